Context: an optimization exercise on an open-source flow, tuned for small area. The choices shown serve that exercise and are no tape-out recipe.
Function was checked by simulation only, so behaviour that the tests miss may differ from the original.
The runs stand in the order in which they began. Some may have run side by side, so a run need not build on the results above it, and the first need not be the original design.
Some runs may be left out. An edit can pass the tests and still lose a function that they never use. The clock port is modelled as an ideal driver; clocking choices that lean on that would not hold on a real chip.

==> design.v <==
`default_nettype none
package dbg_pkg;
	localparam int NB_DATA   = 32;	 
	localparam int NB_ADDR   = 6;	 
	localparam int NB_REG    = 3;	 
	localparam int NB_CYCLES = 16;	 
	localparam int NB_BYTE   = 8;
	localparam int CLKS_PER_BIT = 8;	 
	localparam int NB_BIT_CNT   = $clog2(CLKS_PER_BIT);
	typedef logic [NB_DATA-1:0]    data_t;
	typedef logic [NB_ADDR-1:0]    addr_t;
	typedef logic [NB_REG-1:0]     reg_idx_t;
	typedef logic [NB_CYCLES-1:0]  cycles_t;
	typedef logic [NB_BYTE-1:0]    byte_t;
	typedef logic [NB_BIT_CNT-1:0] bit_cnt_t;
	localparam logic [5:0] OP_RTYPE  = 6'd0;
	localparam logic [5:0] OP_ADDI   = 6'd8;
	localparam logic [5:0] OP_HALT   = 6'd63;
	localparam logic [5:0] FUNCT_ADD = 6'd32;
	localparam byte_t CMD_LOAD = 8'h4c;	 
	localparam byte_t CMD_RUN  = 8'h52;	 
	localparam byte_t CMD_STEP = 8'h53;	 
	localparam int DUMP_HDR_BYTES = 3;
	localparam int DUMP_BYTES     = 35;
	localparam int NB_DUMP_IDX    = $clog2(DUMP_BYTES);
	typedef logic [NB_DUMP_IDX-1:0] dump_idx_t;
	typedef enum logic [2:0] {
		IDLE,
		LOAD_BYTES,
		RUNNING,
		STEPPING,
		DUMP_SEND,
		DUMP_WAIT
	} dbg_state_t;
endpackage
`default_nettype wire
`timescale 1ns/1ns
`default_nettype none
module uart_rx (
	input  logic           i_clock,
	input  logic           i_rst_n,
	input  logic           i_rx,
	output dbg_pkg::byte_t o_byte,
	output logic           o_valid
);
	typedef enum logic [1:0] {RX_IDLE, RX_START, RX_DATA, RX_STOP} rx_state_t;
	rx_state_t         state;
	logic              rx_meta;
	logic              rx_sync;
	dbg_pkg::bit_cnt_t clk_cnt;
	logic [2:0]        bit_idx;
	dbg_pkg::byte_t    shift;
	always_ff @(posedge i_clock) begin
		if (!i_rst_n) begin
			rx_meta <= 1'b1;	 
			rx_sync <= 1'b1;
		end else begin
			rx_meta <= i_rx;
			rx_sync <= rx_meta;
		end
	end
	always_ff @(posedge i_clock) begin
		if (!i_rst_n) begin
			state   <= RX_IDLE;
			clk_cnt <= '0;
			bit_idx <= '0;
			o_valid <= 1'b0;
		end else begin
			o_valid <= 1'b0;
			case (state)
			RX_IDLE: begin
				clk_cnt <= '0;
				if (!rx_sync) state <= RX_START;	 
			end
			RX_START: begin
				if (clk_cnt == dbg_pkg::bit_cnt_t'(dbg_pkg::CLKS_PER_BIT / 2 - 1)) begin
					clk_cnt <= '0;
					bit_idx <= '0;
					state   <= rx_sync ? RX_IDLE : RX_DATA;	 
				end else begin
					clk_cnt <= clk_cnt + 1'b1;
				end
			end
			RX_DATA: begin
				if (clk_cnt == dbg_pkg::bit_cnt_t'(dbg_pkg::CLKS_PER_BIT - 1)) begin
					clk_cnt <= '0;
					shift   <= {rx_sync, shift[7:1]};	 
					bit_idx <= bit_idx + 1'b1;
					if (bit_idx == 3'd7) state <= RX_STOP;
				end else begin
					clk_cnt <= clk_cnt + 1'b1;
				end
			end
			default: begin
				if (clk_cnt == dbg_pkg::bit_cnt_t'(dbg_pkg::CLKS_PER_BIT - 1)) begin
					o_valid <= rx_sync;	 
					state   <= RX_IDLE;
				end else begin
					clk_cnt <= clk_cnt + 1'b1;
				end
			end
			endcase
		end
	end
	assign o_byte = shift;
endmodule
`default_nettype wire
`timescale 1ns/1ns
`default_nettype none
module uart_tx (
	input  logic           i_clock,
	input  logic           i_rst_n,
	input  dbg_pkg::byte_t i_byte,
	input  logic           i_valid,
	output logic           o_ready,
	output logic           o_tx
);
	logic              busy;
	logic [8:0]        shift;	 
	dbg_pkg::bit_cnt_t clk_cnt;
	logic [3:0]        bit_idx;	 
	assign o_ready = !busy;
	always_ff @(posedge i_clock) begin
		if (!i_rst_n) begin
			busy    <= 1'b0;
			o_tx    <= 1'b1;
			clk_cnt <= '0;
			bit_idx <= '0;
		end else if (!busy) begin
			if (i_valid) begin
				busy    <= 1'b1;
				o_tx    <= 1'b0;	 
				clk_cnt <= '0;
				bit_idx <= '0;
			end
		end else if (clk_cnt == dbg_pkg::bit_cnt_t'(dbg_pkg::CLKS_PER_BIT - 1)) begin
			clk_cnt <= '0;
			if (bit_idx == 4'd9) begin
				busy <= 1'b0;	 
			end else begin
				o_tx    <= shift[0];
				bit_idx <= bit_idx + 1'b1;
			end
		end else begin
			clk_cnt <= clk_cnt + 1'b1;
		end
	end
	always_ff @(posedge i_clock) begin
		if (!busy && i_valid)
			shift <= {1'b1, i_byte};
		else if (busy && clk_cnt == dbg_pkg::bit_cnt_t'(dbg_pkg::CLKS_PER_BIT - 1))
			shift <= {1'b1, shift[8:1]};
	end
endmodule
`default_nettype wire
`timescale 1ns/1ns
`default_nettype none
module debug_unit (
	input  logic                i_clock,
	input  logic                i_rst_n,
	input  dbg_pkg::byte_t      i_rx_byte,
	input  logic                i_rx_valid,
	output dbg_pkg::byte_t      o_tx_byte,
	output logic                o_tx_valid,
	input  logic                i_tx_ready,
	output logic                o_inst_we,
	output dbg_pkg::addr_t      o_inst_addr,
	output dbg_pkg::data_t      o_inst_data,
	output logic                o_exec_en,
	input  logic                i_halted,
	input  dbg_pkg::addr_t      i_pc,
	input  dbg_pkg::cycles_t    i_count,
	output dbg_pkg::reg_idx_t   o_reg_sel,
	input  dbg_pkg::data_t      i_reg_data,
	output dbg_pkg::dbg_state_t o_state
);
	dbg_pkg::dbg_state_t state;
	dbg_pkg::addr_t      load_addr;
	dbg_pkg::data_t      word;
	logic [1:0]          byte_cnt;
	dbg_pkg::dump_idx_t  dump_idx;
	dbg_pkg::dump_idx_t  dump_rel;
	dbg_pkg::byte_t      dump_byte;
	assign o_state     = state;
	assign o_inst_addr = load_addr;
	assign o_inst_data = word;
	assign o_exec_en   = (state == dbg_pkg::RUNNING) || (state == dbg_pkg::STEPPING);
	assign dump_rel  = dump_idx - dbg_pkg::NB_DUMP_IDX'(dbg_pkg::DUMP_HDR_BYTES);
	assign o_reg_sel = dump_rel[4:2];
	always_comb begin
		case (dump_idx)
		dbg_pkg::NB_DUMP_IDX'(0): dump_byte = dbg_pkg::byte_t'(i_pc);	 
		dbg_pkg::NB_DUMP_IDX'(1): dump_byte = i_count[7:0];
		dbg_pkg::NB_DUMP_IDX'(2): dump_byte = i_count[15:8];
		default:                 dump_byte = i_reg_data[8*dump_rel[1:0] +: 8];
		endcase
	end
	always_ff @(posedge i_clock) begin
		if (!i_rst_n) begin
			state      <= dbg_pkg::IDLE;
			load_addr  <= '0;
			byte_cnt   <= '0;
			dump_idx   <= '0;
			o_inst_we  <= 1'b0;
			o_tx_valid <= 1'b0;
		end else begin
			o_inst_we <= 1'b0;
			if (o_inst_we) load_addr <= load_addr + 1'b1;	 
			case (state)
			dbg_pkg::IDLE: begin
				if (i_rx_valid) begin
					case (i_rx_byte)
					dbg_pkg::CMD_LOAD: state <= dbg_pkg::LOAD_BYTES;
					dbg_pkg::CMD_RUN:  state <= dbg_pkg::RUNNING;
					dbg_pkg::CMD_STEP: state <= dbg_pkg::STEPPING;
					default:           state <= dbg_pkg::IDLE;	 
					endcase
				end
			end
			dbg_pkg::LOAD_BYTES: begin
				if (i_rx_valid) begin
					byte_cnt <= byte_cnt + 1'b1;
					if (byte_cnt == 2'd3) begin
						o_inst_we <= 1'b1;	 
						state     <= dbg_pkg::IDLE;
					end
				end
			end
			dbg_pkg::RUNNING: begin
				if (i_halted) state <= dbg_pkg::DUMP_SEND;
			end
			dbg_pkg::STEPPING: begin
				state <= dbg_pkg::DUMP_SEND;	 
			end
			dbg_pkg::DUMP_SEND: begin
				o_tx_valid <= 1'b1;
				state      <= dbg_pkg::DUMP_WAIT;
			end
			dbg_pkg::DUMP_WAIT: begin
				if (o_tx_valid && i_tx_ready) begin
					o_tx_valid <= 1'b0;
					if (dump_idx == dbg_pkg::NB_DUMP_IDX'(dbg_pkg::DUMP_BYTES - 1)) begin
						dump_idx <= '0;
						state    <= dbg_pkg::IDLE;
					end else begin
						dump_idx <= dump_idx + 1'b1;
						state    <= dbg_pkg::DUMP_SEND;
					end
				end
			end
			default: state <= dbg_pkg::IDLE;
			endcase
		end
	end
	always_ff @(posedge i_clock) begin
		if (state == dbg_pkg::LOAD_BYTES && i_rx_valid)
			word <= {i_rx_byte, word[31:8]};	 
		if (state == dbg_pkg::DUMP_SEND)
			o_tx_byte <= dump_byte;
	end
endmodule
`default_nettype wire
`timescale 1ns/1ns
`default_nettype none
module core_datapath (
	input  logic              i_clock,
	input  logic              i_rst_n,
	input  logic              i_inst_we,
	input  dbg_pkg::addr_t    i_inst_addr,
	input  dbg_pkg::data_t    i_inst_data,
	input  logic              i_exec_en,
	input  dbg_pkg::reg_idx_t i_reg_sel,
	output dbg_pkg::data_t    o_reg_data,
	output dbg_pkg::addr_t    o_pc,
	output dbg_pkg::cycles_t  o_count,
	output logic              o_halted
);
	dbg_pkg::data_t    imem [2**dbg_pkg::NB_ADDR];
	dbg_pkg::data_t    regs [2**dbg_pkg::NB_REG];
	dbg_pkg::data_t    inst;
	logic [5:0]        opcode;
	logic [5:0]        funct;
	dbg_pkg::reg_idx_t rs;
	dbg_pkg::reg_idx_t rt;
	dbg_pkg::reg_idx_t rd;
	dbg_pkg::data_t    imm_ext;
	dbg_pkg::data_t    rs_val;
	dbg_pkg::data_t    rt_val;
	logic              wr_en;
	dbg_pkg::reg_idx_t wr_idx;
	dbg_pkg::data_t    wr_val;
	logic              is_halt;
	logic              step;
	always_ff @(posedge i_clock) begin
		if (i_inst_we) imem[i_inst_addr] <= i_inst_data;
	end
	assign inst    = imem[o_pc];
	assign opcode  = inst[31:26];
	assign rs      = inst[23:21];
	assign rt      = inst[18:16];
	assign rd      = inst[13:11];
	assign funct   = inst[5:0];
	assign imm_ext = {{16{inst[15]}}, inst[15:0]};	 
	assign rs_val     = regs[rs];
	assign rt_val     = regs[rt];
	assign o_reg_data = regs[i_reg_sel];
	always_comb begin
		wr_en   = 1'b0;
		wr_idx  = rt;
		wr_val  = rs_val + imm_ext;
		is_halt = 1'b0;
		case (opcode)
		dbg_pkg::OP_ADDI: wr_en = 1'b1;
		dbg_pkg::OP_RTYPE: begin
			if (funct == dbg_pkg::FUNCT_ADD) begin
				wr_en  = 1'b1;
				wr_idx = rd;
				wr_val = rs_val + rt_val;
			end
		end
		dbg_pkg::OP_HALT: is_halt = 1'b1;
		default: wr_en = 1'b0;	 
		endcase
	end
	assign step = i_exec_en && !o_halted;	 
	always_ff @(posedge i_clock) begin
		if (!i_rst_n) begin
			o_pc     <= '0;
			o_count  <= '0;
			o_halted <= 1'b0;
			for (int i = 0; i < 2**dbg_pkg::NB_REG; i++) begin
				regs[i] <= '0;
			end
		end else if (step) begin
			o_pc    <= o_pc + 1'b1;
			o_count <= o_count + 1'b1;
			if (is_halt) o_halted <= 1'b1;
			if (wr_en && wr_idx != '0) regs[wr_idx] <= wr_val;	 
		end
	end
endmodule
`default_nettype wire
`timescale 1ns/1ns
`default_nettype none
module dbg_top (
	input  logic                i_clock,
	input  logic                i_rst_n,
	input  logic                i_rx,
	output logic                o_tx,
	output logic [2:0]          o_state
);
	dbg_pkg::byte_t    rx_byte;
	logic              rx_valid;
	dbg_pkg::byte_t    tx_byte;
	logic              tx_valid;
	logic              tx_ready;
	logic              inst_we;
	dbg_pkg::addr_t    inst_addr;
	dbg_pkg::data_t    inst_data;	 
	logic              exec_en;
	logic              halted;
	dbg_pkg::addr_t    pc;
	dbg_pkg::cycles_t  count;
	dbg_pkg::reg_idx_t reg_sel;	 
	dbg_pkg::data_t    reg_data;
	uart_rx u_uart_rx (
		.i_clock (i_clock),
		.i_rst_n (i_rst_n),
		.i_rx    (i_rx),
		.o_byte  (rx_byte),
		.o_valid (rx_valid)
	);
	uart_tx u_uart_tx (
		.i_clock (i_clock),
		.i_rst_n (i_rst_n),
		.i_byte  (tx_byte),
		.i_valid (tx_valid),
		.o_ready (tx_ready),
		.o_tx    (o_tx)
	);
	debug_unit u_debug_unit (
		.i_clock     (i_clock),
		.i_rst_n     (i_rst_n),
		.i_rx_byte   (rx_byte),
		.i_rx_valid  (rx_valid),
		.o_tx_byte   (tx_byte),
		.o_tx_valid  (tx_valid),
		.i_tx_ready  (tx_ready),
		.o_inst_we   (inst_we),
		.o_inst_addr (inst_addr),
		.o_inst_data (inst_data),
		.o_exec_en   (exec_en),
		.i_halted    (halted),
		.i_pc        (pc),
		.i_count     (count),
		.o_reg_sel   (reg_sel),
		.i_reg_data  (reg_data),
		.o_state     (o_state)
	);
	core_datapath u_core (
		.i_clock     (i_clock),
		.i_rst_n     (i_rst_n),
		.i_inst_we   (inst_we),
		.i_inst_addr (inst_addr),
		.i_inst_data (inst_data),
		.i_exec_en   (exec_en),
		.i_reg_sel   (reg_sel),
		.o_reg_data  (reg_data),
		.o_pc        (pc),
		.o_count     (count),
		.o_halted    (halted)
	);
endmodule
`default_nettype wire
==> run.sh <==
#!/bin/bash
# synth_recipe.tcl (not shown) runs the flow's synth.tcl, then flattens the netlist and writes it again
# the make line also repeats each setting of config.mk as NAME=value (left out here)
make -C /OpenROAD-flow-scripts/flow DESIGN_CONFIG=/design/flow/config.mk WORK_HOME=/design/flow/orfs CLKGATE_MAP_FILE= SYNTH_SCRIPT=/design/flow/synth_recipe.tcl finish
==> config.mk <==
export PLATFORM = sky130hd
export DESIGN_NAME = dbg_top
export DESIGN_NICKNAME = dbg_top
export VERILOG_FILES = /design/flow/design.v
export SDC_FILE = /design/flow/constraint.sdc
export NUM_CORES = 4
export LEC_CHECK = 0
export CAP_MARGIN = 20
export CORE_MARGIN = 2
export CORE_UTILIZATION = 40
export SLEW_MARGIN = 20
==> constraint.sdc <==
create_clock -name core_clock -period 10.0 [get_ports {i_clock}]
set_input_delay 2.0000 -clock core_clock [delete_from_list [all_inputs] [get_ports {i_clock}]]
set_output_delay 2.0000 -clock core_clock [all_outputs]
set_load 0.01 [all_outputs]
==> results of run 1 <==
==> cells by family (layout without fill, tap and decap cells) <==
group	after synthesis	after routing	share of synthesized area, %
AO/OA/AOI/OAI	512	512	3.55
XOR/XNOR	93	93	0.875
adder cells (fa/ha/maj)	83	83	1.11
buffers and inverters	358	608	1.74
flip-flops	2172	2172	69.3
multiplexers	849	849	17.5
other	1	41	0.00403
AND/OR/NAND/NOR	1248	1248	5.90
==> cells in the mapped netlist, types with 12 or more instances <==
master | instances | area share [%]
mux4_1 | 15 | 0.42
buf_4 | 21 | 0.17
o211ai_1 | 36 | 0.29
nand2_1 | 482 | 1.9
inv_1 | 41 | 0.17
and2_1 | 17 | 0.11
o21bai_1 | 16 | 0.13
dfxtp_1 | 68 | 1.5
mux2i_1 | 164 | 1.8
o21ai_0 | 165 | 0.89
clkbuf_1 | 154 | 0.62
nor2_1 | 394 | 1.6
nand2b_1 | 23 | 0.15
a22oi_1 | 22 | 0.18
and3_1 | 22 | 0.15
xor2_1 | 46 | 0.43
buf_1 | 61 | 0.25
a21oi_1 | 110 | 0.59
xnor2_1 | 47 | 0.44
nor2b_1 | 31 | 0.21
a211oi_1 | 20 | 0.16
a21o_1 | 37 | 0.30
nand3_1 | 164 | 0.88
mux2_2 | 70 | 0.85
nand4_1 | 28 | 0.19
ha_1 | 81 | 1.1
edfxtp_1 | 2104 | 68
mux4_2 | 595 | 14
buf_2 | 70 | 0.38
nor3_1 | 27 | 0.15
o21a_1 | 12 | 0.097
a31oi_1 | 14 | 0.094
==> stage by stage <==
| step | cell area, µm² | worst slack, ns | utilization (%) | std cells | hold WS [ns] |
|---|---|---|---|---|---|
| 6_report | 104000 | 1.80 | 45.0 | 8649 | 0.394 |
| 5_1_grt | 104000 | 1.40 | 45.0 | 8641 | 0.424 |
| 4_1_cts | 104000 | 1.99 | 45.0 | 8638 | 0.407 |
| 3_5_place_dp | 97700 | 2.09 | 42.1 | 8248 | 0.406 |
| 3_3_place_gp | 97700 | 2.20 | 42.1 | 8247 | 0.402 |
| 2_1_floorplan | 93200 | 2.53 | - | 5347 | 0.386 |
==> final cells by class <==
cell class                      instances  area, µm²  area share (%)
Antenna cell                            9       22.5          0.0216
Clock buffer                          267       5580            5.35
Clock inverter                        123       1060            1.01
Inverter                               41        163           0.156
Multi-Input combinational cell       2817      27700            26.5
Sequential cell                      2172      64600            61.8
Tap cell                             3043       3810            3.65
Timing Repair Buffer                  177       1520            1.46
==> path summary, 6_finish.rpt <==
check / endpoint / slack [ns] / depth (start not counted) / from
hold / removal: u_debug_unit.word[16] / 0.39 / 0 / u_debug_unit.word[24]
setup / recovery: u_core.regs[2][28] / 1.80 / 21 / flip-flop
setup reg to reg: u_core.regs[2][28] / 1.80 / 21 / flip-flop
hold reg to reg: u_debug_unit.word[16] / 0.39 / 0 / u_debug_unit.word[24]
==> routing by layer <==
layer	share of wire [%]	routed length [µm]	vias to the layer above
met5	0.011	27	-
met1	41	104000	27000
met2	49	124000	2080
met4	3.1	7810	4
li1	-	-	21400
met3	7.1	18100	384
==> worst max-delay path: stages (launching register included) <==
cell and delay (ns):
dfxtp_2 0.97, buf_4 0.42, mux2i_1 0.22, a211oi_1 0.10, nand3_1 0.15, nand4_1 0.59
mux2i_4 1.03, buf_4 0.67, nand2_1 0.11, nand3_1 0.10, o21ai_0 0.09, o21ai_0 0.43
ha_1 0.36, a21oi_1 0.24, o21ai_0 0.27, o2111ai_1 0.33, nand2_1 0.16, o21ai_0 0.52
o21ai_0 0.22, xor2_1 0.18, mux2i_1 0.48, nor2_1 0.09
==> flip-flops by register name, summed over array words and instances (netlist names), 8 cells and up, named ones only <==
signal,count
u_debug_unit.o_tx_byte,8
u_core.imem,1792
u_core.o_count,16
u_uart_rx.shift,8
u_debug_unit.word,32
u_uart_tx.shift,8
u_core.regs,256
==> reports/results.ini, run 1 <==
[floorplanning]
initial_utilization_pct = 40.1
die_y_um = 486
die_x_um = 486
core_um2 = 232000
rows = 177
io_pins = 7
dieArea_um2 = 237000

[detailed_routing]
dr.pass1.iters = 8
viasPerCell = 5.88
vias = 50900
drcViolationCount = 0
ant_nets = 0
initialDrtViolationCount = 6379
wl_per_cell_um = 29.4
drt-total-wl_mm = 254

[grt]
grt.total_usage_pct = 21.3
top_usage_layer = met2
gr-usage-met1_pct = 29.1
antenna_found_initial = 18
grt_start_max_net_pins = 122
grt_pass1_wl_mm = 365
grt_overflow_total = 0
grt_pass1_vias = 50600
grtUsageMet3_pct = 3.47
use_met2_pct = 35.2

[worst_setup_path]
crit_fanout = 56
critical_path_class = flip-flop to flip-flop
startpoint_type = flip-flop
crit_path_end_kind = flip-flop
required_ns = 10.51
crit_arrival_ns = 8.71

[synth]
synth.avg_cell_area_um2 = 17.5
synth-seq-cells = 2172
synth-edff-count = 2104
ys.warnings.count = 4
ys_async_sr_fraction_pct = 0
syn_inst = 5316
yosysSeqAreaShare_pct = 69.3
syn_area_um2 = 93100
synth_cell_types = 93
synthFlopType = edfxtp_1

[cts]
cts_sinks = 2172
hold_buffers = 0
cts_root_buffer = clkbuf_16
cts_tree = built
cts_buffer_depth = 3
clk_pin_slew_ns = 0.06
h-tree-depth = 4
cts_made_buffers = 211
postCtsResizedCells = 0
post_cts_buffers = 0
insertion_delay_ns = 0.87

[sta]
rsz0062_at_grt = false
finalSetupViolations = 0
drv_slew = 0
relSlewSlack_pct = 24.8
tns_ns = 0
fmax_mhz = 122
min_period_ns = 8.20
hold_viol = 0
period_share_pct = 82.0
tightest_slew_ns = 1.12
final.setup_skew_ns = 0.0845

[place]
hpwl_mm = 146
place_congestion = 0.927
io_buffers = 6

[run]
max_cap_viol_count = 0

[cells_and_area]
mostFrequentLayoutCell = edfxtp_1
nets = 5504
drive_gt1_share_pct = 22.5
area_growth_pct = 12.1
fillCellCount = 19700
final_cell_mix = edfxtp_1 (2104), mux4_2 (595), nand2_1 (474)

[hold_path]
worstHoldPathType = flip-flop to flip-flop

[run_status]
status = timing/DRC/antenna clean

Power of run 1 is not shown: the default activity estimate is doubtful for this run.
==> run 2: changes to the inputs <==
==> design.v (replaced) <==
`timescale 1ns/1ns
`default_nettype none
module uart_rx (
	input  logic       i_clock,
	input  logic       i_rst_n,
	input  logic       i_rx,
	output logic [7:0] o_byte,
	output logic       o_valid
);
	localparam logic [1:0] RX_IDLE = 2'd0, RX_START = 2'd1, RX_DATA = 2'd2, RX_STOP = 2'd3;
	logic [1:0] state;
	logic       rx_meta;
	logic       rx_sync;
	logic [2:0] clk_cnt;
	logic [2:0] bit_idx;
	logic [7:0] shift;
	always_ff @(posedge i_clock) begin
		if (!i_rst_n) begin
			rx_meta <= 1'b1;
			rx_sync <= 1'b1;
		end else begin
			rx_meta <= i_rx;
			rx_sync <= rx_meta;
		end
	end
	always_ff @(posedge i_clock) begin
		if (!i_rst_n) begin
			state   <= RX_IDLE;
			clk_cnt <= '0;
			bit_idx <= '0;
			o_valid <= 1'b0;
		end else begin
			o_valid <= 1'b0;
			case (state)
			RX_IDLE: begin
				clk_cnt <= '0;
				if (!rx_sync) state <= RX_START;
			end
			RX_START: begin
				if (clk_cnt == 3'd3) begin
					clk_cnt <= '0;
					bit_idx <= '0;
					state   <= rx_sync ? RX_IDLE : RX_DATA;
				end else begin
					clk_cnt <= clk_cnt + 1'b1;
				end
			end
			RX_DATA: begin
				if (clk_cnt == 3'd7) begin
					clk_cnt <= '0;
					shift   <= {rx_sync, shift[7:1]};
					bit_idx <= bit_idx + 1'b1;
					if (bit_idx == 3'd7) state <= RX_STOP;
				end else begin
					clk_cnt <= clk_cnt + 1'b1;
				end
			end
			default: begin
				if (clk_cnt == 3'd7) begin
					o_valid <= rx_sync;
					state   <= RX_IDLE;
				end else begin
					clk_cnt <= clk_cnt + 1'b1;
				end
			end
			endcase
		end
	end
	assign o_byte = shift;
endmodule
`default_nettype wire
`timescale 1ns/1ns
`default_nettype none
module dbg_top (
	input  logic       i_clock,
	input  logic       i_rst_n,
	input  logic       i_rx,
	output logic       o_tx,
	output logic [2:0] o_state
);
	localparam logic [2:0] IDLE = 3'd0, LOAD_BYTES = 3'd1, RUNNING = 3'd2,
	                       STEPPING = 3'd3, DUMP_SEND = 3'd4, DUMP_WAIT = 3'd5;
	logic [7:0] rx_byte;
	logic       rx_valid;
	uart_rx u_uart_rx (
		.i_clock (i_clock),
		.i_rst_n (i_rst_n),
		.i_rx    (i_rx),
		.o_byte  (rx_byte),
		.o_valid (rx_valid)
	);
	logic [2:0] state;
	logic [1:0] byte_cnt;
	logic [5:0] u;	 
	logic       tx_busy;
	logic       halted;
	assign o_state = state;
	wire tx_accept = (state == DUMP_WAIT) && !tx_busy;
	always_ff @(posedge i_clock) begin
		if (!i_rst_n) begin
			state    <= IDLE;
			byte_cnt <= '0;
			u        <= 6'd63;
		end else begin
			case (state)
			IDLE: begin
				if (rx_valid) begin
					case (rx_byte)
					8'h4c:   state <= LOAD_BYTES;
					8'h52:   state <= RUNNING;
					8'h53:   state <= STEPPING;
					default: state <= IDLE;
					endcase
				end
			end
			LOAD_BYTES: begin
				if (rx_valid) begin
					byte_cnt <= byte_cnt + 1'b1;
					if (byte_cnt == 2'd3) state <= IDLE;
				end
			end
			RUNNING:   if (halted) state <= DUMP_SEND;
			STEPPING:  state <= DUMP_SEND;
			DUMP_SEND: state <= DUMP_WAIT;
			DUMP_WAIT: begin
				if (!tx_busy) begin
					u     <= (u == 6'd63) ? 6'd29 : u + 1'b1;
					state <= (u == 6'd62) ? IDLE : DUMP_SEND;
				end
			end
			default: state <= IDLE;
			endcase
		end
	end
	logic [22:0] wbuf;	 
	logic        pend;	 
	logic        rst_seen;
	logic [5:0]  la;
	logic [5:0]  rot;
	wire  [5:0]  nrot = rot + 6'd55;
	wire         mem_wr = pend && (nrot == la);
	wire         ld_byte = (state == LOAD_BYTES) && rx_valid;
	wire  [5:0]  op      = rx_byte[7:2];
	wire         is_addi = (op == 6'd8);
	wire         is_add  = (op == 6'd0) && (wbuf[5:0] == 6'd32);
	always_ff @(posedge i_clock) begin
		if (ld_byte) begin
			case (byte_cnt)
			2'd0: wbuf[7:0]  <= rx_byte;
			2'd1: wbuf[15:8] <= rx_byte;
			2'd2: begin
				wbuf[21:19] <= rx_byte[7:5];
				wbuf[18:16] <= rx_byte[2:0];
			end
			default: begin
				wbuf[22]    <= (op == 6'd63);
				wbuf[18:16] <= is_addi ? wbuf[18:16] : 3'd0;
				wbuf[2:0]   <= is_add ? wbuf[18:16] : wbuf[2:0];
				wbuf[13:11] <= (is_add || (is_addi && wbuf[18:16] != 3'd0)) ? wbuf[13:11] : 3'd0;
			end
			endcase
		end
	end
	always_ff @(posedge i_clock) begin
		if (mem_wr) begin
			pend     <= 1'b0;
			rst_seen <= 1'b0;
			la       <= (!i_rst_n || rst_seen) ? 6'd0 : la + 1'b1;
		end else if (!i_rst_n) begin
			rst_seen <= pend;
			if (!pend) la <= 6'd0;
		end else if (ld_byte && byte_cnt == 2'd3) begin
			pend <= 1'b1;
		end
	end
	logic [63:0][22:0] mem;
	always_ff @(posedge i_clock) begin
		rot <= nrot;
		for (int i = 0; i < 63; i++) mem[i] <= mem[i+1];
		mem[63] <= mem[0];
		if (mem_wr) mem[0] <= wbuf;
	end
	logic [5:0]  pc;
	logic [15:0] count;
	logic [6:0]  backlog;	 
	logic [5:0]  rp;	 
	wire  [5:0]  pc_off = pc - rot;
	wire  [5:0]  hsel   = 6'(pc_off * 6'd7);	 
	logic [63:0] hplane;
	always_comb begin
		for (int i = 0; i < 64; i++) hplane[i] = mem[i][22];
	end
	wire halt_pc = hplane[hsel];
	wire exec    = ((state == RUNNING) || (state == STEPPING)) && !halted;
	wire fetch   = (backlog != '0) && (rot == rp) && !(tx_busy && u == 6'd63);
	always_ff @(posedge i_clock) begin
		if (!i_rst_n) begin
			pc      <= '0;
			count   <= '0;
			halted  <= 1'b0;
			backlog <= '0;
			rp      <= '0;
		end else begin
			if (exec) begin
				pc    <= pc + 1'b1;
				count <= count + 1'b1;
				if (halt_pc) halted <= 1'b1;
			end
			backlog <= backlog + 7'(exec) - 7'(fetch);
			if (fetch) rp <= rp + 1'b1;
		end
	end
	logic [1:0]  ph;	 
	logic [22:0] ir;
	logic        act;	 
	logic        exe;	 
	logic        carry;
	logic [1:0]  zc;
	logic [7:1][3:0][7:0] regs;	 
	wire start = act && (ph == 2'd0);
	wire proc  = start || exe;
	wire zero  = !i_rst_n || (zc != 2'd0);
	always_ff @(posedge i_clock) begin
		ph <= ph + 1'b1;
		if (fetch) ir <= mem[0];
		if (!i_rst_n) begin
			act <= 1'b0;
			exe <= 1'b0;
			zc  <= 2'd3;
		end else begin
			if (fetch)      act <= 1'b1;
			else if (start) act <= 1'b0;
			if (start)            exe <= 1'b1;
			else if (ph == 2'd3)  exe <= 1'b0;
			if (zc != 2'd0) zc <= zc - 1'b1;
		end
	end
	logic [7:0] head [8];
	always_comb begin
		head[0] = 8'd0;
		for (int r = 1; r < 8; r++) head[r] = regs[r][0];
	end
	wire [2:0] rs_i   = ir[21:19];
	wire [2:0] t_i    = ir[18:16];
	wire [2:0] dest   = ir[22] ? 3'd0 : (t_i != 3'd0) ? t_i : ir[13:11];
	wire       add_i  = (t_i == 3'd0);
	wire [7:0] imm_b  = (ph == 2'd0) ? ir[7:0] : (ph == 2'd1) ? ir[15:8] : {8{ir[15]}};
	wire [7:0] opa    = head[rs_i];
	wire [7:0] opb    = add_i ? head[ir[2:0]] : imm_b;
	wire [8:0] sum    = {1'b0, opa} + {1'b0, opb} + {8'd0, (ph != 2'd0) && carry};
	always_ff @(posedge i_clock) begin
		carry <= sum[8];
		for (int r = 1; r < 8; r++) begin
			regs[r][0] <= regs[r][1];
			regs[r][1] <= regs[r][2];
			regs[r][2] <= regs[r][3];
			regs[r][3] <= zero ? 8'd0 : (proc && dest == 3'(r)) ? sum[7:0] : regs[r][0];
		end
	end
	logic [2:0] tx_clk;
	logic [3:0] tx_bit;
	logic       nb;	 
	logic [7:0] src;
	always_comb begin
		if (!u[5]) begin
			case (u[1:0])
			2'd1:    src = {2'b00, pc};
			2'd2:    src = count[7:0];
			default: src = count[15:8];
			endcase
		end else begin
			src = head[u[4:2]];
		end
	end
	always_ff @(posedge i_clock) begin
		if (!u[5] || ph == u[1:0]) nb <= src[tx_bit[2:0]];
	end
	always_ff @(posedge i_clock) begin
		if (!i_rst_n) begin
			tx_busy <= 1'b0;
			o_tx    <= 1'b1;
			tx_clk  <= '0;
			tx_bit  <= '0;
		end else if (!tx_busy) begin
			if (tx_accept) begin
				tx_busy <= 1'b1;
				o_tx    <= 1'b0;
				tx_clk  <= '0;
				tx_bit  <= '0;
			end
		end else if (tx_clk == 3'd7) begin
			tx_clk <= '0;
			if (tx_bit == 4'd9) begin
				tx_busy <= 1'b0;
			end else begin
				o_tx   <= (tx_bit == 4'd8) ? 1'b1 : nb;
				tx_bit <= tx_bit + 1'b1;
			end
		end else begin
			tx_clk <= tx_clk + 1'b1;
		end
	end
endmodule
`default_nettype wire
==> reports/results.ini, run 2 <==
[detailed_routing]
vias = 19500  ; was 50900
drcViolationCount = 0  ; unchanged
initialDrtViolationCount = 1103  ; was 6379
viasPerCell = 4.23  ; was 5.88
wl_per_cell_um = 13.7  ; was 29.4 µm
ant_nets = 0  ; unchanged
dr.pass1.iters = 6  ; was 8
drt-total-wl_mm = 63.2  ; was 254 mm

[sta]
min_period_ns = 4.17  ; was 8.20 ns
relSlewSlack_pct = 29.9  ; was 24.8%
period_share_pct = 41.7  ; was 82.0%
final.setup_skew_ns = 0.0390  ; was 0.0845 ns
finalSetupViolations = 0  ; unchanged
tightest_slew_ns = 1.05  ; was 1.12 ns
drv_slew = 0  ; unchanged
rsz0062_at_grt = false  ; unchanged
tns_ns = 0  ; unchanged
hold_viol = 0  ; unchanged
fmax_mhz = 240  ; was 122 MHz

[place]
hpwl_mm = 36.0  ; was 146 mm
io_buffers = 6  ; unchanged
place_congestion = 0.833  ; was 0.927
placedCellCount = 4313  ; was 8248

[synth]
yosys.area.top_type = dfxtp_1  ; was edfxtp_1
synth_top_area_share_pct = 79.5  ; was 67.8%
yosysSeqAreaShare_pct = 83.6  ; was 69.3%
synth.most_common_cell = dfxtp_1  ; was edfxtp_1
ys_async_sr_fraction_pct = 0  ; unchanged
syn_inst = 2877  ; was 5316
synth_cell_types = 75  ; was 93
synthFlopType = dfxtp_1  ; was edfxtp_1
syn_area_um2 = 44800  ; was 93100 µm²
synthTopCellsByCount = dfxtp_1 (1778), nand2_1 (124), a21oi_1 (91)  ; was edfxtp_1 (2104), mux4_2 (595), nand2_1 (482)
synth.avg_cell_area_um2 = 15.6  ; was 17.5 µm²
synth-edff-count = 61  ; was 2104
synthTopCellsByArea = dfxtp_1 (79%), edfxtp_1 (4.1%), mux4_2 (1.8%)  ; was edfxtp_1 (68%), mux4_2 (14%), nand2_1 (1.9%)
synth-seq-cells = 1839  ; was 2172
ys.warnings.count = 3  ; was 4

[worst_setup_path]
critical_path_class = flip-flop to flip-flop  ; unchanged
crit_fanout = 25  ; was 56
required_ns = 10.60  ; was 10.51 ns
startpoint_type = flip-flop  ; unchanged
crit_arrival_ns = 4.77  ; was 8.71 ns
crit_path_end_kind = flip-flop  ; unchanged

[cells_and_area]
largest_reg_flops = 1472  ; was 1792
final_cell_mix = dfxtp_1 (1778), clkbuf_16 (171), nand2_1 (124)  ; was edfxtp_1 (2104), mux4_2 (595), nand2_1 (474)
drive_gt1_share_pct = 11.8  ; was 22.5%
fillCellCount = 9581  ; was 19700
largestRegisters = mem (1472), regs (224)  ; was u_core.imem (1792), u_core.regs (256), u_debug_unit.word (32)
mostFrequentLayoutCell = dfxtp_1  ; was edfxtp_1
largest_register = mem  ; was u_core.imem
fin_util_pct = 47.1  ; was 45.0%
nets = 3062  ; was 5504
area_growth_pct = 16.6  ; was 12.1%
stdcell_count = 4619  ; was 8649

[cts]
cts_root_buffer = clkbuf_16  ; unchanged
cts_made_buffers = 167  ; was 211
hold_buffers = 0  ; unchanged
insertion_delay_ns = 0.73  ; was 0.87 ns
clk_pin_slew_ns = 0.06  ; about the same
cts_tree = built  ; unchanged
cts_sinks = 1839  ; was 2172
cts_buffer_depth = 3  ; unchanged
postCtsResizedCells = 0  ; unchanged
h-tree-depth = 4  ; unchanged
post_cts_buffers = 0  ; unchanged

[floorplanning]
rows = 122  ; was 177
die_x_um = 339  ; was 486 µm
io_pins = 7  ; unchanged
core_um2 = 111000  ; was 232000 µm²
initial_utilization_pct = 40.4  ; was 40.1%
die_y_um = 339  ; was 486 µm
dieArea_um2 = 115000  ; was 237000 µm²

[grt]
grt_pass1_wl_mm = 104  ; was 365 mm
top_usage_layer = met1  ; was met2
grt_overflow_total = 0  ; unchanged
antenna_found_initial = 6  ; was 18
grt_pass1_vias = 19500  ; was 50600
use_met2_pct = 16.0  ; was 35.2%
gr-usage-met1_pct = 16.2  ; was 29.1%
grtUsageMet3_pct = 2.73  ; was 3.47%
grt_start_max_net_pins = 68  ; was 122
grt.total_usage_pct = 11.3  ; was 21.3%

[hold_path]
worstHoldPathType = flip-flop to flip-flop  ; unchanged

[run_status]
status = timing/DRC/antenna clean  ; unchanged

[run]
max_cap_viol_count = 0  ; unchanged

run 2: cell count changes after synthesis, moves of 117 or more:
cell / change
mux2i_1: -119
mux4_2: -560
nand3_1: -121
nor2_1: -305
dfxtp_1: +1710
nand2_1: -358
edfxtp_1: -2043
o21ai_0: -117
run 2: critical path: stages, from the launching register on:
cell	delay [ns]
edfxtp_1	0.98
mux4_2	0.61
a21oi_1	0.18
o22ai_1	0.13
fa_1	0.45
a21o_1	0.17
a21oi_1	0.23
o21ai_0	0.12
a21oi_1	0.33
o21a_1	0.40
nor4_1	0.10
a311o_1	0.35
run 2: final timing paths:
kind              slack, ns        end  depth (start not counted)      start
setup / recovery       5.83   regs[95]                         11      ir[0]
hold / removal         0.30  regs[175]                          0  regs[183]
setup reg to reg       5.83   regs[95]                         11      ir[0]
hold reg to reg        0.30  regs[175]                          0  regs[183]
run 2: final cells by class:
class	count	area (µm²)	area share, %
Timing Repair Buffer	19	153	0.292
Clock buffer	253	4950	9.48
Sequential cell	1839	37400	71.7
Tap cell	1488	1860	3.57
Clock inverter	52	751	1.44
Inverter	54	203	0.388
Antenna cell	1	2.50	0.00479
Multi-Input combinational cell	913	6860	13.1
run 2: metrics by stage:
stage | instance area, µm² | setup WS, ns | hold WS (ns)
2_1_floorplan | 44800 | 6.19 | 0.310
3_3_place_gp | 46500 | 5.97 | 0.310
3_5_place_dp | 46500 | 5.86 | 0.312
4_1_cts | 52200 | 5.82 | 0.298
5_1_grt | 52200 | 5.54 | 0.309
6_report | 52200 | 5.83 | 0.296
run 2: cell families after synthesis:
| logic type | after synthesis | share of synthesized area (%) |
|---|---|---|
| compound gates | 244 | 3.42 |
| xor+xnor | 62 | 1.25 |
| fa+ha+maj | 65 | 1.95 |
| buf+inv | 125 | 1.13 |
| flops | 1839 | 83.6 |
| mux | 123 | 3.98 |
| simple gates | 419 | 4.68 |
run 2: routing by layer:
metal	routed length (µm)	share of wire [%]
met1	32200	51
met2	26000	41
met3	3140	5.0
met4	1810	2.9
met5	0	0
Power of run 2 is not shown: the default activity estimate is doubtful for this run.
==> run 3: changes to the inputs <==
--- a/design.v
+++ b/design.v
@@ -132,7 +132,7 @@
 			endcase
 		end
 	end
-	logic [22:0] wbuf;	 
+	logic [21:0] wbuf;	 
 	logic        pend;	 
 	logic        rst_seen;
 	logic [5:0]  la;
@@ -153,7 +153,7 @@
 				wbuf[18:16] <= rx_byte[2:0];
 			end
 			default: begin
-				wbuf[22]    <= (op == 6'd63);
+				wbuf[15]    <= (is_addi && wbuf[18:16] != 3'd0) ? wbuf[15] : (op == 6'd63);
 				wbuf[18:16] <= is_addi ? wbuf[18:16] : 3'd0;
 				wbuf[2:0]   <= is_add ? wbuf[18:16] : wbuf[2:0];
 				wbuf[13:11] <= (is_add || (is_addi && wbuf[18:16] != 3'd0)) ? wbuf[13:11] : 3'd0;
@@ -173,7 +173,7 @@
 			pend <= 1'b1;
 		end
 	end
-	logic [63:0][22:0] mem;
+	logic [63:0][21:0] mem;
 	always_ff @(posedge i_clock) begin
 		rot <= nrot;
 		for (int i = 0; i < 63; i++) mem[i] <= mem[i+1];
@@ -184,13 +184,10 @@
 	logic [15:0] count;
 	logic [6:0]  backlog;	 
 	logic [5:0]  rp;	 
-	wire  [5:0]  pc_off = pc - rot;
-	wire  [5:0]  hsel   = 6'(pc_off * 6'd7);	 
-	logic [63:0] hplane;
-	always_comb begin
-		for (int i = 0; i < 64; i++) hplane[i] = mem[i][22];
-	end
-	wire halt_pc = hplane[hsel];
+	logic [6:0]  hd;	 
+	wire [5:0] hdist  = rot - pc;
+	wire [21:0] hword = (pend && rot == la) ? wbuf : mem[0];	 
+	wire        h_head = (hword[18:16] == 3'd0) && (hword[13:11] == 3'd0) && hword[15];
 	wire exec    = ((state == RUNNING) || (state == STEPPING)) && !halted;
 	wire fetch   = (backlog != '0) && (rot == rp) && !(tx_busy && u == 6'd63);
 	always_ff @(posedge i_clock) begin
@@ -200,18 +197,25 @@
 			halted  <= 1'b0;
 			backlog <= '0;
 			rp      <= '0;
+			hd      <= 7'd64;
 		end else begin
+			if (ld_byte && byte_cnt == 2'd3)
+				hd <= 7'd64;	 
+			else if (exec)
+				hd <= hd[6] ? hd : hd - 1'b1;
+			else if (h_head && (hd[6] || hdist < hd[5:0]))
+				hd <= {1'b0, hdist};
 			if (exec) begin
 				pc    <= pc + 1'b1;
 				count <= count + 1'b1;
-				if (halt_pc) halted <= 1'b1;
+				if (hd == 7'd0) halted <= 1'b1;
 			end
 			backlog <= backlog + 7'(exec) - 7'(fetch);
 			if (fetch) rp <= rp + 1'b1;
 		end
 	end
 	logic [1:0]  ph;	 
-	logic [22:0] ir;
+	logic [21:0] ir;
 	logic        act;	 
 	logic        exe;	 
 	logic        carry;
@@ -242,19 +246,21 @@
 	end
 	wire [2:0] rs_i   = ir[21:19];
 	wire [2:0] t_i    = ir[18:16];
-	wire [2:0] dest   = ir[22] ? 3'd0 : (t_i != 3'd0) ? t_i : ir[13:11];
+	wire [2:0] dest   = (t_i != 3'd0) ? t_i : ir[13:11];
 	wire       add_i  = (t_i == 3'd0);
 	wire [7:0] imm_b  = (ph == 2'd0) ? ir[7:0] : (ph == 2'd1) ? ir[15:8] : {8{ir[15]}};
-	wire [7:0] opa    = head[rs_i];
+	wire       dumpr  = tx_busy && u[5] && (u[4:2] != 3'd0);	 
+	wire [7:0] opa    = head[dumpr ? u[4:2] : rs_i];
 	wire [7:0] opb    = add_i ? head[ir[2:0]] : imm_b;
 	wire [8:0] sum    = {1'b0, opa} + {1'b0, opb} + {8'd0, (ph != 2'd0) && carry};
+	wire [7:0] wdat = zero ? 8'd0 : sum[7:0];
 	always_ff @(posedge i_clock) begin
 		carry <= sum[8];
 		for (int r = 1; r < 8; r++) begin
 			regs[r][0] <= regs[r][1];
 			regs[r][1] <= regs[r][2];
 			regs[r][2] <= regs[r][3];
-			regs[r][3] <= zero ? 8'd0 : (proc && dest == 3'(r)) ? sum[7:0] : regs[r][0];
+			regs[r][3] <= (zero || (proc && dest == 3'(r))) ? wdat : regs[r][0];
 		end
 	end
 	logic [2:0] tx_clk;
@@ -269,7 +275,7 @@
 			default: src = count[15:8];
 			endcase
 		end else begin
-			src = head[u[4:2]];
+			src = dumpr ? opa : 8'd0;
 		end
 	end
 	always_ff @(posedge i_clock) begin
==> reports/results.ini, run 3 <==
[run]
max_cap_viol_count = 0  ; unchanged

[cts]
cts_root_buffer = clkbuf_16  ; unchanged
h-tree-depth = 4  ; unchanged
post_cts_buffers = 0  ; unchanged
cts_tree = built  ; unchanged
clk_pin_slew_ns = 0.06  ; about the same
cts_buffer_depth = 3  ; unchanged
cts_made_buffers = 160  ; was 167
postCtsResizedCells = 0  ; unchanged
insertion_delay_ns = 0.75  ; was 0.73 ns
cts_sinks = 1780  ; was 1839
hold_buffers = 0  ; unchanged

[synth]
synth_comb_area_leader = simple AND/OR/NAND/NOR gates  ; unchanged
syn_inst = 2753  ; was 2877
synth_cell_types = 94  ; was 75
ys.warnings.count = 3  ; unchanged
synth.avg_cell_area_um2 = 15.6  ; about the same
synthFlopType = dfxtp_1  ; unchanged
yosys.area.top_type = dfxtp_1  ; unchanged
ys_async_sr_fraction_pct = 0  ; unchanged
yosysSeqAreaShare_pct = 84.3  ; was 83.6%
synth-compound-area-share_pct = 4.19  ; was 3.42%
synth_xor_area_share_pct = 1.26  ; was 1.25%
synthAdderAreaFrac_pct = 1.87  ; was 1.95%
synth_top_area_share_pct = 80.2  ; was 79.5%
synth.area.mux_share_pct = 2.35  ; was 3.98%
syn_area_um2 = 43000  ; was 44800 µm²
synthTopCellsByArea = dfxtp_1 (80%), edfxtp_1 (4.1%), ha_1 (1.7%)  ; was dfxtp_1 (79%), edfxtp_1 (4.1%), mux4_2 (1.8%)
yosys.area_share.simple_pct = 4.82  ; was 4.68%
synth-edff-count = 59  ; was 61
synth-seq-cells = 1780  ; was 1839
synth.most_common_cell = dfxtp_1  ; unchanged
synthTopCellsByCount = dfxtp_1 (1721), nand2_1 (88), nor2_1 (78)  ; was dfxtp_1 (1778), nand2_1 (124), a21oi_1 (91)

[worst_setup_path]
crit_path_end_kind = flip-flop  ; unchanged
required_ns = 10.68  ; was 10.60 ns
critical_path_class = flip-flop to flip-flop  ; unchanged
crit_arrival_ns = 5.80  ; was 4.77 ns
startpoint_type = flip-flop  ; unchanged
crit_fanout = 12  ; was 25

[floorplanning]
initial_utilization_pct = 40.3  ; was 40.4%
io_pins = 7  ; unchanged
dieArea_um2 = 110000  ; was 115000 µm²
core_um2 = 107000  ; was 111000 µm²
die_y_um = 332  ; was 339 µm
die_x_um = 332  ; was 339 µm
rows = 120  ; was 122

[cells_and_area]
largest_reg_flops = 1408  ; was 1472
stdcell_count = 4403  ; was 4619
largest_register = mem  ; unchanged
area_growth_pct = 16.4  ; was 16.6%
num_antenna_cells = 0  ; was 1
final_cell_mix = dfxtp_1 (1721), clkbuf_16 (164), nand2_1 (88)  ; was dfxtp_1 (1778), clkbuf_16 (171), nand2_1 (124)
drive_gt1_share_pct = 11.9  ; was 11.8%
nets = 2938  ; was 3062
fillCellCount = 9070  ; was 9581
mostFrequentLayoutCell = dfxtp_1  ; unchanged
largestRegisters = mem (1408), regs (224)  ; was mem (1472), regs (224)

[grt]
antenna_found_initial = 2  ; was 6
grt_pass1_vias = 18400  ; was 19500
grt_overflow_total = 0  ; unchanged
grt_start_max_net_pins = 58  ; was 68
grt_pass1_wl_mm = 101  ; was 104 mm
grt.total_usage_pct = 11.5  ; was 11.3%

[sta]
final.setup_skew_ns = 0.0245  ; was 0.0390 ns
hold_viol = 0  ; unchanged
min_period_ns = 5.13  ; was 4.17 ns
fmax_mhz = 195  ; was 240 MHz
tns_ns = 0  ; unchanged
tightest_slew_ns = 1.18  ; was 1.05 ns
rsz0062_at_grt = false  ; unchanged
finalSetupViolations = 0  ; unchanged
drv_slew = 0  ; unchanged
period_share_pct = 51.3  ; was 41.7%
relSlewSlack_pct = 20.8  ; was 29.9%

[place]
hpwl_mm = 36.3  ; was 36.0 mm
placedCellCount = 4114  ; was 4313
place_congestion = 0.840  ; was 0.833
io_buffers = 6  ; unchanged

[detailed_routing]
ant_nets = 0  ; unchanged
viasPerCell = 4.22  ; was 4.23
wl_per_cell_um = 14.1  ; was 13.7 µm
vias = 18600  ; was 19500
drcViolationCount = 0  ; unchanged
dr.pass1.iters = 5  ; was 6
initialDrtViolationCount = 952  ; was 1103
drt-total-wl_mm = 62.0  ; was 63.2 mm

[hold_path]
worstHoldPathType = flip-flop to flip-flop  ; unchanged

[run_status]
status = timing/DRC/antenna clean  ; unchanged

==> run 3: cell types whose count changed after synthesis, sizes merged, moves of 26 or more <==
cell   before   now
mux2       43    69
mux2i      45    12
mux4       35     5
nand2     125    88
a21oi      93    55
nor3       11    42
dfxtp    1778  1721
==> run 3: per-layer routing <==
metal | track usage [%] | up-vias | wire (µm)
li1 | - | 9397 | -
met1 | 16.6 | 8707 | 32100
met2 | 16.1 | 332 | 24900
met3 | 3.26 | 153 | 3010
met4 | 5.04 | 0 | 1960
met5 | 0 | - | 0
==> run 3: layout make-up <==
cell class / instances / area (µm²) / share of cell area [%]
flip-flops and latches: 1780 / 36200 / 72.4
multi-input cells: 853 / 6240 / 12.5
clock buffers: 221 / 4610 / 9.21
well taps: 1403 / 1760 / 3.51
clock inverters: 68 / 840 / 1.68
inverters: 64 / 240 / 0.480
repair buffers: 14 / 115 / 0.230
==> run 3: critical path: stages (launching register included) <==
cell and delay (ns):
dfxtp_1 0.46, o311a_1 0.55, o31ai_2 0.74, a222oi_1 0.25, mux2i_1 0.27, a21oi_1 0.13
fa_1 0.48, fa_1 0.39, nor2b_1 0.18, o21ai_0 0.14, a21boi_0 0.31, o21a_1 0.17
nor3_1 0.05, nor3_1 0.64, mux2_2 0.29
==> run 3: logic make-up after synthesis <==
family                   after synthesis
AO/OA/AOI/OAI                        244
XOR/XNOR                              62
adder cells (fa/ha/maj)               62
buffers and inverters                120
flip-flops                          1780
multiplexers                          86
AND/OR/NAND/NOR                      399
==> run 3: final timing paths <==
check             startpoint         to  slack [ns]  depth (start not counted)
hold reg to reg      mem[86]    mem[64]        0.30                          0
setup / recovery        u[2]  regs[126]        4.87                         14
setup reg to reg        u[2]  regs[126]        4.87                         14
hold / removal       mem[86]    mem[64]        0.30                          0
==> run 3: stage by stage <==
step / area (µm²) / setup slack, ns / util, % / hold WS [ns]
after floorplan: 43000 / 6.13 / - / 0.310
after global placement: 44600 / 5.07 / 41.7 / 0.310
after detailed placement: 44600 / 4.96 / 41.8 / 0.312
after CTS: 50000 / 4.91 / 46.9 / 0.296
after global routing: 50000 / 4.51 / 46.9 / 0.302
final: 50000 / 4.87 / 46.9 / 0.303
Power of run 3 is not shown: the default activity estimate is doubtful for this run.
==> run 4: changes to the inputs <==
--- a/config.mk
+++ b/config.mk
@@ -7,5 +7,8 @@
 export LEC_CHECK = 0
 export CAP_MARGIN = 20
 export CORE_MARGIN = 2
-export CORE_UTILIZATION = 40
+export CORE_UTILIZATION = 60
+export CTS_BUF_LIST = sky130_fd_sc_hd__clkbuf_16
+export CTS_CLUSTER_DIAMETER = 60
+export CTS_CLUSTER_SIZE = 32
 export SLEW_MARGIN = 20
==> reports/results.ini, run 4 <==
[grt]
grt_overflow_total = 0  ; unchanged
grt.total_usage_pct = 17.2  ; was 11.5%
grt_pass1_wl_mm = 100  ; was 101 mm
grt_pass1_vias = 18300  ; was 18400
antenna_found_initial = 1  ; was 2
grt_start_max_net_pins = 79  ; was 58

[sta]
relSlewSlack_pct = 29.3  ; was 20.8%
rsz0062_at_grt = false  ; unchanged
finalSetupViolations = 0  ; unchanged
tns_ns = 0  ; unchanged
drv_slew = 0  ; unchanged
final.setup_skew_ns = 0.0352  ; was 0.0245 ns
tightest_slew_ns = 1.05  ; was 1.18 ns
min_period_ns = 5.09  ; was 5.13 ns
fmax_mhz = 196  ; was 195 MHz
period_share_pct = 50.9  ; was 51.3%
hold_viol = 0  ; unchanged

[floorplanning]
io_pins = 7  ; unchanged
core_um2 = 71200  ; was 107000 µm²
initial_utilization_pct = 60.3  ; was 40.3%
die_y_um = 272  ; was 332 µm
dieArea_um2 = 73800  ; was 110000 µm²
die_x_um = 272  ; was 332 µm
rows = 98  ; was 120

[synth]
synth.avg_cell_area_um2 = 15.6  ; unchanged
synthFlopType = dfxtp_1  ; unchanged
synth-seq-cells = 1780  ; unchanged
synth_top_area_share_pct = 80.2  ; unchanged
syn_inst = 2753  ; unchanged
synth_cell_types = 94  ; unchanged
synthTopCellsByCount = dfxtp_1 (1721), nand2_1 (88), nor2_1 (78)  ; unchanged
synth.most_common_cell = dfxtp_1  ; unchanged
ys.warnings.count = 3  ; unchanged
synth-edff-count = 59  ; unchanged
ys_async_sr_fraction_pct = 0  ; unchanged
synthTopCellsByArea = dfxtp_1 (80%), edfxtp_1 (4.1%), ha_1 (1.7%)  ; unchanged
yosysSeqAreaShare_pct = 84.3  ; unchanged
yosys.area.top_type = dfxtp_1  ; unchanged
syn_area_um2 = 43000  ; unchanged

[cells_and_area]
largest_register = mem  ; unchanged
final_cell_mix = dfxtp_1 (1721), nand2_1 (88), clkbuf_16 (79)  ; was dfxtp_1 (1721), clkbuf_16 (164), nand2_1 (88)
nets = 2859  ; was 2938
fillCellCount = 5006  ; was 9070
area_growth_pct = 8.70  ; was 16.4%
largestRegisters = mem (1408), regs (224)  ; unchanged
drive_gt1_share_pct = 7.78  ; was 11.9%
largest_reg_flops = 1408  ; unchanged
mostFrequentLayoutCell = dfxtp_1  ; unchanged

[place]
place_congestion = 0.832  ; was 0.840
hpwl_mm = 38.2  ; was 36.3 mm
io_buffers = 6  ; unchanged

[detailed_routing]
viasPerCell = 4.82  ; was 4.22
drcViolationCount = 0  ; unchanged
vias = 18300  ; was 18600
drt-total-wl_mm = 62.3  ; was 62.0 mm
ant_nets = 0  ; unchanged
wl_per_cell_um = 16.4  ; was 14.1 µm
dr.pass1.iters = 5  ; unchanged
initialDrtViolationCount = 1118  ; was 952

[worst_setup_path]
crit_fanout = 12  ; unchanged
critical_path_class = flip-flop to flip-flop  ; unchanged
crit_path_end_kind = flip-flop  ; unchanged
crit_arrival_ns = 5.70  ; was 5.80 ns
required_ns = 10.61  ; was 10.68 ns
startpoint_type = flip-flop  ; unchanged

[cts]
cts_root_buffer = clkbuf_16  ; unchanged
cts_sinks = 1780  ; unchanged
clk_pin_slew_ns = 0.11  ; was 0.06 ns
cts_made_buffers = 78  ; was 160
cts_tree = built  ; unchanged
cts_buffer_depth = 3  ; unchanged
insertion_delay_ns = 0.69  ; was 0.75 ns
h-tree-depth = 3  ; was 4
post_cts_buffers = 0  ; unchanged
postCtsResizedCells = 0  ; unchanged
hold_buffers = 0  ; unchanged

[run]
max_cap_viol_count = 0  ; unchanged

[hold_path]
worstHoldPathType = flip-flop to flip-flop  ; unchanged

[run_status]
status = timing/DRC/antenna clean  ; unchanged

[run 4: cell counts after synthesis]
No cell type changed its count.
[run 4: through the flow]
stage | std cells | hold WS [ns] | setup WS [ns] | instance area (µm²) | utilization (%)
2_1_floorplan | 2753 | 0.310 | 6.13 | 43000 | -
3_3_place_gp | 3663 | 0.310 | 5.03 | 44000 | 61.8
3_5_place_dp | 3664 | 0.312 | 4.97 | 44000 | 61.8
4_1_cts | 3791 | 0.321 | 4.94 | 46700 | 65.6
5_1_grt | 3791 | 0.316 | 4.47 | 46700 | 65.6
6_report | 3792 | 0.314 | 4.91 | 46700 | 65.6
[run 4: critical path: stages (launching register included)]
cell	delay (ns)
dfxtp_1	0.47
o311a_1	0.58
o31ai_2	0.89
a222oi_1	0.27
mux2i_1	0.26
a21oi_1	0.09
fa_1	0.50
fa_1	0.40
nor2b_1	0.16
o21ai_0	0.15
a21boi_0	0.29
o21a_1	0.17
nor3_1	0.05
nor3_1	0.49
mux2_2	0.27
[run 4: layout make-up]
class                           instances  area (µm²)  area share (%)
Sequential cell                      1780       36200            77.5
Multi-Input combinational cell        853        6230            13.3
Clock buffer                           79        1980            4.23
Tap cell                              950        1190            2.54
Clock inverter                         48         718            1.54
Inverter                               64         240           0.514
Timing Repair Buffer                   17         135           0.289
Antenna cell                            1        2.50         0.00536
[run 4: per-layer routing]
metal  vias up  share of wire [%]  GRT usage (%)
met5         -                  0              0
met4         0                3.2           6.17
met3       123                3.5           3.05
met2       281                 43           25.8
met1      8714                 51           25.2
li1       9151                  -              -
[run 4: path summary, 6_finish.rpt]
| path | slack [ns] | endpoint | depth (start not counted) | start |
|---|---|---|---|---|
| max | 4.91 | regs[94] | 14 | u[2] |
| min | 0.31 | mem[1327] | 0 | mem[1349] |
| max reg2reg | 4.91 | regs[94] | 14 | u[2] |
| min reg2reg | 0.31 | mem[1327] | 0 | mem[1349] |
[run 4: cell families after synthesis]
family,count (synthesis),synth area share [%]
flip-flops,1780,84.3
AND/OR/NAND/NOR,399,4.82
XOR/XNOR,62,1.26
buffers and inverters,120,1.22
multiplexers,86,2.35
AO/OA/AOI/OAI,244,4.19
adder cells (fa/ha/maj),62,1.87
Power of run 4 is not shown: the default activity estimate is doubtful for this run.
==> run 5: changes to the inputs <==
--- a/design.v
+++ b/design.v
@@ -133,6 +133,8 @@
 		end
 	end
 	logic [21:0] wbuf;	 
+	logic        fetch;	 
+	logic [63:0][21:0] mem;	 
 	logic        pend;	 
 	logic        rst_seen;
 	logic [5:0]  la;
@@ -159,6 +161,8 @@
 				wbuf[13:11] <= (is_add || (is_addi && wbuf[18:16] != 3'd0)) ? wbuf[13:11] : 3'd0;
 			end
 			endcase
+		end else if (fetch) begin
+			wbuf <= mem[0];
 		end
 	end
 	always_ff @(posedge i_clock) begin
@@ -173,29 +177,25 @@
 			pend <= 1'b1;
 		end
 	end
-	logic [63:0][21:0] mem;
 	always_ff @(posedge i_clock) begin
 		rot <= nrot;
 		for (int i = 0; i < 63; i++) mem[i] <= mem[i+1];
 		mem[63] <= mem[0];
 		if (mem_wr) mem[0] <= wbuf;
 	end
-	logic [5:0]  pc;
 	logic [15:0] count;
-	logic [6:0]  backlog;	 
+	wire  [5:0]  pc = count[5:0];	 
 	logic [5:0]  rp;	 
 	logic [6:0]  hd;	 
 	wire [5:0] hdist  = rot - pc;
 	wire [21:0] hword = (pend && rot == la) ? wbuf : mem[0];	 
 	wire        h_head = (hword[18:16] == 3'd0) && (hword[13:11] == 3'd0) && hword[15];
 	wire exec    = ((state == RUNNING) || (state == STEPPING)) && !halted;
-	wire fetch   = (backlog != '0) && (rot == rp) && !(tx_busy && u == 6'd63);
+	assign fetch = ((rp != pc) || exec) && (rot == rp) && !(tx_busy && u == 6'd63);
 	always_ff @(posedge i_clock) begin
 		if (!i_rst_n) begin
-			pc      <= '0;
 			count   <= '0;
 			halted  <= 1'b0;
-			backlog <= '0;
 			rp      <= '0;
 			hd      <= 7'd64;
 		end else begin
@@ -206,16 +206,13 @@
 			else if (h_head && (hd[6] || hdist < hd[5:0]))
 				hd <= {1'b0, hdist};
 			if (exec) begin
-				pc    <= pc + 1'b1;
 				count <= count + 1'b1;
 				if (hd == 7'd0) halted <= 1'b1;
 			end
-			backlog <= backlog + 7'(exec) - 7'(fetch);
 			if (fetch) rp <= rp + 1'b1;
 		end
 	end
-	logic [1:0]  ph;	 
-	logic [21:0] ir;
+	wire  [1:0]  ph = {rot[1] ^ rot[0], rot[0]};	 
 	logic        act;	 
 	logic        exe;	 
 	logic        carry;
@@ -225,8 +222,6 @@
 	wire proc  = start || exe;
 	wire zero  = !i_rst_n || (zc != 2'd0);
 	always_ff @(posedge i_clock) begin
-		ph <= ph + 1'b1;
-		if (fetch) ir <= mem[0];
 		if (!i_rst_n) begin
 			act <= 1'b0;
 			exe <= 1'b0;
@@ -244,14 +239,14 @@
 		head[0] = 8'd0;
 		for (int r = 1; r < 8; r++) head[r] = regs[r][0];
 	end
-	wire [2:0] rs_i   = ir[21:19];
-	wire [2:0] t_i    = ir[18:16];
-	wire [2:0] dest   = (t_i != 3'd0) ? t_i : ir[13:11];
+	wire [2:0] rs_i   = wbuf[21:19];
+	wire [2:0] t_i    = wbuf[18:16];
+	wire [2:0] dest   = (t_i != 3'd0) ? t_i : wbuf[13:11];
 	wire       add_i  = (t_i == 3'd0);
-	wire [7:0] imm_b  = (ph == 2'd0) ? ir[7:0] : (ph == 2'd1) ? ir[15:8] : {8{ir[15]}};
+	wire [7:0] imm_b  = (ph == 2'd0) ? wbuf[7:0] : (ph == 2'd1) ? wbuf[15:8] : {8{wbuf[15]}};
 	wire       dumpr  = tx_busy && u[5] && (u[4:2] != 3'd0);	 
 	wire [7:0] opa    = head[dumpr ? u[4:2] : rs_i];
-	wire [7:0] opb    = add_i ? head[ir[2:0]] : imm_b;
+	wire [7:0] opb    = add_i ? head[wbuf[2:0]] : imm_b;
 	wire [8:0] sum    = {1'b0, opa} + {1'b0, opb} + {8'd0, (ph != 2'd0) && carry};
 	wire [7:0] wdat = zero ? 8'd0 : sum[7:0];
 	always_ff @(posedge i_clock) begin
==> reports/results.ini, run 5 <==
[synth]
syn_inst = 2716  ; was 2753
synth_cell_types = 82  ; was 94
ys.warnings.count = 3  ; unchanged
yosys.area.top_type = dfxtp_1  ; unchanged
synthTopCellsByCount = dfxtp_1 (1706), nand2_1 (155), nor2_1 (77)  ; was dfxtp_1 (1721), nand2_1 (88), nor2_1 (78)
synthTopCellsByArea = dfxtp_1 (82%), edfxtp_1 (2.7%), ha_1 (1.4%)  ; was dfxtp_1 (80%), edfxtp_1 (4.1%), ha_1 (1.7%)
yosysSeqAreaShare_pct = 84.7  ; was 84.3%
syn_area_um2 = 41600  ; was 43000 µm²
synth_top_area_share_pct = 82.0  ; was 80.2%
synth.most_common_cell = dfxtp_1  ; unchanged
synth-edff-count = 37  ; was 59
synthFlopType = dfxtp_1  ; unchanged
ys_async_sr_fraction_pct = 0  ; unchanged
synth-seq-cells = 1743  ; was 1780
synth.avg_cell_area_um2 = 15.3  ; was 15.6 µm²

[hold_path]
hold_depth = 0  ; unchanged
min_to = mem[1128]  ; was mem[1327]
hp-start = mem[1150]  ; was mem[1349]
worstHoldPathType = flip-flop to flip-flop  ; unchanged

[grt]
grt_pass1_wl_mm = 99.0  ; was 100 mm
antenna_found_initial = 4  ; was 1
grt_start_max_net_pins = 64  ; was 79
grt_overflow_total = 0  ; unchanged
grt_pass1_vias = 17700  ; was 18300
grt.total_usage_pct = 17.8  ; was 17.2%

[cts]
insertion_delay_ns = 0.65  ; was 0.69 ns
cts_sinks = 1743  ; was 1780
cts_root_buffer = clkbuf_16  ; unchanged
clk_pin_slew_ns = 0.11  ; about the same
cts_made_buffers = 75  ; was 78
cts_tree = built  ; unchanged
cts_buffer_depth = 3  ; unchanged
hold_buffers = 0  ; unchanged
post_cts_buffers = 0  ; unchanged
postCtsResizedCells = 0  ; unchanged
h-tree-depth = 3  ; unchanged

[worst_setup_path]
reg2regPathDepth = 15  ; was 14
reg2reg_from = u[5]  ; was u[2]
r2r-end = regs[94]  ; unchanged
crit_arrival_ns = 5.27  ; was 5.70 ns
path_delay_family = simple AND/OR/NAND/NOR gates  ; was compound AO/OA/AOI/OAI gates
required_ns = 10.59  ; was 10.61 ns
cp-startpoint = u[5]  ; was u[2]
critical_path_class = flip-flop to flip-flop  ; unchanged
crit_fanout = 23  ; was 12
max_stage_delay_ns = 0.79  ; was 0.89 ns
startpoint_type = flip-flop  ; unchanged
reg2reg_slack_ns = 5.32  ; was 4.91 ns
cp_slowest_cell = dfxtp_1  ; was o31ai_2
crit_buf_inv = 1  ; was 0
path_cells = nand3_1 -> o221ai_1 -> buf_4 -> a221oi_1 -> o21ai_0 -> nand2_1 -> fa_1 -> fa_1 -> nor2b_1 -> o21ai_0 -> a21boi_0 -> o21a_1 -> nor3_1 -> nor3_1 -> mux2_2  ; was o311a_1 -> o31ai_2 -> a222oi_1 -> mux2i_1 -> a21oi_1 -> fa_1 -> fa_1 -> nor2b_1 -> o21ai_0 -> a21boi_0 -> o21a_1 -> nor3_1 -> nor3_1 -> mux2_2
crit_path_end_kind = flip-flop  ; unchanged

[sta]
hold_viol = 0  ; unchanged
tns_ns = 0  ; unchanged
min_period_ns = 4.68  ; was 5.09 ns
finalSetupViolations = 0  ; unchanged
drv_slew = 0  ; unchanged
relSlewSlack_pct = 29.5  ; was 29.3%
tightest_slew_ns = 1.05  ; about the same
fmax_mhz = 214  ; was 196 MHz
rsz0062_at_grt = false  ; unchanged
period_share_pct = 46.8  ; was 50.9%
final.setup_skew_ns = 0.0267  ; was 0.0352 ns

[cells_and_area]
final_cell_mix = dfxtp_1 (1706), nand2_1 (155), nor2_1 (77)  ; was dfxtp_1 (1721), nand2_1 (88), clkbuf_16 (79)
multi_input_area_um2 = 5980  ; was 6230 µm²
largest_reg_flops = 1408  ; unchanged
mostFrequentLayoutCell = dfxtp_1  ; unchanged
register_area_um2 = 35300  ; was 36200 µm²
fillCellCount = 4844  ; was 5006
largest_register = mem  ; unchanged
area_growth_pct = 8.44  ; was 8.70%
nets = 2808  ; was 2859
largestRegisters = mem (1408), regs (224), wbuf (22)  ; was mem (1408), regs (224)
drive_gt1_share_pct = 6.42  ; was 7.78%
num_antenna_cells = 0  ; was 1

[detailed_routing]
ant_nets = 0  ; unchanged
dr.pass1.iters = 7  ; was 5
vias = 18000  ; was 18300
viasPerCell = 4.84  ; was 4.82
drcViolationCount = 0  ; unchanged
drt-total-wl_mm = 62.4  ; was 62.3 mm
wl_per_cell_um = 16.8  ; was 16.4 µm
initialDrtViolationCount = 1115  ; was 1118

[run]
max_cap_viol_count = 0  ; unchanged

[floorplanning]
die_x_um = 267  ; was 272 µm
initial_utilization_pct = 60.6  ; was 60.3%
rows = 96  ; was 98
io_pins = 7  ; unchanged
dieArea_um2 = 71500  ; was 73800 µm²
die_y_um = 267  ; was 272 µm
core_um2 = 68700  ; was 71200 µm²

[place]
io_buffers = 6  ; unchanged
hpwl_mm = 39.0  ; was 38.2 mm
place_congestion = 0.854  ; was 0.832

[run_status]
status = timing/DRC/antenna clean  ; unchanged

==> run 5: per-stage QoR <==
step	instances	hold WS, ns	util [%]	area [µm²]	worst slack (ns)
after floorplan	2716	0.310	-	41600	6.41
after global placement	3607	0.310	62.2	42700	5.49
after detailed placement	3607	0.312	62.2	42700	5.33
after CTS	3718	0.322	65.7	45100	5.39
after global routing	3719	0.320	65.7	45100	4.94
final	3719	0.319	65.7	45100	5.32
==> run 5: logic make-up after synthesis <==
logic type      after synthesis  share of synthesized area (%)
mux                          84                           2.36
xor+xnor                     62                           1.30
fa+ha+maj                    51                           1.59
simple gates                414                           4.79
flops                      1743                           84.7
buf+inv                     102                          0.977
compound gates              260                           4.28
==> run 5: final cells by class <==
| type | count | share of cell area, % |
|---|---|---|
| clock buffers | 76 | 4.21 |
| multi-input cells | 871 | 13.2 |
| well taps | 931 | 2.58 |
| inverters | 46 | 0.382 |
| clock inverters | 35 | 1.16 |
| flip-flops and latches | 1743 | 78.1 |
| repair buffers | 17 | 0.313 |
==> run 5: per-layer routing <==
layer	routed length [µm]	share of wire, %	track usage (%)	up-vias
li1	-	-	-	8971
met1	31800	51	27.2	8564
met2	25600	41	25.5	352
met3	3260	5.2	3.18	103
met4	1770	2.8	6.45	0
met5	0	0	0	-
==> run 5: worst max-delay path by stage <==
stage	endpoint	slack, ns	cells past startpoint
finish	regs[94]	5.32	15
global placement	regs[218]	5.49	5
global route	regs[94]	4.94	15
detailed placement	regs[218]	5.33	5
CTS	regs[94]	5.39	14
floorplan	regs[158]	6.41	15
Power of run 5 is not shown: the default activity estimate is doubtful for this run.
==> run 6: changes to the inputs <==
==> flow/run.sh (new file) <==
#!/bin/bash
# Standard layout, with clock tree synthesis told not to add dummy loads.
set -euo pipefail
CTS="-sink_clustering_enable -repair_clock_nets -dont_use_dummy_load"
CTS="$CTS -buf_list sky130_fd_sc_hd__clkbuf_16 -sink_clustering_size 32 -sink_clustering_max_diameter 60"
bash standard.sh finish "CTS_ARGS=$CTS" > make_finish.log 2>&1
==> standard.sh (new file) <==
#!/bin/bash
# synth_recipe.tcl (not shown) runs the flow's synth.tcl, then flattens the netlist and writes it again
# the make line also repeats each setting of config.mk as NAME=value (left out here)
make -C /OpenROAD-flow-scripts/flow DESIGN_CONFIG=/design/flow/config.mk WORK_HOME=/design/flow/orfs CLKGATE_MAP_FILE= SYNTH_SCRIPT=/design/flow/synth_recipe.tcl "${@:-finish}"
--- a/config.mk
+++ b/config.mk
@@ -8,7 +8,4 @@
 export CAP_MARGIN = 20
 export CORE_MARGIN = 2
 export CORE_UTILIZATION = 60
-export CTS_BUF_LIST = sky130_fd_sc_hd__clkbuf_16
-export CTS_CLUSTER_DIAMETER = 60
-export CTS_CLUSTER_SIZE = 32
 export SLEW_MARGIN = 20
removed: run.sh
==> reports/results.ini, run 6 <==
[grt]
top_usage_layer = met1  ; unchanged
use_met2_pct = 25.4  ; was 25.5%
grtUsageMet3_pct = 3.12  ; was 3.18%
antenna_found_initial = 4  ; unchanged
grt_start_max_net_pins = 64  ; unchanged
grt_overflow_total = 0  ; unchanged
grt_pass1_vias = 17700  ; about the same
grt.total_usage_pct = 17.7  ; was 17.8%
gr-usage-met1_pct = 27.1  ; was 27.2%
grt_pass1_wl_mm = 98.4  ; was 99.0 mm

[synth]
synth.avg_cell_area_um2 = 15.3  ; unchanged
synth.most_common_cell = dfxtp_1  ; unchanged
synthTopCellsByCount = dfxtp_1 (1706), nand2_1 (155), nor2_1 (77)  ; unchanged
syn_inst = 2716  ; unchanged
synthFlopType = dfxtp_1  ; unchanged
synth_cell_types = 82  ; unchanged
synth-seq-cells = 1743  ; unchanged
synth-edff-count = 37  ; unchanged
ys_async_sr_fraction_pct = 0  ; unchanged
syn_area_um2 = 41600  ; unchanged
synth_top_area_share_pct = 82.0  ; unchanged
yosys.area.top_type = dfxtp_1  ; unchanged
ys.warnings.count = 3  ; unchanged
yosysSeqAreaShare_pct = 84.7  ; unchanged
synthTopCellsByArea = dfxtp_1 (82%), edfxtp_1 (2.7%), ha_1 (1.4%)  ; unchanged

[floorplanning]
die_y_um = 267  ; unchanged
initial_utilization_pct = 60.6  ; unchanged
dieArea_um2 = 71500  ; unchanged
die_x_um = 267  ; unchanged
core_um2 = 68700  ; unchanged
rows = 96  ; unchanged
io_pins = 7  ; unchanged

[worst_setup_path]
crit_arrival_ns = 5.14  ; was 5.27 ns
crit_path_end_kind = flip-flop  ; unchanged
required_ns = 10.55  ; was 10.59 ns
startpoint_type = flip-flop  ; unchanged
crit_fanout = 23  ; unchanged
max_stage_delay_ns = 0.77  ; was 0.79 ns
critical_path_class = flip-flop to flip-flop  ; unchanged
cp_slowest_cell = dfxtp_1  ; unchanged
path_cells = o211a_1 -> o21a_1 -> mux2i_1 -> o21ai_0 -> nand2_1 -> fa_1 -> fa_1 -> nor2b_1 -> o21ai_0 -> a21boi_0 -> o21a_1 -> nor3_1 -> nor3_1 -> mux2_2  ; was nand3_1 -> o221ai_1 -> buf_4 -> a221oi_1 -> o21ai_0 -> nand2_1 -> fa_1 -> fa_1 -> nor2b_1 -> o21ai_0 -> a21boi_0 -> o21a_1 -> nor3_1 -> nor3_1 -> mux2_2

[sta]
tightest_slew_ns = 1.05  ; about the same
tns_ns = 0  ; unchanged
finalSetupViolations = 0  ; unchanged
drv_slew = 0  ; unchanged
final.setup_skew_ns = 0.0850  ; was 0.0267 ns
min_period_ns = 4.59  ; was 4.68 ns
relSlewSlack_pct = 29.5  ; about the same
rsz0062_at_grt = false  ; unchanged
fmax_mhz = 218  ; was 214 MHz
period_share_pct = 45.9  ; was 46.8%
hold_viol = 0  ; unchanged

[cells_and_area]
largest_register = mem  ; unchanged
largest_reg_flops = 1408  ; unchanged
nets = 2808  ; unchanged
register_area_um2 = 35300  ; unchanged
fillCellCount = 4891  ; was 4844
drive_gt1_share_pct = 5.31  ; was 6.42%
area_growth_pct = 7.12  ; was 8.44%
num_antenna_cells = 0  ; unchanged
final_cell_mix = dfxtp_1 (1706), nand2_1 (155), nor2_1 (77)  ; unchanged
multi_input_area_um2 = 5980  ; unchanged
largestRegisters = mem (1408), regs (224), wbuf (22)  ; unchanged
mostFrequentLayoutCell = dfxtp_1  ; unchanged

[place]
io_buffers = 6  ; unchanged
place_congestion = 0.854  ; unchanged
hpwl_mm = 39.0  ; unchanged

[detailed_routing]
wl_per_cell_um = 16.9  ; was 16.8 µm
drcViolationCount = 0  ; unchanged
initialDrtViolationCount = 1103  ; was 1115
viasPerCell = 4.87  ; was 4.84
drt-total-wl_mm = 62.1  ; was 62.4 mm
dr.pass1.iters = 5  ; was 7
ant_nets = 0  ; unchanged
vias = 17900  ; was 18000

[cts]
cts_sinks = 1743  ; unchanged
cts_made_buffers = 75  ; unchanged
hold_buffers = 0  ; unchanged
postCtsResizedCells = 0  ; unchanged
cts_tree = built  ; unchanged
insertion_delay_ns = 0.63  ; was 0.65 ns
cts_buffer_depth = 3  ; unchanged
post_cts_buffers = 0  ; unchanged
clk_pin_slew_ns = 0.10  ; was 0.11 ns
cts_root_buffer = clkbuf_16  ; unchanged
h-tree-depth = 3  ; unchanged

[run_status]
status = timing/DRC/antenna clean  ; unchanged

[hold_path]
worstHoldPathType = flip-flop to flip-flop  ; unchanged

[run]
max_cap_viol_count = 0  ; unchanged

-- run 6: cell counts after synthesis --
No cell type changed its count.
-- run 6: metal layers --
| metal | vias up | share of wire, % |
|---|---|---|
| li1 | 8926 | - |
| met1 | 8595 | 52 |
| met2 | 301 | 41 |
| met3 | 101 | 4.6 |
| met4 | 0 | 2.8 |
| met5 | - | 0 |
-- run 6: metrics by stage --
stage | cell area, µm² | hold slack (ns) | util [%] | worst slack, ns | cells
2_1_floorplan | 41600 | 0.310 | - | 6.41 | 2716
3_3_place_gp | 42700 | 0.310 | 62.2 | 5.49 | 3607
3_5_place_dp | 42700 | 0.312 | 62.2 | 5.33 | 3607
4_1_cts | 44600 | 0.274 | 64.9 | 5.43 | 3682
5_1_grt | 44600 | 0.270 | 64.9 | 4.99 | 3683
6_report | 44600 | 0.270 | 64.9 | 5.41 | 3683
-- run 6: cell type report --
class / instances / area share, %
clock buffers: 75 / 4.21
multi-input cells: 871 / 13.4
repair buffers: 17 / 0.317
flip-flops and latches: 1743 / 79.1
inverters: 46 / 0.387
well taps: 931 / 2.61
-- run 6: worst paths after layout --
kind | startpoint | to | slack, ns | cells after the start
worst max-delay path | u[5] | regs[94] | 5.41 | 14
worst min-delay path | mem[406] | mem[384] | 0.27 | 0
worst max register to register | u[5] | regs[94] | 5.41 | 14
worst min register to register | mem[406] | mem[384] | 0.27 | 0
-- run 6: worst max-delay path: cells and delay by family (launching register included) --
family,cells,cell delay (ns)
AOI/OAI and AO/OA,6,1.58
adders and majority gates,2,0.90
and+or+nand+nor,4,0.89
DFF,1,0.77
muxes,2,0.42
-- run 6: kinds of logic (layout without fill, tap and decap cells) --
family | after synthesis | count (layout) | share of synthesized area [%]
buf+inv | 102 | 138 | 0.977
simple gates | 414 | 414 | 4.79
compound gates | 260 | 260 | 4.28
mux | 84 | 84 | 2.36
fa+ha+maj | 51 | 51 | 1.59
xor+xnor | 62 | 62 | 1.30
flops | 1743 | 1743 | 84.7
Power of run 6 is not shown: the default activity estimate is doubtful for this run.
==> run 7: changes to the inputs <==
--- a/design.v
+++ b/design.v
@@ -25,9 +25,7 @@
 	end
 	always_ff @(posedge i_clock) begin
 		if (!i_rst_n) begin
-			state   <= RX_IDLE;
-			clk_cnt <= '0;
-			bit_idx <= '0;
+			state   <= RX_IDLE;	 
 			o_valid <= 1'b0;
 		end else begin
 			o_valid <= 1'b0;
@@ -280,8 +278,6 @@
 		if (!i_rst_n) begin
 			tx_busy <= 1'b0;
 			o_tx    <= 1'b1;
-			tx_clk  <= '0;
-			tx_bit  <= '0;
 		end else if (!tx_busy) begin
 			if (tx_accept) begin
 				tx_busy <= 1'b1;
==> reports/results.ini, run 7 <==
[detailed_routing]
dr.pass1.iters = 5  ; unchanged
viasPerCell = 4.82  ; was 4.87
initialDrtViolationCount = 1069  ; was 1103
drcViolationCount = 0  ; unchanged
ant_nets = 0  ; unchanged
vias = 17600  ; was 17900
wl_per_cell_um = 16.7  ; was 16.9 µm
drt-total-wl_mm = 61.0  ; was 62.1 mm

[run]
max_cap_viol_count = 0  ; unchanged

[sta]
period_share_pct = 45.4  ; was 45.9%
fmax_mhz = 220  ; was 218 MHz
hold_viol = 0  ; unchanged
final.setup_skew_ns = 0.111  ; was 0.0850 ns
tightest_slew_ns = 1.11  ; was 1.05 ns
relSlewSlack_pct = 25.6  ; was 29.5%
tns_ns = 0  ; unchanged
finalSetupViolations = 0  ; unchanged
min_period_ns = 4.54  ; was 4.59 ns
drv_slew = 0  ; unchanged
rsz0062_at_grt = false  ; unchanged

[synth]
yosysSeqAreaShare_pct = 85.2  ; was 84.7%
ys_async_sr_fraction_pct = 0  ; unchanged
synth.avg_cell_area_um2 = 15.5  ; was 15.3 µm²
synth-seq-cells = 1743  ; unchanged
yosys.area.top_type = dfxtp_1  ; unchanged
synthTopCellsByArea = dfxtp_1 (82%), edfxtp_1 (3.6%), mux2_2 (1.6%)  ; was dfxtp_1 (82%), edfxtp_1 (2.7%), ha_1 (1.4%)
synthFlopType = dfxtp_1  ; unchanged
synth_cell_types = 75  ; was 82
synth_top_area_share_pct = 81.6  ; was 82.0%
syn_inst = 2686  ; was 2716
synthTopCellsByCount = dfxtp_1 (1693), nand2_1 (132), nor2_1 (97)  ; was dfxtp_1 (1706), nand2_1 (155), nor2_1 (77)
ys.warnings.count = 3  ; unchanged
synth-edff-count = 50  ; was 37
synth.most_common_cell = dfxtp_1  ; unchanged
syn_area_um2 = 41500  ; was 41600 µm²

[cells_and_area]
fillCellCount = 4801  ; was 4891
stdcell_count = 3649  ; was 3683
largest_register = mem  ; unchanged
nets = 2772  ; was 2808
drive_gt1_share_pct = 6.55  ; was 5.31%
area_growth_pct = 7.18  ; was 7.12%
largestRegisters = mem (1408), regs (224), wbuf (22)  ; unchanged
mostFrequentLayoutCell = dfxtp_1  ; unchanged
largest_reg_flops = 1408  ; unchanged
fin_util_pct = 64.9  ; about the same
final_cell_mix = dfxtp_1 (1693), nand2_1 (132), nor2_1 (97)  ; was dfxtp_1 (1706), nand2_1 (155), nor2_1 (77)

[floorplanning]
die_y_um = 267  ; about the same
rows = 96  ; unchanged
die_x_um = 267  ; about the same
io_pins = 7  ; unchanged
initial_utilization_pct = 60.5  ; was 60.6%
dieArea_um2 = 71300  ; was 71500 µm²
core_um2 = 68600  ; was 68700 µm²

[worst_setup_path]
crit_fanout = 20  ; was 23
startpoint_type = flip-flop  ; unchanged
r2r-end = regs[29]  ; was regs[94]
required_ns = 10.51  ; was 10.55 ns
reg2reg_slack_ns = 5.46  ; was 5.41 ns
reg2reg_from = u[2]  ; was u[5]
crit_arrival_ns = 5.05  ; was 5.14 ns
reg2regPathDepth = 15  ; was 14
critical_path_class = flip-flop to flip-flop  ; unchanged
crit_path_end_kind = flip-flop  ; unchanged

[grt]
grt_start_max_net_pins = 38  ; was 64
grt_pass1_wl_mm = 97.8  ; was 98.4 mm
antenna_found_initial = 0  ; was 4
grt_pass1_vias = 17500  ; was 17700
grt_overflow_total = 0  ; unchanged
grt.total_usage_pct = 17.5  ; was 17.7%

[cts]
hold_buffers = 0  ; unchanged
cts_tree = built  ; unchanged
insertion_delay_ns = 0.64  ; was 0.63 ns
h-tree-depth = 3  ; unchanged
cts_root_buffer = clkbuf_16  ; unchanged
clk_pin_slew_ns = 0.10  ; about the same
cts_sinks = 1743  ; unchanged
cts_made_buffers = 76  ; was 75
postCtsResizedCells = 0  ; unchanged
post_cts_buffers = 0  ; unchanged
cts_buffer_depth = 3  ; unchanged

[hold_path]
worstHoldPathType = flip-flop to flip-flop  ; unchanged
hp-start = regs[31]  ; was mem[406]
min_to = regs[23]  ; was mem[384]
hold_depth = 0  ; unchanged

[place]
hpwl_mm = 37.3  ; was 39.0 mm
placedCellCount = 3571  ; was 3607
io_buffers = 6  ; unchanged
place_congestion = 0.847  ; was 0.854

[run_status]
status = timing/DRC/antenna clean  ; unchanged

-- run 7: cell types whose count changed after synthesis, moves of 13 or more --
cell      delta
a21oi_1     +26
nor2_1      +20
dfxtp_1     -13
mux2_2      +18
edfxtp_1    +13
and2_1      -19
mux2_1      -23
nand2_1     -23
-- run 7: worst max path at each step --
stage          slack (ns)    start   endpoint  cells past startpoint
2_1_floorplan        6.39     u[4]  regs[158]                     17
3_3_place_gp         5.35  i_rst_n      la[5]                      5
3_5_place_dp         5.30  i_rst_n      la[5]                      5
4_1_cts              5.46     u[2]  regs[189]                     15
5_1_grt              4.99     u[2]  regs[189]                     15
6_report             5.46     u[2]   regs[29]                     15
-- run 7: per-layer routing --
metal,vias up,part of all wire [%],wire length (µm),track usage (%)
li1,8788,-,-,-
met5,-,0,0,0
met1,8413,52,31600,26.9
met2,289,42,25500,25.5
met3,80,4.5,2720,2.91
met4,0,2.0,1230,5.30
-- run 7: cells by family after synthesis --
logic type / Yosys count / share of synthesized area, %
flip-flops: 1743 / 85.2
AO/OA/AOI/OAI: 246 / 3.82
buffers and inverters: 105 / 1.01
adder cells (fa/ha/maj): 50 / 1.56
multiplexers: 92 / 2.60
XOR/XNOR: 61 / 1.30
AND/OR/NAND/NOR: 389 / 4.47
-- run 7: per-stage QoR --
step / instance area, µm² / hold WS, ns / worst slack (ns)
6_report: 44500 / 0.245 / 5.46
5_1_grt: 44500 / 0.222 / 4.99
4_1_cts: 44500 / 0.237 / 5.46
3_5_place_dp: 42600 / 0.312 / 5.30
3_3_place_gp: 42600 / 0.310 / 5.35
2_1_floorplan: 41500 / 0.310 / 6.39
-- run 7: critical path: stages (launching register included) --
cell and delay (ns):
dfxtp_1 0.74, nand3_1 0.27, o22ai_1 0.70, a221oi_1 0.24, a21oi_1 0.20, o221ai_2 0.18
inv_1 0.10, ha_1 0.22, nor2b_1 0.13, o21ai_0 0.28, a21boi_0 0.18, o21ai_0 0.31
nand2b_1 0.11, xnor2_1 0.37, nor2_1 0.16, mux2_2 0.29
-- run 7: final cells by class --
cell class,instances,area (µm²),share of cell area (%)
well taps,931,1160,2.62
repair buffers,18,170,0.382
diodes,1,2.50,0.00562
flip-flops and latches,1743,35400,79.5
multi-input cells,838,5720,12.8
clock buffers,76,1900,4.27
inverters,42,158,0.354
Power of run 7 is not shown: the default activity estimate is doubtful for this run.
==> run 8: changes to the inputs <==
==> flow/run.sh (replaced) <==
#!/bin/bash
# Standard layout, with clock tree synthesis told not to add dummy loads.
set -euo pipefail
CTS="-sink_clustering_enable -repair_clock_nets -dont_use_dummy_load"
CTS="$CTS -buf_list sky130_fd_sc_hd__clkbuf_16 -sink_clustering_size 38 -sink_clustering_max_diameter 60"
bash standard.sh finish "CTS_ARGS=$CTS" > make_finish.log 2>&1
==> reports/results.ini, run 8 <==
[hold_path]
worstHoldPathType = flip-flop to flip-flop  ; unchanged

[synth]
yosysSeqAreaShare_pct = 85.2  ; unchanged
synth.most_common_cell = dfxtp_1  ; unchanged
yosys.area.top_type = dfxtp_1  ; unchanged
synth_cell_types = 75  ; unchanged
synthFlopType = dfxtp_1  ; unchanged
synth.avg_cell_area_um2 = 15.5  ; unchanged
ys_async_sr_fraction_pct = 0  ; unchanged
synth-seq-cells = 1743  ; unchanged
syn_inst = 2686  ; unchanged
synthTopCellsByArea = dfxtp_1 (82%), edfxtp_1 (3.6%), mux2_2 (1.6%)  ; unchanged
synth_top_area_share_pct = 81.6  ; unchanged
ys.warnings.count = 3  ; unchanged
synthTopCellsByCount = dfxtp_1 (1693), nand2_1 (132), nor2_1 (97)  ; unchanged
synth-edff-count = 50  ; unchanged
syn_area_um2 = 41500  ; unchanged

[sta]
layout_setup_ws_ns = 5.40  ; was 5.46 ns
min_period_ns = 4.60  ; was 4.54 ns
final.setup_skew_ns = 0.0949  ; was 0.111 ns
hold_viol = 0  ; unchanged
fmax_mhz = 217  ; was 220 MHz
tns_ns = 0  ; unchanged
period_share_pct = 46.0  ; was 45.4%
rsz0062_at_grt = false  ; unchanged
finalSetupViolations = 0  ; unchanged
relSlewSlack_pct = 24.3  ; was 25.6%
tightest_slew_ns = 1.13  ; was 1.11 ns
drv_slew = 0  ; unchanged

[cells_and_area]
fillCellCount = 4836  ; was 4801
largest_reg_flops = 1408  ; unchanged
drive_gt1_share_pct = 6.38  ; was 6.55%
largestRegisters = mem (1408), regs (224), wbuf (22)  ; unchanged
final_cell_mix = dfxtp_1 (1693), nand2_1 (132), nor2_1 (97)  ; unchanged
mostFrequentLayoutCell = dfxtp_1  ; unchanged
nets = 2767  ; was 2772
register_area_um2 = 35400  ; unchanged
largest_register = mem  ; unchanged
area_growth_pct = 6.88  ; was 7.18%
multi_input_area_um2 = 5720  ; unchanged

[detailed_routing]
wl_per_cell_um = 16.7  ; about the same
drt-total-wl_mm = 60.7  ; was 61.0 mm
drcViolationCount = 0  ; unchanged
vias = 17500  ; was 17600
ant_nets = 0  ; unchanged
viasPerCell = 4.81  ; was 4.82
dr.pass1.iters = 5  ; unchanged
initialDrtViolationCount = 1093  ; was 1069

[run_status]
status = timing/DRC/antenna clean  ; unchanged

[worst_setup_path]
reg2regPathDepth = 15  ; unchanged
cp-endpoint = regs[189]  ; was regs[29]
crit_fanout = 20  ; unchanged
cp-startpoint = u[2]  ; unchanged
reg2reg_slack_ns = 5.40  ; was 5.46 ns
r2r-end = regs[189]  ; was regs[29]
required_ns = 10.49  ; was 10.51 ns
reg2reg_from = u[2]  ; unchanged
startpoint_type = flip-flop  ; unchanged
critical_path_class = flip-flop to flip-flop  ; unchanged
crit_path_end_kind = flip-flop  ; unchanged
crit_arrival_ns = 5.09  ; was 5.05 ns

[grt]
grt_start_max_net_pins = 39  ; was 38
grt.total_usage_pct = 17.4  ; was 17.5%
grt_overflow_total = 0  ; unchanged
grt_pass1_wl_mm = 97.2  ; was 97.8 mm
antenna_found_initial = 0  ; unchanged
grt_pass1_vias = 17300  ; was 17500

[cts]
insertion_delay_ns = 0.64  ; about the same
clk_pin_slew_ns = 0.12  ; was 0.10 ns
h-tree-depth = 3  ; unchanged
hold_buffers = 0  ; unchanged
cts_root_buffer = clkbuf_16  ; unchanged
cts_buffer_depth = 3  ; unchanged
cts_tree = built  ; unchanged
postCtsResizedCells = 0  ; unchanged
post_cts_buffers = 0  ; unchanged
cts_made_buffers = 71  ; was 76
cts_sinks = 1743  ; unchanged

[floorplanning]
rows = 96  ; unchanged
die_x_um = 267  ; unchanged
dieArea_um2 = 71300  ; unchanged
io_pins = 7  ; unchanged
initial_utilization_pct = 60.5  ; unchanged
die_y_um = 267  ; unchanged
core_um2 = 68600  ; unchanged

[place]
hpwl_mm = 37.3  ; unchanged
place_congestion = 0.847  ; unchanged
place_ws_ns = 5.30  ; unchanged
io_buffers = 6  ; unchanged

[run]
max_cap_viol_count = 0  ; unchanged

==> run 8: cell counts after synthesis <==
Identical to the previous run, type by type.
==> run 8: kinds of logic (layout without fill, tap and decap cells) <==
group / count (synthesis) / after routing / synth area share (%)
AOI/OAI and AO/OA: 246 / 246 / 3.82
xor gates and xnor gates: 61 / 61 / 1.30
adders and majority gates: 50 / 50 / 1.56
buffers and inverters: 105 / 131 / 1.01
DFF: 1743 / 1743 / 85.2
muxes: 92 / 92 / 2.60
other: 0 / 1 / 0
and+or+nand+nor: 389 / 389 / 4.47
==> run 8: how the worst min path moves through the flow <==
stage	to	depth (start not counted)	startpoint
final	regs[23]	0	regs[31]
after CTS	regs[23]	0	regs[31]
after detailed placement	mem[1091]	0	mem[1113]
after floorplan	mem[1000]	0	mem[1022]
after global placement	mem[60]	0	mem[82]
after global routing	regs[87]	0	regs[95]
==> run 8: stage by stage <==
stage	instance area, µm²	hold WS [ns]	instances	util [%]
after floorplan	41500	0.310	2686	-
after global routing	44400	0.237	3643	64.7
final	44400	0.256	3644	64.7
after CTS	44400	0.248	3642	64.7
after detailed placement	42600	0.312	3571	62.1
after global placement	42600	0.310	3571	62.1
==> run 8: layer usage <==
metal  GRT usage (%)  share of wire, %  wire length (µm)  vias up
met5               0                 0                 0        -
met4            5.36               2.2              1320        0
met3            2.90               4.5              2730       98
met2            25.3                41             25100      305
met1            26.9                52             31600     8329
li1                -                 -                 -     8789
==> run 8: final cells by class <==
class                           instances  share of cell area, %
Sequential cell                      1743                   79.7
Multi-Input combinational cell        838                   12.9
Clock buffer                           71                   4.00
Tap cell                              931                   2.62
Timing Repair Buffer                   18                  0.383
Inverter                               42                  0.355
Antenna cell                            1                0.00564
==> run 8: critical path, cell delays in order, from the launching register on <==
cell and delay, ns:
dfxtp_1 0.75, nand3_1 0.27, o22ai_1 0.68, a221oi_1 0.24
a21oi_1 0.20, o221ai_2 0.19, inv_1 0.10, ha_1 0.22
nor2b_1 0.13, o21ai_0 0.30, a21boi_0 0.19, o21ai_0 0.30
nand2b_1 0.11, xnor2_1 0.38, nor2_1 0.16, mux2_2 0.30
Power of run 8 is not shown: the default activity estimate is doubtful for this run.
==> run 9: changes to the inputs <==
==> flow/run.sh (replaced) <==
#!/bin/bash
# Standard layout, with clock tree synthesis told not to add dummy loads.
set -euo pipefail
CTS="-sink_clustering_enable -repair_clock_nets -dont_use_dummy_load"
CTS="$CTS -buf_list sky130_fd_sc_hd__clkbuf_16 -sink_clustering_size 36 -sink_clustering_max_diameter 50"
bash standard.sh finish "CTS_ARGS=$CTS" > make_finish.log 2>&1
==> reports/results.ini, run 9 <==
[floorplanning]
rows = 96  ; unchanged
initial_utilization_pct = 60.5  ; unchanged
die_y_um = 267  ; unchanged
dieArea_um2 = 71300  ; unchanged
io_pins = 7  ; unchanged
die_x_um = 267  ; unchanged
core_um2 = 68600  ; unchanged

[grt]
grt_pass1_vias = 17900  ; was 17300
grt.total_usage_pct = 18.1  ; was 17.4%
grt_start_max_net_pins = 38  ; was 39
grt_overflow_total = 0  ; unchanged
grt_pass1_wl_mm = 100  ; was 97.2 mm
antenna_found_initial = 1  ; was 0

[worst_setup_path]
crit_arrival_ns = 5.10  ; was 5.09 ns
required_ns = 10.48  ; was 10.49 ns
crit_buf_inv = 1  ; unchanged
critical_path_class = flip-flop to flip-flop  ; unchanged
max_stage_delay_ns = 0.74  ; was 0.75 ns
crit_top_cell = o21ai_0  ; unchanged
cp_slowest_cell = dfxtp_1  ; unchanged
path_delay_family = compound AO/OA/AOI/OAI gates  ; unchanged
crit_fanout = 20  ; unchanged
startpoint_type = flip-flop  ; unchanged
path_cells = nand3_1 -> o22ai_1 -> a221oi_1 -> a21oi_1 -> o221ai_2 -> inv_1 -> ha_1 -> nor2b_1 -> o21ai_0 -> a21boi_0 -> o21ai_0 -> nand2b_1 -> xnor2_1 -> nor2_1 -> mux2_2  ; unchanged
reg2reg_slack_ns = 5.38  ; was 5.40 ns
crit_path_end_kind = flip-flop  ; unchanged

[synth]
synth.avg_cell_area_um2 = 15.5  ; unchanged
syn_inst = 2686  ; unchanged
ys_async_sr_fraction_pct = 0  ; unchanged
yosys.area.top_type = dfxtp_1  ; unchanged
synth_top_area_share_pct = 81.6  ; unchanged
synthAdderAreaFrac_pct = 1.56  ; unchanged
synth_cell_types = 75  ; unchanged
synth-seq-cells = 1743  ; unchanged
synth_comb_area_leader = simple AND/OR/NAND/NOR gates  ; unchanged
synth-edff-count = 50  ; unchanged
synth.most_common_cell = dfxtp_1  ; unchanged
synth-compound-area-share_pct = 3.82  ; unchanged
synthTopCellsByCount = dfxtp_1 (1693), nand2_1 (132), nor2_1 (97)  ; unchanged
synth.area.mux_share_pct = 2.60  ; unchanged
synth_xor_area_share_pct = 1.30  ; unchanged
ys.warnings.count = 3  ; unchanged
synthTopCellsByArea = dfxtp_1 (82%), edfxtp_1 (3.6%), mux2_2 (1.6%)  ; unchanged
synthFlopType = dfxtp_1  ; unchanged
yosysSeqAreaShare_pct = 85.2  ; unchanged
syn_area_um2 = 41500  ; unchanged
yosys.area_share.simple_pct = 4.47  ; unchanged

[cells_and_area]
nets = 2800  ; was 2767
final_cell_mix = dfxtp_1 (1693), nand2_1 (132), clkbuf_16 (104)  ; was dfxtp_1 (1693), nand2_1 (132), nor2_1 (97)
drive_gt1_share_pct = 7.50  ; was 6.38%
largest_reg_flops = 1408  ; unchanged
largestRegisters = mem (1408), regs (224), wbuf (22)  ; unchanged
largest_register = mem  ; unchanged
area_growth_pct = 8.86  ; was 6.88%
mostFrequentLayoutCell = dfxtp_1  ; unchanged

[cts]
cts_buffer_depth = 3  ; unchanged
clk_pin_slew_ns = 0.06  ; was 0.12 ns
cts_root_buffer = clkbuf_16  ; unchanged
hold_buffers = 0  ; unchanged
post_cts_buffers = 0  ; unchanged
cts_tree = built  ; unchanged
insertion_delay_ns = 0.69  ; was 0.64 ns
cts_made_buffers = 104  ; was 71
postCtsResizedCells = 0  ; unchanged
cts_sinks = 1743  ; unchanged
h-tree-depth = 3  ; unchanged

[sta]
finalSetupViolations = 0  ; unchanged
relSlewSlack_pct = 24.4  ; was 24.3%
final.setup_skew_ns = 0.132  ; was 0.0949 ns
period_share_pct = 46.2  ; was 46.0%
tightest_slew_ns = 1.12  ; was 1.13 ns
hold_viol = 0  ; unchanged
fmax_mhz = 216  ; was 217 MHz
tns_ns = 0  ; unchanged
rsz0062_at_grt = false  ; unchanged
min_period_ns = 4.62  ; was 4.60 ns
whs_ns = 0.252  ; was 0.256 ns
drv_slew = 0  ; unchanged

[hold_path]
worstHoldPathType = flip-flop to flip-flop  ; unchanged

[detailed_routing]
ant_nets = 0  ; unchanged
initialDrtViolationCount = 1051  ; was 1093
viasPerCell = 4.83  ; was 4.81
drt-total-wl_mm = 62.5  ; was 60.7 mm
wl_per_cell_um = 17.0  ; was 16.7 µm
vias = 17800  ; was 17500
drcViolationCount = 0  ; unchanged
dr.pass1.iters = 5  ; unchanged

[run_status]
status = timing/DRC/antenna clean  ; unchanged

[place]
io_buffers = 6  ; unchanged
place_congestion = 0.847  ; unchanged
hpwl_mm = 37.3  ; unchanged

[run]
max_cap_viol_count = 0  ; unchanged

run 9: area by class of cell:
cell class	count	area (µm²)
Antenna cell	1	2.50
Clock buffer	104	2600
Fill cell	4712	23400
Inverter	42	158
Multi-Input combinational cell	838	5720
Sequential cell	1743	35400
Tap cell	931	1160
Timing Repair Buffer	18	170
run 9: cells by family (layout without fill, tap and decap cells):
| group | Yosys count | in the layout |
|---|---|---|
| buffers and inverters | 105 | 164 |
| other | 0 | 1 |
| muxes | 92 | 92 |
| xor gates and xnor gates | 61 | 61 |
| DFF | 1743 | 1743 |
| AOI/OAI and AO/OA | 246 | 246 |
| adders and majority gates | 50 | 50 |
| and+or+nand+nor | 389 | 389 |
run 9: through the flow:
stage | worst slack (ns) | instance area, µm² | instances | util (%)
detailed placement | 5.30 | 42600 | 3571 | 62.1
global route | 4.95 | 45200 | 3676 | 65.9
finish | 5.38 | 45200 | 3677 | 65.9
CTS | 5.41 | 45200 | 3675 | 65.9
global placement | 5.35 | 42600 | 3571 | 62.1
floorplan | 6.39 | 41500 | 2686 | -
run 9: worst register-to-register path, stage by stage (launching register included):
cell and delay (ns):
dfxtp_1 0.74, nand3_1 0.28, o22ai_1 0.66, a221oi_1 0.24
a21oi_1 0.20, o221ai_2 0.19, inv_1 0.10, ha_1 0.22
nor2b_1 0.13, o21ai_0 0.28, a21boi_0 0.19, o21ai_0 0.30
nand2b_1 0.11, xnor2_1 0.40, nor2_1 0.17, mux2_2 0.29
run 9: per-layer routing:
metal  track usage [%]  part of all wire (%)
met1              27.2                    51
met2              26.7                    43
met4              5.50                   2.6
met5                 0                     0
met3              3.33                   3.9
run 9: final timing paths:
kind | cells past startpoint | endpoint | from
min | 0 | regs[55] | regs[63]
max reg2reg | 15 | regs[29] | u[2]
max | 15 | regs[29] | u[2]
min reg2reg | 0 | regs[55] | regs[63]
Power of run 9 is not shown: the default activity estimate is doubtful for this run.
==> run 10: changes to the inputs <==
==> flow/run.sh (replaced) <==
#!/bin/bash
# Standard layout, with clock tree synthesis told not to add dummy loads.
set -euo pipefail
CTS="-sink_clustering_enable -repair_clock_nets -dont_use_dummy_load"
CTS="$CTS -buf_list sky130_fd_sc_hd__clkbuf_16 -sink_clustering_size 32 -sink_clustering_max_diameter 150"
bash standard.sh finish "CTS_ARGS=$CTS" > make_finish.log 2>&1
==> reports/results.ini, run 10 <==
[hold_path]
worstHoldPathType = flip-flop to flip-flop  ; unchanged

[synth]
synthAdderAreaFrac_pct = 1.56  ; unchanged
synth_comb_area_leader = simple AND/OR/NAND/NOR gates  ; unchanged
synth.avg_cell_area_um2 = 15.5  ; unchanged
yosys.area.top_type = dfxtp_1  ; unchanged
yosysSeqAreaShare_pct = 85.2  ; unchanged
synthTopCellsByCount = dfxtp_1 (1693), nand2_1 (132), nor2_1 (97)  ; unchanged
synthFlopType = dfxtp_1  ; unchanged
synth-seq-cells = 1743  ; unchanged
synth-edff-count = 50  ; unchanged
synthTopCellsByArea = dfxtp_1 (82%), edfxtp_1 (3.6%), mux2_2 (1.6%)  ; unchanged
synth.most_common_cell = dfxtp_1  ; unchanged
synth.area.mux_share_pct = 2.60  ; unchanged
syn_inst = 2686  ; unchanged
synth_cell_types = 75  ; unchanged
synth_top_area_share_pct = 81.6  ; unchanged
yosys.area_share.simple_pct = 4.47  ; unchanged
synth-compound-area-share_pct = 3.82  ; unchanged
ys_async_sr_fraction_pct = 0  ; unchanged
ys.warnings.count = 3  ; unchanged
syn_area_um2 = 41500  ; unchanged
synth_xor_area_share_pct = 1.30  ; unchanged

[cells_and_area]
mostFrequentLayoutCell = dfxtp_1  ; unchanged
largest_register = mem  ; unchanged
drive_gt1_share_pct = 5.96  ; was 7.50%
area_growth_pct = 6.15  ; was 8.86%
multi_input_area_um2 = 5720  ; unchanged
nets = 2755  ; was 2800
register_area_um2 = 35400  ; unchanged
largest_reg_flops = 1408  ; unchanged
final_cell_mix = dfxtp_1 (1693), nand2_1 (132), nor2_1 (97)  ; was dfxtp_1 (1693), nand2_1 (132), clkbuf_16 (104)
largestRegisters = mem (1408), regs (224), wbuf (22)  ; unchanged
fin_util_pct = 64.3  ; was 65.9%
fillCellCount = 4868  ; was 4712

[place]
io_buffers = 6  ; unchanged
place_ws_ns = 5.30  ; unchanged
hpwl_mm = 37.3  ; unchanged
place_congestion = 0.847  ; unchanged

[floorplanning]
die_x_um = 267  ; unchanged
initial_utilization_pct = 60.5  ; unchanged
die_y_um = 267  ; unchanged
rows = 96  ; unchanged
dieArea_um2 = 71300  ; unchanged
io_pins = 7  ; unchanged
core_um2 = 68600  ; unchanged

[worst_setup_path]
crit_fanout = 20  ; unchanged
crit_path_end_kind = flip-flop  ; unchanged
required_ns = 10.51  ; was 10.48 ns
crit_arrival_ns = 5.19  ; was 5.10 ns
startpoint_type = flip-flop  ; unchanged
critical_path_class = flip-flop to flip-flop  ; unchanged

[cts]
h-tree-depth = 2  ; was 3
cts_tree = built  ; unchanged
hold_buffers = 0  ; unchanged
insertion_delay_ns = 0.68  ; was 0.69 ns
postCtsResizedCells = 0  ; unchanged
clk_pin_slew_ns = 0.12  ; was 0.06 ns
cts_root_buffer = clkbuf_16  ; unchanged
post_cts_buffers = 0  ; unchanged
cts_made_buffers = 60  ; was 104
cts_sinks = 1743  ; unchanged
cts_buffer_depth = 3  ; unchanged

[grt]
antenna_found_initial = 0  ; was 1
grt_start_max_net_pins = 38  ; unchanged
grt_pass1_vias = 17200  ; was 17900
grt_pass1_wl_mm = 96.7  ; was 100 mm
grt_overflow_total = 0  ; unchanged
grt.total_usage_pct = 17.3  ; was 18.1%

[detailed_routing]
vias = 17500  ; was 17800
viasPerCell = 4.82  ; was 4.83
initialDrtViolationCount = 1079  ; was 1051
dr.pass1.iters = 5  ; unchanged
drcViolationCount = 0  ; unchanged
ant_nets = 0  ; unchanged
drt-total-wl_mm = 60.5  ; was 62.5 mm
wl_per_cell_um = 16.6  ; was 17.0 µm

[sta]
drv_slew = 0  ; unchanged
period_share_pct = 46.8  ; was 46.2%
relSlewSlack_pct = 24.9  ; was 24.4%
final.setup_skew_ns = 0.0770  ; was 0.132 ns
hold_viol = 0  ; unchanged
fmax_mhz = 214  ; was 216 MHz
min_period_ns = 4.68  ; was 4.62 ns
tightest_slew_ns = 1.12  ; about the same
layout_setup_ws_ns = 5.32  ; was 5.38 ns
rsz0062_at_grt = false  ; unchanged
whs_ns = 0.270  ; was 0.252 ns
finalSetupViolations = 0  ; unchanged
tns_ns = 0  ; unchanged

[run_status]
status = timing/DRC/antenna clean  ; unchanged

[run]
max_cap_viol_count = 0  ; unchanged

[run 10: final timing paths]
path	startpoint	to	slack, ns	depth (start not counted)
hold / removal	mem[1317]	mem[1295]	0.27	0
setup / recovery	u[2]	regs[29]	5.32	15
setup reg to reg	u[2]	regs[29]	5.32	15
hold reg to reg	mem[1317]	mem[1295]	0.27	0
[run 10: kinds of logic (layout without fill, tap and decap cells)]
logic type | count (synthesis) | in the layout
adder cells (fa/ha/maj) | 50 | 50
multiplexers | 92 | 92
buffers and inverters | 105 | 119
AO/OA/AOI/OAI | 246 | 246
other | 0 | 1
XOR/XNOR | 61 | 61
AND/OR/NAND/NOR | 389 | 389
flip-flops | 1743 | 1743
[run 10: routing by layer]
layer / global-route usage [%] / up-vias / part of all wire (%)
met5: 0 / - / 0
met4: 4.40 / 0 / 2.0
met3: 2.65 / 79 / 4.0
met2: 25.4 / 277 / 42
met1: 26.8 / 8403 / 52
li1: - / 8756 / -
[run 10: cell type report]
cell class                 count  area share, %
tap                          931           2.64
multi-input combinational    838           13.0
sequential                  1743           80.3
antenna                        1        0.00568
timing repair buffer          17          0.324
clock buffer                  60           3.41
inverter                      42          0.358
[run 10: per-stage QoR]
stage          area, µm²  std cells
2_1_floorplan      41500       2686
3_3_place_gp       42600       3571
3_5_place_dp       42600       3571
4_1_cts            44100       3631
5_1_grt            44100       3631
6_report           44100       3632
[run 10: worst max-delay path: stages, from the launching register on]
cell      delay [ns]
dfxtp_1         0.77
nand3_1         0.27
o22ai_1         0.69
a221oi_1        0.24
a21oi_1         0.20
o221ai_2        0.19
inv_1           0.10
ha_1            0.22
nor2b_1         0.13
o21ai_0         0.31
a21boi_0        0.19
o21ai_0         0.31
nand2b_1        0.11
xnor2_1         0.37
nor2_1          0.16
mux2_2          0.29
Power of run 10 is not shown: the default activity estimate is doubtful for this run.
==> run 11: changes to the inputs <==
==> flow/run.sh (replaced) <==
#!/bin/bash
# Standard layout, with clock tree synthesis told not to add dummy loads.
set -euo pipefail
CTS="-sink_clustering_enable -repair_clock_nets -dont_use_dummy_load"
CTS="$CTS -buf_list sky130_fd_sc_hd__clkbuf_16 -sink_clustering_size 32 -sink_clustering_max_diameter 90"
bash standard.sh finish "CTS_ARGS=$CTS" > make_finish.log 2>&1
--- a/config.mk
+++ b/config.mk
@@ -5,6 +5,7 @@
 export SDC_FILE = /design/flow/constraint.sdc
 export NUM_CORES = 4
 export LEC_CHECK = 0
+export ABC_AREA = 1
 export CAP_MARGIN = 20
 export CORE_MARGIN = 2
 export CORE_UTILIZATION = 60
==> reports/results.ini, run 11 <==
[grt]
grt.total_usage_pct = 17.5  ; was 17.3%
grt_pass1_vias = 18200  ; was 17200
grt_pass1_wl_mm = 97.5  ; was 96.7 mm
antenna_found_initial = 0  ; unchanged
grt_overflow_total = 0  ; unchanged
grt_start_max_net_pins = 42  ; was 38

[synth]
synth_cell_types = 56  ; was 75
syn_inst = 2943  ; was 2686
synthTopCellsByArea = dfxtp_1 (82%), edfxtp_1 (3.6%), nand2_1 (2.9%)  ; was dfxtp_1 (82%), edfxtp_1 (3.6%), mux2_2 (1.6%)
synthTopCellsByCount = dfxtp_1 (1693), nand2_1 (321), inv_1 (205)  ; was dfxtp_1 (1693), nand2_1 (132), nor2_1 (97)
synth-edff-count = 50  ; unchanged
yosys.area.top_type = dfxtp_1  ; unchanged
syn_area_um2 = 41500  ; about the same
synth-seq-cells = 1743  ; unchanged
yosysSeqAreaShare_pct = 85.4  ; was 85.2%
synth.most_common_cell = dfxtp_1  ; unchanged
synth_top_area_share_pct = 81.7  ; was 81.6%
ys.warnings.count = 3  ; unchanged
synthFlopType = dfxtp_1  ; unchanged
synth.avg_cell_area_um2 = 14.1  ; was 15.5 µm²
ys_async_sr_fraction_pct = 0  ; unchanged

[cells_and_area]
num_antenna_cells = 0  ; was 1
largest_reg_flops = 1408  ; unchanged
multi_input_area_um2 = 5130  ; was 5720 µm²
stdcell_count = 3879  ; was 3632
drive_gt1_share_pct = 3.80  ; was 5.96%
largestRegisters = mem (1408), regs (224), wbuf (22)  ; unchanged
final_cell_mix = dfxtp_1 (1693), nand2_1 (321), inv_1 (205)  ; was dfxtp_1 (1693), nand2_1 (132), nor2_1 (97)
nets = 3052  ; was 2755
area_growth_pct = 6.69  ; was 6.15%
largest_register = mem  ; unchanged
mostFrequentLayoutCell = dfxtp_1  ; unchanged
register_area_um2 = 35400  ; unchanged
fillCellCount = 4995  ; was 4868

[worst_setup_path]
crit_path_end_kind = flip-flop  ; unchanged
max_stage_delay_ns = 0.56  ; was 0.77 ns
critical_path_class = flip-flop to flip-flop  ; unchanged
crit_top_cell = nor2_1  ; was o21ai_0
startpoint_type = flip-flop  ; unchanged
required_ns = 10.37  ; was 10.51 ns
crit_arrival_ns = 4.77  ; was 5.19 ns
crit_fanout = 21  ; was 20
path_delay_family = simple AND/OR/NAND/NOR gates  ; was compound AO/OA/AOI/OAI gates
crit_buf_inv = 2  ; was 1
path_cells = nand2_4 -> inv_4 -> nand2_8 -> o21ai_4 -> nand3_1 -> o21ai_1 -> nor2_1 -> nand2_1 -> inv_1 -> fa_1 -> fa_1 -> o31ai_1 -> and2_1 -> nor2_1 -> nor2_1 -> nor2_1 -> nor2_1 -> nor2_1 -> nand2_1 -> o21ai_0  ; was nand3_1 -> o22ai_1 -> a221oi_1 -> a21oi_1 -> o221ai_2 -> inv_1 -> ha_1 -> nor2b_1 -> o21ai_0 -> a21boi_0 -> o21ai_0 -> nand2b_1 -> xnor2_1 -> nor2_1 -> mux2_2
cp_slowest_cell = dfxtp_1  ; unchanged

[floorplanning]
io_pins = 7  ; unchanged
die_y_um = 267  ; about the same
core_um2 = 68500  ; was 68600 µm²
initial_utilization_pct = 60.6  ; was 60.5%
die_x_um = 267  ; about the same
rows = 96  ; unchanged
dieArea_um2 = 71200  ; was 71300 µm²

[place]
place_ws_ns = 5.44  ; was 5.30 ns
io_buffers = 6  ; unchanged
hpwl_mm = 39.5  ; was 37.3 mm
placedCellCount = 3812  ; was 3571
place_congestion = 0.900  ; was 0.847

[cts]
cts_tree = built  ; unchanged
post_cts_buffers = 0  ; unchanged
postCtsResizedCells = 0  ; unchanged
cts_buffer_depth = 3  ; unchanged
cts_sinks = 1743  ; unchanged
cts_made_buffers = 67  ; was 60
hold_buffers = 0  ; unchanged
h-tree-depth = 3  ; was 2
cts_root_buffer = clkbuf_16  ; unchanged
clk_pin_slew_ns = 0.11  ; was 0.12 ns
insertion_delay_ns = 0.63  ; was 0.68 ns

[detailed_routing]
viasPerCell = 4.77  ; was 4.82
drt-total-wl_mm = 61.3  ; was 60.5 mm
ant_nets = 0  ; unchanged
dr.pass1.iters = 5  ; unchanged
initialDrtViolationCount = 1472  ; was 1079
vias = 18500  ; was 17500
wl_per_cell_um = 15.8  ; was 16.6 µm
drcViolationCount = 0  ; unchanged

[sta]
tns_ns = 0  ; unchanged
fmax_mhz = 228  ; was 214 MHz
drv_slew = 0  ; unchanged
hold_viol = 0  ; unchanged
period_share_pct = 43.9  ; was 46.8%
tightest_slew_ns = 1.05  ; was 1.12 ns
layout_setup_ws_ns = 5.61  ; was 5.32 ns
finalSetupViolations = 0  ; unchanged
final.setup_skew_ns = 0.101  ; was 0.0770 ns
relSlewSlack_pct = 29.6  ; was 24.9%
rsz0062_at_grt = false  ; unchanged
min_period_ns = 4.39  ; was 4.68 ns

[run]
max_cap_viol_count = 0  ; unchanged

[hold_path]
worstHoldPathType = flip-flop to flip-flop  ; unchanged

[run_status]
status = timing/DRC/antenna clean  ; unchanged

-- run 11: cell types whose count changed after synthesis, moves of 23 or more --
cell,previous run,this run
nor2_1,97,120
clkbuf_1,48,19
nor3_1,16,40
mux2i_1,27,0
inv_1,41,205
o21ai_0,49,136
nand2_1,132,321
mux2_2,58,0
-- run 11: metrics by stage --
| step | hold WS [ns] | util, % | area, µm² |
|---|---|---|---|
| 2_1_floorplan | 0.310 | - | 41500 |
| 3_3_place_gp | 0.310 | 62.2 | 42600 |
| 3_5_place_dp | 0.312 | 62.2 | 42600 |
| 4_1_cts | 0.241 | 64.6 | 44200 |
| 5_1_grt | 0.240 | 64.6 | 44200 |
| 6_report | 0.243 | 64.6 | 44200 |
-- run 11: layout make-up --
class / count / share of cell area (%)
clock buffer: 67 / 3.79
inverter: 212 / 1.80
sequential: 1743 / 80.0
timing repair buffer: 15 / 0.289
tap: 882 / 2.49
multi-input combinational: 960 / 11.6
-- run 11: metal layers --
metal  up-vias  wire length (µm)  GRT usage, %
met3       111              2820          3.35
met4         0              1790          5.82
met2       362             25500          25.7
li1       9367                 -             -
met5         -                 0             0
met1      8673             31200          26.1
-- run 11: worst paths after layout --
path | depth (start not counted) | slack, ns | from | end
max | 20 | 5.61 | u[5] | regs[190]
min | 0 | 0.24 | mem[1406] | mem[1384]
max reg2reg | 20 | 5.61 | u[5] | regs[190]
min reg2reg | 0 | 0.24 | mem[1406] | mem[1384]
-- run 11: worst register-to-register path, cell delays in order (launching register included) --
cell     delay [ns]
dfxtp_1        0.56
nand2_4        0.10
inv_4          0.11
nand2_8        0.10
o21ai_4        0.54
nand3_1        0.22
o21ai_1        0.18
nor2_1         0.05
nand2_1        0.10
inv_1          0.07
fa_1           0.46
fa_1           0.43
o31ai_1        0.30
and2_1         0.20
nor2_1         0.06
nor2_1         0.09
nor2_1         0.06
nor2_1         0.12
nor2_1         0.06
nand2_1        0.25
o21ai_0        0.14
-- run 11: cells by family (layout without fill, tap and decap cells) --
logic type / Yosys count / after routing / share of synthesized area, %
and+or+nand+nor: 598 / 598 / 6.39
AOI/OAI and AO/OA: 285 / 285 / 3.85
adders and majority gates: 50 / 50 / 1.56
xor gates and xnor gates: 27 / 27 / 0.570
DFF: 1743 / 1743 / 85.4
buffers and inverters: 240 / 294 / 2.26
Power of run 11 is not shown: the default activity estimate is doubtful for this run.
==> run 12: changes to the inputs <==
--- a/config.mk
+++ b/config.mk
@@ -5,7 +5,6 @@
 export SDC_FILE = /design/flow/constraint.sdc
 export NUM_CORES = 4
 export LEC_CHECK = 0
-export ABC_AREA = 1
 export CAP_MARGIN = 20
 export CORE_MARGIN = 2
 export CORE_UTILIZATION = 60
==> reports/results.ini, run 12 <==
[synth]
synth_cell_types = 75  ; was 56
yosys.area.top_type = dfxtp_1  ; unchanged
synthTopCellsByArea = dfxtp_1 (82%), edfxtp_1 (3.6%), mux2_2 (1.6%)  ; was dfxtp_1 (82%), edfxtp_1 (3.6%), nand2_1 (2.9%)
syn_inst = 2686  ; was 2943
synthFlopType = dfxtp_1  ; unchanged
ys.warnings.count = 3  ; unchanged
synth-edff-count = 50  ; unchanged
ys_async_sr_fraction_pct = 0  ; unchanged
synth_top_area_share_pct = 81.6  ; was 81.7%
syn_area_um2 = 41500  ; about the same
synth.avg_cell_area_um2 = 15.5  ; was 14.1 µm²
synth-seq-cells = 1743  ; unchanged
synth.most_common_cell = dfxtp_1  ; unchanged
yosysSeqAreaShare_pct = 85.2  ; was 85.4%
synthTopCellsByCount = dfxtp_1 (1693), nand2_1 (132), nor2_1 (97)  ; was dfxtp_1 (1693), nand2_1 (321), inv_1 (205)

[sta]
min_period_ns = 4.59  ; was 4.39 ns
layout_setup_ws_ns = 5.41  ; was 5.61 ns
relSlewSlack_pct = 23.6  ; was 29.6%
rsz0062_at_grt = false  ; unchanged
period_share_pct = 45.9  ; was 43.9%
tns_ns = 0  ; unchanged
final.setup_skew_ns = 0.0971  ; was 0.101 ns
fmax_mhz = 218  ; was 228 MHz
finalSetupViolations = 0  ; unchanged
hold_viol = 0  ; unchanged
tightest_slew_ns = 1.14  ; was 1.05 ns
drv_slew = 0  ; unchanged

[grt]
antenna_found_initial = 0  ; unchanged
grt_pass1_vias = 17300  ; was 18200
grt_start_max_net_pins = 38  ; was 42
grt_pass1_wl_mm = 97.0  ; was 97.5 mm
grt_overflow_total = 0  ; unchanged
grt.total_usage_pct = 17.3  ; was 17.5%

[worst_setup_path]
startpoint_type = flip-flop  ; unchanged
reg2reg_from = u[2]  ; was u[5]
critical_path_class = flip-flop to flip-flop  ; unchanged
max_stage_delay_ns = 0.73  ; was 0.56 ns
crit_top_cell = o21ai_0  ; was nor2_1
crit_fanout = 20  ; was 21
cp_slowest_cell = dfxtp_1  ; unchanged
r2r-end = regs[189]  ; was regs[190]
crit_arrival_ns = 5.07  ; was 4.77 ns
crit_path_end_kind = flip-flop  ; unchanged
path_cells = nand3_1 -> o22ai_1 -> a221oi_1 -> a21oi_1 -> o221ai_2 -> inv_1 -> ha_1 -> nor2b_1 -> o21ai_0 -> a21boi_0 -> o21ai_0 -> nand2b_1 -> xnor2_1 -> nor2_1 -> mux2_2  ; was nand2_4 -> inv_4 -> nand2_8 -> o21ai_4 -> nand3_1 -> o21ai_1 -> nor2_1 -> nand2_1 -> inv_1 -> fa_1 -> fa_1 -> o31ai_1 -> and2_1 -> nor2_1 -> nor2_1 -> nor2_1 -> nor2_1 -> nor2_1 -> nand2_1 -> o21ai_0
path_delay_family = compound AO/OA/AOI/OAI gates  ; was simple AND/OR/NAND/NOR gates
reg2regPathDepth = 15  ; was 20
cp-startpoint = u[2]  ; was u[5]
crit_cells = 15  ; was 20
reg2reg_slack_ns = 5.41  ; was 5.61 ns
crit_buf_inv = 1  ; was 2
required_ns = 10.49  ; was 10.37 ns

[detailed_routing]
initialDrtViolationCount = 972  ; was 1472
dr.pass1.iters = 5  ; unchanged
vias = 17500  ; was 18500
drcViolationCount = 0  ; unchanged
viasPerCell = 4.83  ; was 4.77
wl_per_cell_um = 16.7  ; was 15.8 µm
drt-total-wl_mm = 60.7  ; was 61.3 mm
ant_nets = 0  ; unchanged

[place]
hpwl_mm = 37.3  ; was 39.5 mm
place_ws_ns = 5.30  ; was 5.44 ns
place_congestion = 0.847  ; was 0.900
io_buffers = 6  ; unchanged

[hold_path]
hp-start = mem[1076]  ; was mem[1406]
min_to = mem[1054]  ; was mem[1384]
worstHoldPathType = flip-flop to flip-flop  ; unchanged
hold_depth = 0  ; unchanged

[cts]
post_cts_buffers = 0  ; unchanged
cts_sinks = 1743  ; unchanged
cts_buffer_depth = 3  ; unchanged
hold_buffers = 0  ; unchanged
h-tree-depth = 2  ; was 3
clk_pin_slew_ns = 0.11  ; about the same
postCtsResizedCells = 0  ; unchanged
cts_tree = built  ; unchanged
cts_made_buffers = 61  ; was 67
insertion_delay_ns = 0.67  ; was 0.63 ns
cts_root_buffer = clkbuf_16  ; unchanged

[cells_and_area]
largest_reg_flops = 1408  ; unchanged
drive_gt1_share_pct = 6.03  ; was 3.80%
largestRegisters = mem (1408), regs (224), wbuf (22)  ; unchanged
area_growth_pct = 6.27  ; was 6.69%
mostFrequentLayoutCell = dfxtp_1  ; unchanged
final_cell_mix = dfxtp_1 (1693), nand2_1 (132), nor2_1 (97)  ; was dfxtp_1 (1693), nand2_1 (321), inv_1 (205)
nets = 2757  ; was 3052
largest_register = mem  ; unchanged

[floorplanning]
io_pins = 7  ; unchanged
dieArea_um2 = 71300  ; was 71200 µm²
initial_utilization_pct = 60.5  ; was 60.6%
die_x_um = 267  ; about the same
core_um2 = 68600  ; was 68500 µm²
rows = 96  ; unchanged
die_y_um = 267  ; about the same

[run]
max_cap_viol_count = 0  ; unchanged

[run_status]
status = timing/DRC/antenna clean  ; unchanged

-- run 12: cell type report --
| class | count | area, µm² |
|---|---|---|
| sequential | 1743 | 35400 |
| fill | 4849 | 24500 |
| multi-input combinational | 838 | 5720 |
| clock buffer | 61 | 1530 |
| tap | 931 | 1160 |
| timing repair buffer | 18 | 168 |
| inverter | 42 | 158 |
| antenna | 1 | 2.50 |
-- run 12: worst reg2reg max path, delay by kind of cell (launching register included) --
| family | cells | cell delay (ns) |
|---|---|---|
| xor+xnor | 1 | 0.38 |
| fa+ha+maj | 1 | 0.22 |
| buf+inv | 1 | 0.10 |
| mux | 1 | 0.29 |
| simple gates | 4 | 0.66 |
| flops | 1 | 0.73 |
| compound gates | 7 | 2.10 |
-- run 12: cell families after synthesis --
family                   after synthesis  share of synthesized area (%)
flip-flops                          1743                           85.2
AND/OR/NAND/NOR                      389                           4.47
AO/OA/AOI/OAI                        246                           3.82
buffers and inverters                105                           1.01
multiplexers                          92                           2.60
XOR/XNOR                              61                           1.30
adder cells (fa/ha/maj)               50                           1.56
-- run 12: how the worst max path moves through the flow --
stage / end / slack, ns
floorplan: regs[158] / 6.39
global placement: la[5] / 5.35
detailed placement: la[5] / 5.30
CTS: regs[189] / 5.42
global route: regs[189] / 4.94
finish: regs[189] / 5.41
-- run 12: per-layer routing --
| metal | vias up | global-route usage (%) | wire, µm |
|---|---|---|---|
| met5 | - | 0 | 0 |
| met4 | 0 | 4.22 | 1230 |
| met3 | 88 | 2.58 | 2270 |
| met2 | 285 | 25.6 | 25500 |
| met1 | 8399 | 26.9 | 31700 |
| li1 | 8770 | - | - |
-- run 12: through the flow --
stage	hold slack, ns	utilization [%]	instances	cell area [µm²]
2_1_floorplan	0.310	-	2686	41500
3_5_place_dp	0.312	62.1	3571	42600
3_3_place_gp	0.310	62.1	3571	42600
6_report	0.290	64.3	3634	44100
5_1_grt	0.295	64.3	3633	44100
4_1_cts	0.294	64.3	3632	44100
Power of run 12 is not shown: the default activity estimate is doubtful for this run.

## re-timing with driven ports
No port has a modelled driver above. Below, the same layouts with a new extraction and two added sets of constraints. Step 1 sets driving cells, clkbuf_16 on the clock port and buf_2 on the other inputs (assumed; they add their load-dependent delay and slew). Step 2 adds t to the input delays and takes it off the output delays; t is the mean of the earliest and latest rising clock arrival at the registers after step 1. Input paths then give back, and output paths get back, about the clock's delay inside the block. Three values: ideal, step 1, step 2; two values: the first two.
run | t, ns | slack for setup (ns) | worst setup path after step 2 | latest minus earliest clock arrival (ns) | cell pins on the clock port's net
run 1 | 0.912 | 1.799 / 1.799 / 1.799 | register to register | 0.084 / 0.084 | 1
run 2 | 0.782 | 5.831 / 5.814 / 5.831 | register to register | 0.053 / 0.053 | 1
run 3 | 0.804 | 4.874 / 4.874 / 4.874 | register to register | 0.039 / 0.038 | 1
run 4 | 0.723 | 4.907 / 4.907 / 4.907 | register to register | 0.056 / 0.056 | 1
run 5 | 0.705 | 5.322 / 5.322 / 5.318 | input to register | 0.039 / 0.039 | 1
run 6 | 0.670 | 5.414 / 5.414 / 5.312 | input to register | 0.114 / 0.113 | 1
run 7 | 0.650 | 5.458 / 5.458 / 5.458 | register to register | 0.121 / 0.122 | 1
run 8 | 0.656 | 5.397 / 5.397 / 5.397 | register to register | 0.101 / 0.100 | 1
run 9 | 0.690 | 5.379 / 5.379 / 5.379 | register to register | 0.131 / 0.131 | 1
run 10 | 0.707 | 5.319 / 5.319 / 5.273 | input to register | 0.082 / 0.082 | 1
run 11 | 0.655 | 5.605 / 5.605 / 5.378 | input to register | 0.120 / 0.120 | 1
run 12 | 0.686 | 5.415 / 5.415 / 5.415 | register to register | 0.101 / 0.101 | 1
After both steps every run listed still meets setup and hold. The setup slack of run 11, which loses most, moves by 0.000 ns with the drivers and by -0.227 ns with both steps.
